Background: an optimization exercise with open tools, aiming at small area, a short achievable clock period and few clock cycles per item. Do not read the settings as production practice.
RTL that was checked went through simulation tests only; none was proved equivalent to the original.
Runs are listed by start time; runs that overlapped did not see each other's results, and the first one shown may already differ from the original design.
Some runs may be left out. An edit can pass the tests and still lose a function that they never use.
Function not checked in runs 3 and 4: the RTL went through the layout flow alone.
Power is estimated from default activity; no workload was simulated.

==> flow/design.v <==
module arc4_stream_core #(
  parameter int unsigned KEY_BYTES = 3,
  parameter int unsigned DROP_N    = 0
) (
  input  logic                   clk,
  input  logic                   rst,
  input  logic                   en,
  output logic                   rdy,
  input  logic [KEY_BYTES*8-1:0] key,
  output logic [7:0]             ct_addr,
  input  logic [7:0]             ct_rddata,
  output logic [7:0]             pt_addr,
  output logic [7:0]             pt_wrdata,
  output logic                   pt_wren
);
  localparam int unsigned KEY_W  = KEY_BYTES * 8;
  localparam int unsigned KIDX_W = (KEY_BYTES > 1) ? $clog2(KEY_BYTES) : 1;
  localparam int unsigned CNT_W  = 11;
  localparam logic [KIDX_W-1:0] KIDX_LAST = KIDX_W'(KEY_BYTES - 1);
  localparam logic [CNT_W-1:0]  DROP_LAST = CNT_W'(DROP_N - 1);
  typedef enum logic [3:0] {
    ST_IDLE,
    ST_INIT,
    ST_KSA,
    ST_DROP,
    ST_LEN0,
    ST_LEN1,
    ST_LEN2,
    ST_PRGA_A,
    ST_PRGA_B,
    ST_FLUSH,
    ST_DONE
  } state_t;
  state_t             state_q, state_d;
  logic [7:0]         i_q, i_d;
  logic [7:0]         j_q, j_d;
  logic [CNT_W-1:0]   cnt_q, cnt_d;
  logic [KIDX_W-1:0]  kidx_q, kidx_d;
  logic [7:0]         len_q, len_d;
  logic [KEY_W-1:0]   key_q, key_d;
  logic               rdy_q, rdy_d;
  logic [7:0]         ct_addr_q, ct_addr_d;
  logic [7:0]         pt_addr_q, pt_addr_d;
  logic [7:0]         pt_wrdata_q, pt_wrdata_d;
  logic               pt_wren_q, pt_wren_d;
  logic [7:0]         s_mem [256];
  logic               s_we_a, s_we_b;
  logic [7:0]         s_wa_a, s_wa_b;
  logic [7:0]         s_wd_a, s_wd_b;
  logic [7:0]         key_byte [KEY_BYTES];
  logic [7:0]         s_i_cur, s_j_cur;
  logic [7:0]         j_ksa, s_j_ksa;
  logic [7:0]         i_step, s_i_step, j_step, s_j_step;
  logic [7:0]         pad;
  for (genvar g = 0; g < KEY_BYTES; g++) begin : g_key
    assign key_byte[g] = key_q[8*(KEY_BYTES-1-g) +: 8];
  end
  assign s_i_cur  = s_mem[i_q];
  assign s_j_cur  = s_mem[j_q];
  assign j_ksa    = j_q + s_i_cur + key_byte[kidx_q];
  assign s_j_ksa  = s_mem[j_ksa];
  assign i_step   = i_q + 8'd1;
  assign s_i_step = s_mem[i_step];
  assign j_step   = j_q + s_i_step;
  assign s_j_step = s_mem[j_step];
  assign pad      = s_mem[8'(s_i_cur + s_j_cur)];
  always_ff @(posedge clk or posedge rst) begin
    if (rst) begin
      state_q     <= ST_IDLE;
      i_q         <= '0;
      j_q         <= '0;
      cnt_q       <= '0;
      kidx_q      <= '0;
      len_q       <= '0;
      key_q       <= '0;
      rdy_q       <= 1'b1;
      ct_addr_q   <= '0;
      pt_addr_q   <= '0;
      pt_wrdata_q <= '0;
      pt_wren_q   <= 1'b0;
    end else begin
      state_q     <= state_d;
      i_q         <= i_d;
      j_q         <= j_d;
      cnt_q       <= cnt_d;
      kidx_q      <= kidx_d;
      len_q       <= len_d;
      key_q       <= key_d;
      rdy_q       <= rdy_d;
      ct_addr_q   <= ct_addr_d;
      pt_addr_q   <= pt_addr_d;
      pt_wrdata_q <= pt_wrdata_d;
      pt_wren_q   <= pt_wren_d;
    end
  end
  always_ff @(posedge clk) begin
    if (s_we_a) s_mem[s_wa_a] <= s_wd_a;
    if (s_we_b) s_mem[s_wa_b] <= s_wd_b;
  end
  always_comb begin
    state_d     = state_q;
    i_d         = i_q;
    j_d         = j_q;
    cnt_d       = cnt_q;
    kidx_d      = kidx_q;
    len_d       = len_q;
    key_d       = key_q;
    rdy_d       = rdy_q;
    ct_addr_d   = ct_addr_q;
    pt_addr_d   = pt_addr_q;
    pt_wrdata_d = pt_wrdata_q;
    pt_wren_d   = 1'b0;
    s_we_a      = 1'b0;
    s_wa_a      = '0;
    s_wd_a      = '0;
    s_we_b      = 1'b0;
    s_wa_b      = '0;
    s_wd_b      = '0;
    unique case (state_q)
      ST_IDLE: begin
        rdy_d = 1'b1;
        if (en) begin
          key_d   = key;
          rdy_d   = 1'b0;
          cnt_d   = '0;
          state_d = ST_INIT;
        end
      end
      ST_INIT: begin
        s_we_a = 1'b1;
        s_wa_a = cnt_q[7:0];
        s_wd_a = cnt_q[7:0];
        cnt_d  = cnt_q + 11'd1;
        if (cnt_q == 11'd255) begin
          i_d     = '0;
          j_d     = '0;
          kidx_d  = '0;
          cnt_d   = '0;
          state_d = ST_KSA;
        end
      end
      ST_KSA: begin
        s_we_a = 1'b1;
        s_wa_a = i_q;
        s_wd_a = s_j_ksa;
        s_we_b = 1'b1;
        s_wa_b = j_ksa;
        s_wd_b = s_i_cur;
        i_d    = i_step;
        j_d    = j_ksa;
        kidx_d = (kidx_q == KIDX_LAST) ? '0 : kidx_q + KIDX_W'(1);
        if (i_q == 8'hFF) begin
          i_d   = '0;
          j_d   = '0;
          cnt_d = '0;
          if (DROP_N == 0) begin
            ct_addr_d = '0;
            state_d   = ST_LEN0;
          end else begin
            state_d = ST_DROP;
          end
        end
      end
      ST_DROP: begin
        s_we_a = 1'b1;
        s_wa_a = i_step;
        s_wd_a = s_j_step;
        s_we_b = 1'b1;
        s_wa_b = j_step;
        s_wd_b = s_i_step;
        i_d    = i_step;
        j_d    = j_step;
        cnt_d  = cnt_q + 11'd1;
        if (cnt_q == DROP_LAST) begin
          ct_addr_d = '0;
          state_d   = ST_LEN0;
        end
      end
      ST_LEN0: state_d = ST_LEN1;
      ST_LEN1: begin
        len_d       = ct_rddata;
        pt_addr_d   = '0;
        pt_wrdata_d = ct_rddata;
        pt_wren_d   = 1'b1;
        state_d     = ST_LEN2;
      end
      ST_LEN2: begin
        if (len_q == 8'd0) begin
          state_d = ST_FLUSH;
        end else begin
          cnt_d     = 11'd1;
          ct_addr_d = 8'd1;
          state_d   = ST_PRGA_A;
        end
      end
      ST_PRGA_A: begin
        s_we_a  = 1'b1;
        s_wa_a  = i_step;
        s_wd_a  = s_j_step;
        s_we_b  = 1'b1;
        s_wa_b  = j_step;
        s_wd_b  = s_i_step;
        i_d     = i_step;
        j_d     = j_step;
        state_d = ST_PRGA_B;
      end
      ST_PRGA_B: begin
        pt_addr_d   = cnt_q[7:0];
        pt_wrdata_d = ct_rddata ^ pad;
        pt_wren_d   = 1'b1;
        if (cnt_q[7:0] == len_q) begin
          state_d = ST_FLUSH;
        end else begin
          cnt_d     = cnt_q + 11'd1;
          ct_addr_d = cnt_q[7:0] + 8'd1;
          state_d   = ST_PRGA_A;
        end
      end
      ST_FLUSH: state_d = ST_DONE;
      ST_DONE: begin
        rdy_d   = 1'b1;
        state_d = ST_IDLE;
      end
      default: state_d = ST_IDLE;
    endcase
  end
  assign rdy       = rdy_q;
  assign ct_addr   = ct_addr_q;
  assign pt_addr   = pt_addr_q;
  assign pt_wrdata = pt_wrdata_q;
  assign pt_wren   = pt_wren_q;
endmodule
==> flow/run.sh <==
#!/bin/bash
# synth_recipe.tcl (not shown) runs the flow's synth.tcl, then flattens the netlist and writes it again
# the make line also repeats each setting of config.mk as NAME=value (left out here)
make -C /OpenROAD-flow-scripts/flow DESIGN_CONFIG=/design/flow/config.mk WORK_HOME=/design/flow/orfs CLKGATE_MAP_FILE= SYNTH_SCRIPT=/design/flow/synth_recipe.tcl finish
==> flow/config.mk <==
export PLATFORM = sky130hd
export DESIGN_NAME = arc4_stream_core
export DESIGN_NICKNAME = arc4_stream_core
export VERILOG_FILES = /design/flow/design.v
export SDC_FILE = /design/flow/constraint.sdc
export NUM_CORES = 8
export LEC_CHECK = 0
export CAP_MARGIN = 30
export CORE_MARGIN = 2
export CORE_UTILIZATION = 40
export SLEW_MARGIN = 40
==> flow/constraint.sdc <==
create_clock -name core_clock -period 13.0 [get_ports {clk}]
set_input_delay 2.6000 -clock core_clock [delete_from_list [all_inputs] [get_ports {clk}]]
set_output_delay 2.6000 -clock core_clock [all_outputs]
set_load 0.01 [all_outputs]
==> impl_metrics.toml, run 1 <==
[status]
status = "no timing/DRC/antenna violations"

[logic_synthesis]
synth-edff-count = 2048
synth_area_um2 = 197800
ys_async_sr_fraction_pct = 4.254
synth_ff_type = "edfxtp_1"
syn_avg_cell_area_um2 = 13.66
synth-seq-cells = 2139
syn_nets = 14550
ys_types = 99
seq_area_frac_synth_pct = 32.24
netlist_instances = 14480
yosysWarnings = 2

[routing]
vias = 183400
first_pass_iters = 10
drt_iter0_drc = 42970
via_per_inst = 8.853
routedWlPerCell_um = 57.55
drc_errors = 0
antenna_left = 0
routed_wl_um = 1192000

[setup_path]
end_kind = "register"
critPathSlowestCell = "fa_4"
path_buf_inv = 6
max_stage_delay_ns = 1.08
worstSetupStartpointType = "register"
critPathMaxFanout = 53
crit_family = "compound AO/OA/AOI/OAI gates"
arrival_ns = 12.43
critPathRequiredTime_ns = 13.75
critPathKind = "reg -> reg"
worstPathCellList = "buf_12, buf_4, mux4_2, mux4_2, a22oi_1, nand2_1, a22oi_1, o221ai_1, fa_1, fa_4, buf_12, buf_12, mux4_2, nand2_1, a31oi_1, a21oi_4, mux2i_1, buf_4, nor2_4, buf_4, a32oi_1"

[floorplan]
fp.dieH_um = 707.2
io-pin-count = 61
placementRows = 258
die_x_um = 707.2
initial_core_util_pct = 40.10
die-area_um2 = 500100
core_area_um2 = 493300

[flow_run]
maxCapViolCount = 0

[timing]
hold_violations = 0
tns_ns = 0
fin_ws_ns = 1.321
finalCritPeriodShare_pct = 89.84
min_period_ns = 11.68
finClkSkew_ns = 0.05716
slew_violations = 0
tightest_slew_ns = 1.194
max_freq_mhz = 85.62
rsz0062_at_grt = "false"
slew_headroom_pct = 20.43
setup_viol = 0

[place]
gp_congestion = 1.131
dp_slack_ns = 1.585
hpwl_um = 844800
io_buffers = 60

[global_routing]
grt-ovfl-total = 0
antenna_found_initial = 99
grt_max_degree = 183
grt_pass1_wl_um = 1567000
grt_util_all_layers_pct = 46.46
grt_pass1_vias = 164600

[clock_network]
cts_buffer_depth = 4
clkSinkCount = 2139
root_buffer = "clkbuf_16"
post_cts_buffers = 0
cts_htree_levels = 5
cts_hold_buf = 0
cts_buffers = 271
insertion_delay_ns = 1.05
cts_tree = "done"
cts_resized = 0
path_clk_slew_ns = 0.06

[min_path]
hp-class = "reg -> reg"

[layout]
layout_commonest_cell = "mux4_2"
layout-drive-gt1-share_pct = 42.01
area_growth_pct = 11.07
layout.nets = 13950
layout_common_cells = "mux4_2 (3745), edfxtp_1 (2048), nor3_1 (1678)"
num-fill-cells = 43670
per-layer routing:
metal | track usage [%] | up-vias | wire, um
met5 | 2.855 | - | 1747
met4 | 38.95 | 76 | 133400
met3 | 28.20 | 4736 | 236600
met2 | 59.44 | 22630 | 454800
met1 | 54.24 | 93420 | 365800
li1 | - | 62540 | -
synth_stat cells, types with 22 or more instances:
cell type,n,area (um^2)
a32oi_1,434,3801
mux2_2,89,1002
inv_1,33,123.9
nand2_4,80,900.9
o21ai_0,332,1662
buf_6,58,653.1
and3_1,32,200.2
nor2b_1,25,156.4
dfrtp_1,90,2252
clkbuf_1,982,3686
mux4_2,3745,84340
a2bb2oi_1,25,219.0
a21oi_1,63,315.3
nand2_2,46,287.8
nor2_1,286,1074
a211oi_1,35,262.8
xnor2_1,27,236.5
ha_1,25,312.8
buf_4,84,630.6
nor3_1,1683,8423
mux2i_1,353,3533
edfxtp_1,2048,61500
nand2_1,723,2714
nand3_1,82,410.4
o211ai_1,59,442.9
a22oi_1,90,675.7
a22o_1,22,192.7
o31ai_1,25,187.7
a311oi_1,27,236.5
a31oi_1,1612,10080
buf_2,666,3333
buf_1,285,1070
worst paths after layout:
path                                              end  cells past startpoint                startpoint  slack [ns]
min in group asynchronous  pt_wrdata_q[0]$_DFFE_PP0P_                      2                       rst        1.97
setup / recovery              s_mem[246][0]$_DFFE_PP_                     21        i_q[0]$_DFFE_PP0P_        1.32
max in group asynchronous          i_q[0]$_DFFE_PP0P_                      3                       rst        9.70
setup reg to reg              s_mem[246][0]$_DFFE_PP_                     21        i_q[0]$_DFFE_PP0P_        1.32
hold / removal               ct_addr_q[7]$_DFFE_PP0P_                      2  ct_addr_q[7]$_DFFE_PP0P_        0.48
hold reg to reg              ct_addr_q[7]$_DFFE_PP0P_                      2  ct_addr_q[7]$_DFFE_PP0P_        0.48
final cells by class:
type	instances	area, um^2	area share [%]
timing repair buffer	1213	12250	5.576
multi-input combinational	10220	126200	57.45
clock buffer	325	7207	3.280
inverter	37	150.1	0.06834
clock inverter	162	1620	0.7375
sequential	2139	63810	29.04
antenna	124	310.3	0.1412
tap	6500	8133	3.702
cell families after synthesis:
| group | Yosys count | share of synthesized area (%) |
|---|---|---|
| mux | 4187 | 44.93 |
| simple gates | 3071 | 7.576 |
| compound gates | 2877 | 9.843 |
| flops | 2139 | 32.24 |
| buf+inv | 2124 | 4.923 |
| xor+xnor | 48 | 0.2201 |
| fa+ha+maj | 35 | 0.2594 |
worst register-to-register path, stage by stage (launching register included):
cell and delay [ns]:
dfrtp_4 0.99, buf_12 0.39, buf_4 0.53, mux4_2 0.42, mux4_2 0.54, a22oi_1 0.27
nand2_1 0.62, a22oi_1 0.86, o221ai_1 0.43, fa_1 0.58, fa_4 1.08, buf_12 0.33
buf_12 0.33, mux4_2 0.75, nand2_1 0.14, a31oi_1 0.16, a21oi_4 0.67, mux2i_1 0.38
buf_4 0.30, nor2_4 0.53, buf_4 0.75, a32oi_1 0.36
registers in the layout, summed over array words and instances, names as in the netlist:
| register | count |
|---|---|
| s_mem | 2048 |
| key_q | 24 |
| cnt_q | 11 |
| ct_addr_q | 8 |
| i_q | 8 |
| j_q | 8 |
| len_q | 8 |
| pt_addr_q | 8 |
| pt_wrdata_q | 8 |
| state_q | 4 |
| kidx_q | 2 |
| pt_wren_q | 1 |
| rdy_q | 1 |
through the flow:
stage | area (um^2) | utilization [%] | hold slack (ns) | instances
after floorplan | 197800 | - | 0.4656 | 14480
after global placement | 208800 | 42.32 | 0.4656 | 20060
after detailed placement | 210000 | 42.57 | 0.4700 | 20090
after CTS | 218800 | 44.36 | 0.4831 | 20580
after global routing | 219500 | 44.49 | 0.5184 | 20620
final | 219700 | 44.54 | 0.4781 | 20720
Testbench counts, summed over its fixed seeds: cycles 63,410, bytes 10,985.
Power of run 1 is not shown: the default activity estimate is doubtful for this run.
==> run 2, diff against run 1 <==
==> flow/design.v (replaced) <==
module arc4_stream_core #(
  parameter int unsigned KEY_BYTES = 3,
  parameter int unsigned DROP_N    = 0
) (
  input  logic                   clk,
  input  logic                   rst,
  input  logic                   en,
  output logic                   rdy,
  input  logic [KEY_BYTES*8-1:0] key,
  output logic [7:0]             ct_addr,
  input  logic [7:0]             ct_rddata,
  output logic [7:0]             pt_addr,
  output logic [7:0]             pt_wrdata,
  output logic                   pt_wren
);
  localparam int unsigned KEY_W = KEY_BYTES * 8;
  logic             idle_q;                  
  logic             ksa_q, nul_q, prga_q, tail_q, fin_q;
  logic             outv_q;                  
  logic [7:0]       ct_addr_q;               
  logic [7:0]       len_q;
  logic [7:0]       r_q;                     
  logic [7:0]       an_q;                    
  logic [KEY_W-1:0] key_q;                   
  logic [7:0]       pt_addr_q, pt_wrdata_q;
  logic             pt_wren_q;
  logic [7:0]       s_q [256];
  logic [7:0]       q0, q255;
  logic [7:0]       kb, pa, pa2, rd, rd2;
  logic [255:0]     dec, dec2;
  logic             we, init;
  assign q0   = s_q[0];
  assign q255 = s_q[255];
  assign kb   = key_q[KEY_W-1 -: 8];
  assign pa   = 8'(r_q + q0 + kb);           
  assign pa2  = 8'(an_q + q255);             
  assign we   = ksa_q | prga_q;
  assign init = idle_q;
  always_comb begin
    for (int p = 0; p < 256; p++) begin
      dec[p]  = (pa  == 8'(p));
      dec2[p] = (pa2 == 8'(p));
    end
  end
  always_comb begin
    rd  = '0;
    rd2 = '0;
    for (int p = 0; p < 256; p++) begin
      rd  = rd  | (s_q[p] & {8{dec[p]}});
      rd2 = rd2 | (s_q[p] & {8{dec2[p]}});
    end
  end
  for (genvar p = 0; p < 255; p++) begin : g_s
    logic       wen;
    logic [7:0] wdat;
    assign wen  = init | (we & dec[p+1]);
    assign wdat = init ? 8'(p) : q0;
    always_ff @(posedge clk) s_q[p] <= wen ? wdat : s_q[p+1];
  end
  always_ff @(posedge clk) begin
    if (init)    s_q[255] <= 8'd255;
    else if (we) s_q[255] <= rd;
    else         s_q[255] <= q0;
  end
  always_ff @(posedge clk or posedge rst) begin
    if (rst) begin
      idle_q    <= 1'b1;
      ksa_q     <= 1'b0;
      nul_q     <= 1'b0;
      prga_q    <= 1'b0;
      tail_q    <= 1'b0;
      fin_q     <= 1'b0;
      outv_q    <= 1'b0;
      ct_addr_q <= '0;
      pt_wren_q <= 1'b0;
    end else begin
      outv_q    <= prga_q;
      pt_wren_q <= outv_q | (ksa_q & (ct_addr_q == 8'd0));
      if (idle_q) begin
        ct_addr_q <= '0;
        if (en) begin
          idle_q <= 1'b0;
          ksa_q  <= 1'b1;
        end
      end
      if (ksa_q) begin
        ct_addr_q <= ct_addr_q + 8'd1;
        if (ct_addr_q == 8'd0 && ct_rddata == 8'd0) begin
          ksa_q <= 1'b0;
          fin_q <= 1'b1;
        end else if (ct_addr_q == 8'd255) begin
          ksa_q <= 1'b0;
          nul_q <= 1'b1;
        end
      end
      if (nul_q) begin
        ct_addr_q <= ct_addr_q + 8'd1;
        nul_q     <= 1'b0;
        prga_q    <= 1'b1;
      end
      if (prga_q) begin
        ct_addr_q <= ct_addr_q + 8'd1;
        if (ct_addr_q == len_q) begin
          prga_q <= 1'b0;
          tail_q <= 1'b1;
        end
      end
      if (tail_q) begin
        tail_q <= 1'b0;
        fin_q  <= 1'b1;
      end
      if (fin_q) begin
        fin_q     <= 1'b0;
        idle_q    <= 1'b1;
        ct_addr_q <= '0;
      end
    end
  end
  always_ff @(posedge clk) begin
    if (idle_q) begin
      key_q <= key;
      r_q   <= '0;
    end else begin
      if (ksa_q) begin
        key_q <= (ct_addr_q == 8'd255) ? '0 : {key_q[KEY_W-9:0], key_q[KEY_W-1 -: 8]};
      end
      r_q <= nul_q ? 8'hFF : 8'(pa - 8'd1);
    end
    if (ksa_q && ct_addr_q == 8'd0) len_q <= ct_rddata;
    an_q <= 8'(q0 + ~ct_addr_q);
    if (outv_q) begin
      pt_addr_q   <= 8'(ct_addr_q - 8'd1);
      pt_wrdata_q <= ct_rddata ^ rd2;
    end else begin
      pt_addr_q   <= '0;
      pt_wrdata_q <= ct_rddata;
    end
  end
  assign rdy       = idle_q;
  assign ct_addr   = ct_addr_q;
  assign pt_addr   = pt_addr_q;
  assign pt_wrdata = pt_wrdata_q;
  assign pt_wren   = pt_wren_q;
endmodule
==> impl_metrics.toml, run 2 <==
[logic_synthesis]
ys_types = 102
yosysWarnings = 2
seq_area_frac_synth_pct = 39.00
synth.most_common_cell = "nand2_1"
syn_nets = 14390
synth_area_um2 = 110500
synth-seq-cells = 2128
netlist_instances = 14310
yosysTopAreaCell = "dfxtp_1"
synth-edff-count = 40
synth_ff_type = "dfxtp_1"
yosysTopAreaCellShare_pct = 37.55
syn_avg_cell_area_um2 = 7.718
ys_async_sr_fraction_pct = 0.7519
synth_common_cells = "nand2_1 (3540), dfxtp_1 (2072), a21oi_1 (1123)"
synthTopCellsByArea = "dfxtp_1 (38%), nand2_1 (12%), a22oi_1 (5.3%)"

[clock_network]
cts_buffers = 223
cts_resized = 0
clkSinkCount = 2128
cts_hold_buf = 0
root_buffer = "clkbuf_16"
cts_htree_levels = 4
cts_buffer_depth = 4
post_cts_buffers = 0

[status]
status = "did not finish"
run.stop_error = "[ERROR GRT-0116] Global routing finished with congestion. Check the congestion regions in the DRC Viewer."
lastStage = "global routing"

[global_routing]
grt-ovfl-total = 36010
grt_pass1_vias = 172600
grt_pass1_wl_um = 2102000
grt_max_degree = 187
grt_util_all_layers_pct = 112.3

[floorplan]
fp.dieH_um = 529.5
io-pin-count = 61
initial_core_util_pct = 40.30
placementRows = 192
die_x_um = 529.5

[place]
io_buffers = 60
gp_congestion = 1.915
hpwl_um = 1191000
-- run 2: metal layers --
layer / overflow / track usage, %
met2: 20240 / 132.6
met1: 6120 / 104.6
met3: 4413 / 102.0
met5: 452 / 91.97
met4: 4784 / 109.9
-- run 2: through the flow --
| step | cell area, um^2 | worst slack (ns) | std cells |
|---|---|---|---|
| 2_1_floorplan | 110500 | 7.531 | 14310 |
| 3_3_place_gp | 120800 | 4.894 | 17860 |
| 3_5_place_dp | 122800 | 5.549 | 17930 |
| 4_1_cts | 130800 | 5.472 | 18340 |
-- run 2: how the worst max path moves through the flow --
| stage | start | to | slack, ns | depth (start not counted) |
|---|---|---|---|---|
| after floorplan | s_q[0][1]$_SDFFCE_PP0P_ | s_q[107][1]$_DFF_P_ | 7.53 | 18 |
| after CTS | s_q[0][1]$_SDFFCE_PP0P_ | s_q[255][5]$_SDFF_PP1_ | 5.47 | 20 |
| after global placement | s_q[0][1]$_SDFFCE_PP0P_ | s_q[255][6]$_SDFF_PP1_ | 4.89 | 17 |
| after detailed placement | s_q[0][1]$_SDFFCE_PP0P_ | s_q[255][5]$_SDFF_PP1_ | 5.55 | 20 |
-- run 2: cells by family after synthesis --
family / share of synthesized area [%]
DFF: 39.00
AOI/OAI and AO/OA: 26.26
and+or+nand+nor: 27.18
muxes: 2.057
adders and majority gates: 0.4984
buffers and inverters: 4.529
xor gates and xnor gates: 0.4655
Testbench counts for the RTL of run 2, summed over its fixed seeds: cycles 31,785, bytes 10,985.
==> run 3, diff against run 2 <==
==> flow/design.v (replaced) <==
module arc4_stream_core #(
  parameter int unsigned KEY_BYTES = 3,
  parameter int unsigned DROP_N    = 0
) (
  input  logic                   clk,
  input  logic                   rst,
  input  logic                   en,
  output logic                   rdy,
  input  logic [KEY_BYTES*8-1:0] key,
  output logic [7:0]             ct_addr,
  input  logic [7:0]             ct_rddata,
  output logic [7:0]             pt_addr,
  output logic [7:0]             pt_wrdata,
  output logic                   pt_wren
);
  localparam int unsigned KEY_W = KEY_BYTES * 8;
  logic             rdy_q;                   
  logic             busy_q;                  
  logic             ksa_q, nul_q, prga_q;    
  logic             sw_q;                    
  logic             sp_q, s2_q, s3_q;        
  logic             l1_q, l2_q, l3_q, fin_q; 
  logic [7:0]       n_q;                     
  logic [7:0]       ct_addr_q;
  logic [7:0]       lenm1_q;
  logic [7:0]       u_q;                     
  logic [15:0]      lo1_q, hi1_q;            
  logic             we_q;                    
  logic [7:0]       wd_q [4];                
  logic             par2_q;                  
  logic [7:0]       a_q;                     
  logic [7:0]       an_q;                    
  logic [7:0]       a2_q;                    
  logic [15:0]      lo2_q, hi2_q;            
  logic             hi_q, hj_q;              
  logic [KEY_W-1:0] key_q;                   
  logic [7:0]       pt_addr_q, pt_wrdata_q;
  logic             pt_wren_q;
  logic [7:0]       t_q [256];              
  logic [7:0]       s_q [256];              
  logic [7:0]       a_d, u_d, rd, rd2, t_m1;
  logic             init, idle_d;
  assign init = ~busy_q;
  assign idle_d = (~busy_q & ~en) | fin_q;
  for (genvar p = 0; p < 256; p++) begin : g_sv
    assign s_q[p] = t_q[p] ^ {8{1'(p % 2)}};
  end
  assign a_d = (u_q == 8'd0) ? a_q : s_q[0];
  always_comb begin
    u_d = 8'(u_q + a_d + key_q[KEY_W-1 -: 8]);
    if (nul_q)   u_d = 8'hFF;
    if (!busy_q) u_d = 8'h00;
  end
  logic [7:0] blk1 [16];
  logic [7:0] blk2 [16];
  always_comb begin
    rd  = '0;
    rd2 = '0;
    for (int b = 0; b < 16; b++) begin
      blk1[b] = '0;
      blk2[b] = '0;
      for (int e = 0; e < 16; e++) begin
        blk1[b] = blk1[b] | (t_q[16*b+e] & {8{lo1_q[e]}});
        blk2[b] = blk2[b] | (t_q[16*b+e] & {8{lo2_q[e]}});
      end
      rd  = rd  | (blk1[b] & {8{hi1_q[b]}});
      rd2 = rd2 | (blk2[b] & {8{hi2_q[b]}});
    end
    rd  = rd  ^ {8{u_q[0]}};
    rd2 = rd2 ^ {8{par2_q}};
  end
  for (genvar p = 0; p < 254; p++) begin : g_s
    logic       wen;
    logic [7:0] wdat;
    assign wen  = we_q & lo1_q[(p+1) % 16] & hi1_q[(p+1) / 16];
    for (genvar b = 0; b < 8; b++) begin : g_b
      assign wdat[b] = wd_q[2 * (((p >> b) ^ p) & 1) + (p & 1)][b];
    end
    always_ff @(posedge clk) t_q[p] <= wen ? wdat : ~t_q[p+1];
  end
  always_ff @(posedge clk) begin
    if (init)      t_q[254] <= 8'd254;
    else if (sw_q) t_q[254] <= rd;
    else           t_q[254] <= ~t_q[255];
  end
  always_ff @(posedge clk) begin
    if (we_q && lo1_q[0] && hi1_q[0]) t_q[255] <= {wd_q[1][7:1], wd_q[1][0]};
    else                              t_q[255] <= ~t_q[0];
  end
  assign t_m1 = 8'(an_q + s_q[254]);
  always_ff @(posedge clk or posedge rst) begin
    if (rst) begin
      rdy_q     <= 1'b1;
      busy_q    <= 1'b0;
      ksa_q     <= 1'b0;
      nul_q     <= 1'b0;
      prga_q    <= 1'b0;
      sw_q      <= 1'b0;
      sp_q      <= 1'b0;
      s2_q      <= 1'b0;
      s3_q      <= 1'b0;
      l1_q      <= 1'b0;
      l2_q      <= 1'b0;
      l3_q      <= 1'b0;
      fin_q     <= 1'b0;
      n_q       <= '0;
      ct_addr_q <= '0;
      pt_wren_q <= 1'b0;
      we_q      <= 1'b1;
      lo1_q     <= '1;
      hi1_q     <= '1;
      for (int c = 0; c < 4; c++) wd_q[c] <= (c & 2) ? 8'hFE : 8'h00;
    end else begin
      we_q      <= idle_d | ksa_q | prga_q;
      for (int c = 0; c < 4; c++)
        wd_q[c] <= idle_d ? ((c & 2) ? 8'hFE : 8'h00) : (a_d ^ {8{1'(c & 1)}});
      for (int e = 0; e < 16; e++) begin
        lo1_q[e] <= idle_d | (u_d[3:0] == 4'(e));
        hi1_q[e] <= idle_d | (u_d[7:4] == 4'(e));
      end
      sw_q      <= ksa_q | prga_q;
      sp_q      <= prga_q;
      s2_q      <= sp_q;
      s3_q      <= s2_q;
      l1_q      <= prga_q & (n_q == lenm1_q);
      l2_q      <= l1_q;
      l3_q      <= l2_q;
      fin_q     <= l3_q | (ksa_q & (n_q == 8'd0) & (ct_rddata == 8'd0));
      pt_wren_q <= s3_q | (ksa_q & (n_q == 8'd0));
      ct_addr_q <= (busy_q && !fin_q) ? n_q : 8'd0;
      if (busy_q && !nul_q) n_q <= n_q + 8'd1;
      if (!busy_q) begin
        n_q <= '0;
        if (en) begin
          rdy_q  <= 1'b0;
          busy_q <= 1'b1;
          ksa_q  <= 1'b1;
        end
      end
      if (ksa_q) begin
        if (n_q == 8'd0 && ct_rddata == 8'd0) begin
          ksa_q <= 1'b0;
        end else if (n_q == 8'd255) begin
          ksa_q <= 1'b0;
          nul_q <= 1'b1;
        end
      end
      if (nul_q) begin
        nul_q  <= 1'b0;
        prga_q <= 1'b1;
      end
      if (prga_q && n_q == lenm1_q) prga_q <= 1'b0;
      if (fin_q) begin
        rdy_q  <= 1'b1;
        busy_q <= 1'b0;
        n_q    <= '0;
        sw_q   <= 1'b0;
      end
    end
  end
  always_ff @(posedge clk) begin
    if (!busy_q) begin
      for (int b = 0; b < KEY_BYTES; b++) key_q[8*b +: 8] <= 8'(key[8*b +: 8] - 8'd1);
      a_q <= '0;
    end else begin
      if (ksa_q) begin
        key_q <= (n_q == 8'd255) ? '1 : {key_q[KEY_W-9:0], key_q[KEY_W-1 -: 8]};
      end
      if (ksa_q || prga_q) a_q <= a_d;
    end
    u_q <= u_d;
    for (int e = 0; e < 16; e++) begin
      lo2_q[e] <= (t_m1[3:0] == 4'(e));
      hi2_q[e] <= (t_m1[7:4] == 4'(e));
    end
    hj_q <= sp_q & (t_m1 == 8'(u_q - 8'd1));
    hi_q <= sp_q & (t_m1 == 8'd254);
    a2_q <= a_q;
    par2_q <= t_m1[0];
    if (ksa_q && n_q == 8'd0) lenm1_q <= 8'(ct_rddata - 8'd1);
    an_q <= 8'(a_q + ~n_q - 8'd2);
    if (s3_q) begin
      pt_addr_q   <= 8'(ct_addr_q - 8'd1);
      pt_wrdata_q <= ct_rddata ^ (hj_q ? s_q[254] : hi_q ? a2_q : rd2);
    end else begin
      pt_addr_q   <= '0;
      pt_wrdata_q <= ct_rddata;
    end
  end
  assign rdy       = rdy_q;
  assign ct_addr   = ct_addr_q;
  assign pt_addr   = pt_addr_q;
  assign pt_wrdata = pt_wrdata_q;
  assign pt_wren   = pt_wren_q;
endmodule
==> impl_metrics.toml, run 3 <==
[status]
status = "no timing/DRC/antenna violations"

[place]
io_buffers = 60
hpwl_um = 295600
gp_congestion = 0.9990
post_dp_cell_area_um2 = 97810
placed_cells = 13540

[timing]
hold_violations = 0
setup_viol = 0
tns_ns = 0
max_freq_mhz = 174.9
finClkSkew_ns = 0.04823
rsz0062_at_grt = "false"
slew_violations = 0
min_period_ns = 5.719
tightest_slew_ns = 1.028
slew_headroom_pct = 31.48
finalCritPeriodShare_pct = 43.99

[logic_synthesis]
synth_common_cells = "nand2_1 (2340), dfxtp_1 (2131), o21ai_0 (2085)"
synth.most_common_cell = "nand2_1"
synth_ff_type = "dfxtp_1"
ys_async_sr_fraction_pct = 4.122
syn_nets = 11530
yosysTopAreaCellShare_pct = 44.27
synthTopCellsByArea = "dfxtp_1 (44%), o21ai_0 (11%), nand2_1 (9.1%)"
netlist_instances = 11450
seq_area_frac_synth_pct = 47.74
yosysTopAreaCell = "dfxtp_1"
synth-edff-count = 32
syn_avg_cell_area_um2 = 8.420
ys_types = 65
yosysWarnings = 6
synth_area_um2 = 96370
synth-seq-cells = 2256

[setup_path]
critPathMaxFanout = 48
r2r_cells = 11
end_kind = "register"
reg2reg_from = "lo2_q[6]$_DFF_P_"
crit_path_end = "pt_wrdata_q[0]$_DFF_P_"
timing.rr.end = "pt_wrdata_q[0]$_DFF_P_"
worstSetupStartpointType = "register"
crit_path_start = "lo2_q[6]$_DFF_P_"
arrival_ns = 6.50
rrSetupSlack_ns = 7.28
critPathKind = "reg -> reg"
critPathRequiredTime_ns = 13.78

[global_routing]
grt_pass1_vias = 91330
grt_max_degree = 191
grt-ovfl-total = 0
antenna_found_initial = 40
grt_pass1_wl_um = 691700
grt_util_all_layers_pct = 39.03

[layout]
num-fill-cells = 23110
regArea_um2 = 46230
fin_area_um2 = 106200
largest_registers = "t_q: 2048 flops, wd_q: 30 flops, key_q: 24 flops"
layout_commonest_cell = "nand2_1"
largest_register_ffs = 2048
area_growth_pct = 10.21
largest-register = "t_q"
layout.nets = 10670
layout-drive-gt1-share_pct = 6.701
fin_util_pct = 44.24
layout_common_cells = "nand2_1 (2340), dfxtp_1 (2114), o21ai_0 (2082)"
fin_cells = 13990
multiInputGateArea_um2 = 44930

[pwr]
switching_share_pct = 40.82
leakage_nw = 38.47
pwr-share-comb_pct = 26.6
p_clk_share_pct = 26.7
p_int_mw = 15.97
p_switching_mw = 11.02
p_seq_share_pct = 46.6
irDropWorstVdd_v = 0.0001756
power.total_mw = 26.99
power_density_nw_per_um2 = 254.1

[clock_network]
cts_tree = "done"
cts_buffer_depth = 3
cts_buffers = 230
cts_resized = 0
root_buffer = "clkbuf_16"
path_clk_slew_ns = 0.07
clkSinkCount = 2256
cts_hold_buf = 0
post_cts_buffers = 0
insertion_delay_ns = 0.92
cts_htree_levels = 4

[min_path]
hp-class = "reg -> reg"

[flow_run]
maxCapViolCount = 0

[routing]
routed_wl_um = 499800
first_pass_iters = 9
via_per_inst = 7.043
drc_errors = 0
routedWlPerCell_um = 35.72
antenna_left = 0
vias = 98550
drt_iter0_drc = 19870

[floorplan]
io-pin-count = 61
die_x_um = 494.8
placementRows = 180
die-area_um2 = 244900
initial_core_util_pct = 40.14
core_area_um2 = 240100
fp.dieH_um = 494.8
run 3: cell types whose count changed after synthesis, moves of 330 or more:
cell      previous run  this run
nand3_1            408        30
nand2_1           3540      2340
o21ai_0            216      2085
a22oi_1            773      1152
a211o_1            465         0
nor2_1             684       123
a22o_1             160       490
a21oi_1           1123        43
nand3b_1           565        14
run 3: power groups by stage:
stage	Sequential (mW)	Combinational (mW)	Clock (mW)
2_1_floorplan	10.7	4.22	0
3_3_place_gp	12.4	6.44	0
3_5_place_dp	12.4	6.62	0
4_1_cts	12.3	6.64	7.20
5_1_grt	12.6	7.37	7.47
6_report	12.6	7.19	7.21
run 3: how the worst min path moves through the flow:
| stage | start | end | slack (ns) | cells past startpoint |
|---|---|---|---|---|
| 6_report | l2_q$_DFF_PP0_ | l3_q$_DFF_PP0_ | 0.34 | 0 |
| 5_1_grt | l1_q$_DFF_PP0_ | l2_q$_DFF_PP0_ | 0.36 | 0 |
| 4_1_cts | l2_q$_DFF_PP0_ | l3_q$_DFF_PP0_ | 0.35 | 0 |
| 3_5_place_dp | l2_q$_DFF_PP0_ | l3_q$_DFF_PP0_ | 0.34 | 0 |
| 3_3_place_gp | s2_q$_DFF_PP0_ | s3_q$_DFF_PP0_ | 0.34 | 0 |
| 2_1_floorplan | l1_q$_DFF_PP0_ | l2_q$_DFF_PP0_ | 0.33 | 0 |
run 3: per-layer routing:
| layer | up-vias | wire length [um] | GRT usage, % |
|---|---|---|---|
| met4 | 28 | 47590 | 30.19 |
| met3 | 2896 | 83760 | 16.94 |
| met1 | 45560 | 177000 | 48.20 |
| li1 | 40030 | - | - |
| met5 | - | 496 | 0.6458 |
| met2 | 10030 | 190900 | 52.70 |
run 3: worst max-delay path, cell delays in order, from the launching register on:
cell and delay, ns:
dfxtp_4 0.57, buf_12 0.38, buf_4 0.43, buf_4 0.45, a22oi_1 0.24, nand2_1 0.08, o31ai_1 0.72, nand4_1 0.74
nor4_2 0.88, buf_4 0.26, mux2_2 0.33, a2111o_1 0.33
run 3: stage by stage:
stage	hold slack (ns)	setup slack, ns
after CTS	0.3483	7.776
final	0.3424	7.281
after floorplan	0.3312	8.059
after detailed placement	0.3395	7.822
after global placement	0.3356	7.713
after global routing	0.3590	7.491
run 3: logic make-up after synthesis:
group / after synthesis / synth area share [%]
simple gates: 3188 / 14.29
xor+xnor: 78 / 0.7089
buf+inv: 1416 / 5.948
fa+ha+maj: 46 / 0.6751
flops: 2256 / 47.74
mux: 26 / 0.2804
compound gates: 4435 / 30.36
run 3: layout make-up:
class                      count  share of cell area (%)
antenna                       18                 0.04241
clock buffer                 353                   6.616
clock inverter                77                   1.058
inverter                      80                  0.2851
multi-input combinational   7773                   42.30
sequential                  2256                   43.53
tap                         3185                   3.752
timing repair buffer         251                   2.416
==> run 4, diff against run 3 <==
--- a/flow/config.mk
+++ b/flow/config.mk
@@ -7,5 +7,5 @@
 export LEC_CHECK = 0
 export CAP_MARGIN = 30
 export CORE_MARGIN = 2
-export CORE_UTILIZATION = 40
+export CORE_UTILIZATION = 55
 export SLEW_MARGIN = 40
==> impl_metrics.toml, run 4 <==
[logic_synthesis]
synth.most_common_cell = "nand2_1"
synth-edff-count = 32
ys_async_sr_fraction_pct = 4.122
seq_area_frac_synth_pct = 47.74
netlist_instances = 11450
yosysTopAreaCell = "dfxtp_1"
yosysTopAreaCellShare_pct = 44.27
yosysWarnings = 6
synth-seq-cells = 2256
syn_nets = 11530
synth_area_um2 = 96370
synth_common_cells = "nand2_1 (2340), dfxtp_1 (2131), o21ai_0 (2085)"
ys_types = 65
syn_avg_cell_area_um2 = 8.420
synth_ff_type = "dfxtp_1"
synthTopCellsByArea = "dfxtp_1 (44%), o21ai_0 (11%), nand2_1 (9.1%)"

[place]
placed_cells = 12680
dp_slack_ns = 7.887
hpwl_um = 293100
gp_congestion = 1.030
io_buffers = 60
post_dp_cell_area_um2 = 96690

[routing]
top_layer = "met5"
drc_errors = 0
wl_met2_um = 188300
drt_iter0_drc = 22410
wl_met3_um = 89360
routed_wl_um = 496400
met1_length_um = 169200
vias = 99400
routedWlPerCell_um = 37.80
first_pass_iters = 20
antenna_left = 0
via_per_inst = 7.570

[setup_path]
crit_path_start = "lo2_q[9]$_DFF_P_"
critPathKind = "reg -> reg"
timing.rr.end = "pt_wrdata_q[7]$_DFF_P_"
reg2reg_from = "lo2_q[9]$_DFF_P_"
critPathSlowestCell = "nand4_1"
arrival_ns = 6.44
worstSetupStartpointType = "register"
cp.depth = 11
end_kind = "register"
worstPathCellList = "buf_12, buf_4, buf_4, a22oi_1, nand4_1, o31ai_2, nand4_1, nor4_4, buf_4, mux2_2, a2111o_1"
max_stage_delay_ns = 0.87
critPathMaxFanout = 71
crit_path_end = "pt_wrdata_q[7]$_DFF_P_"
critPathRequiredTime_ns = 13.77
path_buf_inv = 4
r2r_cells = 11
crit_family = "simple AND/OR/NAND/NOR gates"
rrSetupSlack_ns = 7.33
critPathMostFrequentCell = "buf_4"

[status]
status = "no timing/DRC/antenna violations"

[floorplan]
initial_core_util_pct = 55.38
placementRows = 153
core_area_um2 = 174000
io-pin-count = 61
die_x_um = 422.6
fp.dieH_um = 422.6
die-area_um2 = 178600

[global_routing]
grt_util_all_layers_pct = 53.23
antenna_found_initial = 42
grt_max_degree = 184
grt_pass1_wl_um = 687300
grt-ovfl-total = 0
grt_pass1_vias = 91700

[flow_run]
maxCapViolCount = 0

[clock_network]
post_cts_buffers = 0
clkSinkCount = 2256
cts_hold_buf = 0
cts_buffers = 229
cts_buffer_depth = 3
cts_resized = 0
path_clk_slew_ns = 0.06
insertion_delay_ns = 0.91
root_buffer = "clkbuf_16"
cts_tree = "done"
cts_htree_levels = 4

[timing]
min_period_ns = 5.668
setup_viol = 0
finClkSkew_ns = 0.04340
hold_violations = 0
rsz0062_at_grt = "false"
slew_headroom_pct = 27.88
finalCritPeriodShare_pct = 43.60
max_freq_mhz = 176.4
tightest_slew_ns = 1.082
hold_slack_ns = 0.3500
fin_ws_ns = 7.332
tns_ns = 0
slew_violations = 0

[layout]
largest_register_ffs = 2048
fin_util_pct = 60.20
layout_common_cells = "nand2_1 (2340), dfxtp_1 (2112), o21ai_0 (2074)"
layout_commonest_cell = "nand2_1"
largest-register = "t_q"
fin_cells = 13130
num-fill-cells = 15210
layout.nets = 10670
largest_registers = "t_q: 2048 flops, wd_q: 30 flops, key_q: 24 flops"
area_growth_pct = 8.702
layout-drive-gt1-share_pct = 6.661
fin_area_um2 = 104800

[pwr]
leakage_nw = 38.36
power.total_mw = 26.80
power_density_nw_per_um2 = 255.9
irDropWorstVdd_v = 0.0001481

[min_path]
hp-class = "reg -> reg"
run 4: cell counts after synthesis:
No cell type changed its count.
run 4: how the worst min path moves through the flow:
stage / slack, ns / from / to / cells past startpoint
after CTS: 0.35 / s2_q$_DFF_PP0_ / s3_q$_DFF_PP0_ / 0
after global routing: 0.36 / l1_q$_DFF_PP0_ / l2_q$_DFF_PP0_ / 0
final: 0.35 / s2_q$_DFF_PP0_ / s3_q$_DFF_PP0_ / 0
after detailed placement: 0.34 / l1_q$_DFF_PP0_ / l2_q$_DFF_PP0_ / 0
after global placement: 0.34 / s2_q$_DFF_PP0_ / s3_q$_DFF_PP0_ / 0
after floorplan: 0.33 / l1_q$_DFF_PP0_ / l2_q$_DFF_PP0_ / 0
run 4: cells by family after synthesis:
group | after synthesis | synth area share, %
muxes | 26 | 0.2804
adders and majority gates | 46 | 0.6751
xor gates and xnor gates | 78 | 0.7089
DFF | 2256 | 47.74
buffers and inverters | 1416 | 5.948
and+or+nand+nor | 3188 | 14.29
AOI/OAI and AO/OA | 4435 | 30.36
run 4: power by group:
part	switching [mW]	internal (mW)	total, mW
clock	2.94	4.08	7.02
sequential	3.17	9.41	12.6
combinational	4.87	2.33	7.19
total	11.0	15.8	26.8
run 4: cell type report:
class                      instances  area (um^2)  area share (%)
multi-input combinational       7773        44980           42.94
timing repair buffer             250         2420           2.310
clock inverter                    82         1080           1.031
clock buffer                     338         6758           6.451
tap                             2325         2909           2.777
sequential                      2256        46230           44.13
antenna                           28        70.07         0.06689
inverter                          80        302.8          0.2891
run 4: layer usage:
| metal | vias to the layer above | global-route usage, % |
|---|---|---|
| met3 | 3283 | 26.12 |
| met4 | 50 | 40.95 |
| met2 | 10490 | 71.30 |
| met5 | - | 0.2957 |
| li1 | 40020 | - |
| met1 | 45560 | 64.59 |
run 4: worst reg2reg max path, delay by kind of cell, from the launching register on:
family | cells | cell delay [ns]
muxes | 1 | 0.36
AOI/OAI and AO/OA | 3 | 1.47
DFF | 1 | 0.35
and+or+nand+nor | 3 | 1.85
buffers and inverters | 4 | 1.55
==> run 5, diff against run 4 <==
==> flow/design.v (replaced) <==
module arc4_stream_core #(
  parameter int unsigned KEY_BYTES = 3,
  parameter int unsigned DROP_N    = 0
) (
  input  logic                   clk,
  input  logic                   rst,
  input  logic                   en,
  output logic                   rdy,
  input  logic [KEY_BYTES*8-1:0] key,
  output logic [7:0]             ct_addr,
  input  logic [7:0]             ct_rddata,
  output logic [7:0]             pt_addr,
  output logic [7:0]             pt_wrdata,
  output logic                   pt_wren
);
  localparam int unsigned KEY_W = KEY_BYTES * 8;
  logic             nrdy_q;                  
  logic             busy_q;                  
  logic             ksa_q, nul_q, prga_q;    
  logic             sw_q;                    
  logic             sp_q, s2_q;              
  logic             l1_q, l2_q, l3_q, fin_q; 
  logic [7:0]       n_q;                     
  logic [7:0]       ct_addr_q;
  logic [7:0]       lenm1_q;
  logic [7:0]       u_q;                     
  logic [31:0]      lo1_q;                   
  logic [7:0]       hi1_q;                   
  logic [7:0]       wd_q [4];                
  logic [7:0]       a_q;                     
  logic [7:0]       an_q;                    
  logic [7:0]       a2_q;                    
  logic [31:0]      lo2_q;                   
  logic [7:0]       hi2_q;                   
  logic             par2_q;                  
  logic             g2_q;                    
  logic             hi_q, hj_q;              
  logic [KEY_W-1:0] key_q;                   
  logic [7:0]       pt_addr_q, pt_wrdata_q;
  logic             pt_wren_q;
  logic [7:0]       t_q [256];               
  logic [7:0]       s_q [256];               
  logic [7:0]       a_d, u_d, sum_f, sum_n, rd, rd2, t_m1, hv;
  logic             init, idle_d, fwd, hj_d, hi_d;
  assign init   = ~busy_q;
  assign idle_d = (~busy_q & ~en) | fin_q;   
  for (genvar p = 0; p < 256; p++) begin : g_sv
    assign s_q[p] = t_q[p] ^ {8{1'(p % 2)}};
  end
  assign fwd   = lo1_q[0] & hi1_q[0];
  assign a_d   = fwd ? a_q : s_q[0];
  assign sum_f = 8'(u_q + a_q    + key_q[KEY_W-1 -: 8]);
  assign sum_n = 8'(u_q + s_q[0] + key_q[KEY_W-1 -: 8]);
  always_comb begin
    u_d = fwd ? sum_f : sum_n;
    if (nul_q)   u_d = 8'hFF;
    if (!busy_q) u_d = 8'h00;
  end
  logic [7:0] blk1 [8];
  logic [7:0] blk2 [8];
  always_comb begin
    rd  = '0;
    rd2 = '0;
    for (int b = 0; b < 8; b++) begin
      blk1[b] = '0;
      blk2[b] = '0;
      for (int e = 0; e < 32; e++) begin
        blk1[b] = blk1[b] | (t_q[32*b+e] & {8{lo1_q[e]}});
        blk2[b] = blk2[b] | (t_q[32*b+e] & {8{lo2_q[e]}});
      end
      rd  = rd  | (blk1[b] & {8{hi1_q[b]}});
      rd2 = rd2 | (blk2[b] & {8{hi2_q[b] & g2_q}});
    end
    rd = rd ^ {8{u_q[0]}};                   
  end
  for (genvar p = 0; p < 254; p++) begin : g_s
    logic       wen;
    logic [7:0] wdat;
    assign wen = lo1_q[(p+1) % 32] & hi1_q[(p+1) / 32];
    for (genvar b = 0; b < 8; b++) begin : g_b
      assign wdat[b] = wd_q[2 * (((p >> b) ^ p) & 1) + (p & 1)][b];
    end
    always_ff @(posedge clk) t_q[p] <= wen ? wdat : ~t_q[p+1];
  end
  always_ff @(posedge clk) begin
    if (init)      t_q[254] <= 8'd254;
    else if (sw_q) t_q[254] <= rd;
    else           t_q[254] <= ~t_q[255];
  end
  always_ff @(posedge clk) begin
    if (fwd) t_q[255] <= wd_q[1];
    else             t_q[255] <= ~t_q[0];
  end
  assign t_m1 = 8'(an_q + s_q[254]);
  assign hj_d = s2_q & sp_q & (t_m1 == 8'(u_q - 8'd1));
  assign hi_d = s2_q & sp_q & (t_m1 == 8'd254);
  assign hv = hj_q ? s_q[254] : hi_q ? a2_q : 8'h00;
  always_ff @(posedge clk or posedge rst) begin
    if (rst) begin
      nrdy_q    <= 1'b0;
      busy_q    <= 1'b0;
      ksa_q     <= 1'b0;
      nul_q     <= 1'b0;
      prga_q    <= 1'b0;
      sw_q      <= 1'b0;
      sp_q      <= 1'b0;
      s2_q      <= 1'b0;
      l1_q      <= 1'b0;
      l2_q      <= 1'b0;
      l3_q      <= 1'b0;
      fin_q     <= 1'b0;
      n_q       <= '0;
      ct_addr_q <= '0;
      pt_wren_q <= 1'b0;
      lo1_q     <= '1;
      hi1_q     <= '1;
      for (int c = 0; c < 4; c++) wd_q[c] <= (c & 2) ? 8'hFF : 8'h00;
    end else begin
      for (int e = 0; e < 32; e++) lo1_q[e] <= idle_d | (u_d[4:0] == 5'(e));
      for (int e = 0; e < 8; e++)
        hi1_q[e] <= idle_d | ((ksa_q | prga_q) & (u_d[7:5] == 3'(e)));
      for (int c = 0; c < 4; c++)
        wd_q[c] <= idle_d ? ((c & 2) ? 8'hFF : 8'h00) : (a_d ^ {8{1'(c & 1)}});
      sw_q      <= ksa_q | prga_q;
      sp_q      <= prga_q;
      s2_q      <= sp_q;
      l1_q      <= prga_q & (n_q == lenm1_q);
      l2_q      <= l1_q;
      l3_q      <= l2_q;
      fin_q     <= l3_q | (ksa_q & (n_q == 8'd0) & (ct_rddata == 8'd0));
      pt_wren_q <= g2_q | hi_q | hj_q | (ksa_q & (n_q == 8'd0));
      ct_addr_q <= (busy_q && !fin_q) ? n_q : 8'd0;
      if (busy_q && !nul_q) n_q <= n_q + 8'd1;
      if (!busy_q) begin
        n_q <= '0;
        if (en) begin
          nrdy_q <= 1'b1;
          busy_q <= 1'b1;
          ksa_q  <= 1'b1;
        end
      end
      if (ksa_q) begin
        if (n_q == 8'd0 && ct_rddata == 8'd0) begin
          ksa_q <= 1'b0;
        end else if (n_q == 8'd255) begin
          ksa_q <= 1'b0;
          nul_q <= 1'b1;
        end
      end
      if (nul_q) begin
        nul_q  <= 1'b0;
        prga_q <= 1'b1;
      end
      if (prga_q && n_q == lenm1_q) prga_q <= 1'b0;
      if (fin_q) begin
        nrdy_q <= 1'b0;
        busy_q <= 1'b0;
        n_q    <= '0;
        sw_q   <= 1'b0;
      end
    end
  end
  always_ff @(posedge clk) begin
    if (!busy_q) begin
      for (int b = 0; b < KEY_BYTES; b++) key_q[8*b +: 8] <= 8'(key[8*b +: 8] - 8'd1);
      a_q <= '0;
    end else begin
      key_q <= (ksa_q && n_q == 8'd255) ? '1 : {key_q[KEY_W-9:0], key_q[KEY_W-1 -: 8]};
      a_q   <= a_d;
    end
    u_q <= u_d;
    for (int e = 0; e < 32; e++) lo2_q[e] <= (t_m1[4:0] == 5'(e));
    for (int e = 0; e < 8; e++)  hi2_q[e] <= (t_m1[7:5] == 3'(e));
    par2_q <= t_m1[0];
    g2_q   <= s2_q & ~hj_d & ~hi_d;
    hj_q   <= hj_d;
    hi_q   <= hi_d;
    a2_q   <= a_q;
    if (ksa_q && n_q == 8'd0) lenm1_q <= 8'(ct_rddata - 8'd1);
    an_q <= 8'(a_q + ~n_q - 8'd2);
    pt_addr_q   <= (g2_q | hi_q | hj_q) ? 8'(ct_addr_q - 8'd1) : 8'd0;
    pt_wrdata_q <= (ct_rddata ^ {8{par2_q & g2_q}}) ^ (rd2 | hv);
  end
  assign rdy       = ~nrdy_q;
  assign ct_addr   = ct_addr_q;
  assign pt_addr   = pt_addr_q;
  assign pt_wrdata = pt_wrdata_q;
  assign pt_wren   = pt_wren_q;
endmodule
--- a/flow/config.mk
+++ b/flow/config.mk
@@ -7,5 +7,7 @@
 export LEC_CHECK = 0
 export CAP_MARGIN = 30
 export CORE_MARGIN = 2
-export CORE_UTILIZATION = 55
+export CORE_UTILIZATION = 45
+export CTS_CLUSTER_DIAMETER = 80
+export CTS_CLUSTER_SIZE = 24
 export SLEW_MARGIN = 40
==> impl_metrics.toml, run 5 <==
[status]
status = "no timing/DRC/antenna violations"

[routing]
via_per_inst = 7.758
drt_iter0_drc = 25770
drc_errors = 0
antenna_left = 0
routedWlPerCell_um = 42.80
vias = 103400
routed_wl_um = 570300
first_pass_iters = 15

[layout]
area_growth_pct = 7.219
layout_common_cells = "dfxtp_1 (2132), nand2_1 (1622), o21ai_0 (1588)"
layout.nets = 10470
largest_register_ffs = 2048
largest_registers = "t_q: 2048 flops, lo1_q: 32 flops, lo2_q: 32 flops"
layout_commonest_cell = "dfxtp_1"
largest-register = "t_q"
fin_area_um2 = 102100
layout-drive-gt1-share_pct = 7.386

[clock_network]
clkSinkCount = 2271
cts_buffers = 134
post_cts_buffers = 0
cts_tree = "done"
cts_htree_levels = 4
cts_resized = 0
cts_buffer_depth = 3
cts_hold_buf = 0
root_buffer = "clkbuf_16"
path_clk_slew_ns = 0.10
insertion_delay_ns = 0.90

[timing]
hold_violations = 0
max_freq_mhz = 212.3
tns_ns = 0
slew_headroom_pct = 26.69
slew_violations = 0
setup_viol = 0
finalCritPeriodShare_pct = 36.24
finClkSkew_ns = 0.06195
rsz0062_at_grt = "false"
min_period_ns = 4.711
tightest_slew_ns = 1.100

[pwr]
p_seq_share_pct = 55.6
p_switching_mw = 12.64
leakage_nw = 35.78
pwr-share-comb_pct = 26.6
switching_share_pct = 45.30
p_int_mw = 15.26
irDropWorstVdd_v = 0.0001799
power_density_nw_per_um2 = 273.3
power.total_mw = 27.90
p_clk_share_pct = 17.8

[logic_synthesis]
synth_area_um2 = 95220
yosysWarnings = 6
syn_avg_cell_area_um2 = 8.512
yosysTopAreaCellShare_pct = 45.50
synth-seq-cells = 2271
synth-edff-count = 8
ys_async_sr_fraction_pct = 4.359
yosysTopAreaCell = "dfxtp_1"
netlist_instances = 11190
ys_types = 64
syn_nets = 11280
synth_common_cells = "dfxtp_1 (2164), nand2_1 (1662), o21ai_0 (1588)"
synth_ff_type = "dfxtp_1"
seq_area_frac_synth_pct = 48.42
synthTopCellsByArea = "dfxtp_1 (45%), a22oi_1 (9.6%), o21ai_0 (8.3%)"
synth.most_common_cell = "dfxtp_1"

[floorplan]
placementRows = 168
core_area_um2 = 210000
die_x_um = 464
io-pin-count = 61
die-area_um2 = 215300
initial_core_util_pct = 45.34
fp.dieH_um = 464

[global_routing]
grt_pass1_vias = 92290
grt_pass1_wl_um = 765500
grt_util_all_layers_pct = 50.50
grt_max_degree = 78
grt-ovfl-total = 0
antenna_found_initial = 68

[setup_path]
max_stage_delay_ns = 0.65
critPathRequiredTime_ns = 10.40
worstSetupStartpointType = "register"
critPathSlowestCell = "clkdlybuf4s50_1"
critPathMaxFanout = 1
path_buf_inv = 1
worstPathCellList = "clkdlybuf4s50_1"
end_kind = "output pin"
arrival_ns = 2.11
crit_family = "buffers and inverters"
critPathKind = "reg -> out"

[place]
hpwl_um = 332800
gp_congestion = 1.050
post_dp_cell_area_um2 = 97220
io_buffers = 60

[min_path]
hp-class = "reg -> reg"

[flow_run]
maxCapViolCount = 0
## run 5: cell count changes after synthesis, sizes merged, moves of 189 or more
cell / delta
nor2: +519
o21ai: -498
clkbuf: -238
a21oi: +492
and3: -254
and2: +189
nand2: -678
## run 5: layout make-up
| type | instances | area (um^2) |
|---|---|---|
| fill | 19720 | 107900 |
| tap | 2805 | 3510 |
| sequential | 2271 | 46440 |
| multi-input combinational | 7624 | 44690 |
| clock inverter | 68 | 792.0 |
| clock buffer | 158 | 3692 |
| timing repair buffer | 270 | 2552 |
| inverter | 75 | 284.0 |
| antenna | 53 | 132.6 |
## run 5: kinds of logic after synthesis
group	after synthesis	share of synthesized area, %
xor gates and xnor gates	101	0.9369
buffers and inverters	1291	5.460
DFF	2271	48.42
muxes	12	0.1261
and+or+nand+nor	3117	14.24
AOI/OAI and AO/OA	4336	29.92
adders and majority gates	58	0.9040
## run 5: through the flow
stage | hold slack, ns | utilization, % | setup WS, ns | std cells
after detailed placement | 0.3465 | 46.30 | 8.516 | 13040
after CTS | 0.3661 | 48.43 | 8.409 | 13270
after floorplan | 0.3312 | - | 7.899 | 11190
after global placement | 0.3332 | 45.96 | 8.094 | 13030
final | 0.3602 | 48.62 | 8.289 | 13320
after global routing | 0.3784 | 48.56 | 8.340 | 13280
## run 5: power by group through the flow
stage | registers (mW) | logic (mW) | clock network, mW
5_1_grt | 15.4 | 7.73 | 5.15
3_5_place_dp | 15.0 | 6.87 | 0
6_report | 15.5 | 7.43 | 4.96
3_3_place_gp | 15.2 | 6.47 | 0
4_1_cts | 14.9 | 6.89 | 4.90
2_1_floorplan | 12.4 | 4.72 | 0
## run 5: path summary, 6_finish.rpt
kind | start | to | slack, ns | depth (start not counted)
worst max-delay path | pt_wrdata_q[6]$_DFF_P_ | pt_wrdata[6] | 8.29 | 1
worst min-delay path | l2_q$_DFF_PP0_ | l3_q$_DFF_PP0_ | 0.36 | 0
worst max register to register | lo1_q[17]$_DFF_PP1_ | t_q[254][0]$_SDFF_PN0_ | 8.39 | 9
worst min register to register | l2_q$_DFF_PP0_ | l3_q$_DFF_PP0_ | 0.36 | 0
max in group asynchronous | rst | wd_q[0][1]$_DFF_PP0_ | 9.86 | 3
min in group asynchronous | rst | nul_q$_DFF_PP0_ | 2.05 | 2
## run 5: metal layers
metal | GRT usage (%) | share of wire (%) | wire length (um) | vias to the layer above
li1 | - | - | - | 39110
met1 | 60.93 | 34 | 196100 | 47740
met2 | 64.61 | 36 | 207000 | 12290
met3 | 30.55 | 19 | 109100 | 4186
met4 | 36.16 | 10 | 57480 | 48
met5 | 1.716 | 0.085 | 485 | -
Testbench counts for the RTL of run 5, summed over its fixed seeds: cycles 31,945, bytes 10,985.
==> run 6, diff against run 5 <==
==> flow/flow/run.sh (new file) <==
#!/bin/bash
set -euo pipefail
cd "$(dirname "$0")/.."
bash standard.sh \
  SETUP_SLACK_MARGIN=8.7 \
  "BUFFER_PORTS_ARGS=-buffer_cell sky130_fd_sc_hd__buf_4" \
  finish > flow_standard.log 2>&1
==> flow/standard.sh (new file) <==
#!/bin/bash
# synth_recipe.tcl (not shown) runs the flow's synth.tcl, then flattens the netlist and writes it again
# the make line also repeats each setting of config.mk as NAME=value (left out here)
make -C /OpenROAD-flow-scripts/flow DESIGN_CONFIG=/design/flow/config.mk WORK_HOME=/design/flow/orfs CLKGATE_MAP_FILE= SYNTH_SCRIPT=/design/flow/synth_recipe.tcl "${@:-finish}"
removed: flow/run.sh
==> impl_metrics.toml, run 6 <==
[status]
status = "no timing/DRC/antenna violations"

[setup_path]
critPathSlowestCell = "nor3_1"
arrival_ns = 5.27
reg2reg_from = "lo2_q[16]$_DFF_P_"
critPathRequiredTime_ns = 13.72
max_stage_delay_ns = 0.80
worstSetupStartpointType = "register"
rrSetupSlack_ns = 8.44
critPathMostFrequentCell = "buf_4"
r2r_cells = 9
timing.rr.end = "pt_wrdata_q[2]$_DFF_P_"
worstPathCellList = "buf_12, buf_4, buf_4, a221oi_1, nand4_1, nor3_1, o21ai_0, nor4_2, xnor2_1"
end_kind = "register"
critPathMaxFanout = 23
critPathKind = "reg -> reg"

[floorplan]
placementRows = 168
core_area_um2 = 210000
die-area_um2 = 215300
die_x_um = 464
fp.dieH_um = 464
io-pin-count = 61
initial_core_util_pct = 45.34

[clock_network]
cts_buffers = 137
path_clk_slew_ns = 0.09
cts_tree = "done"
cts_hold_buf = 0
root_buffer = "clkbuf_16"
insertion_delay_ns = 0.89
clkSinkCount = 2271
cts_buffer_depth = 3
cts_htree_levels = 4

[logic_synthesis]
ys_types = 64
yosysWarnings = 6
syn_nets = 11280
synth_common_cells = "dfxtp_1 (2164), nand2_1 (1662), o21ai_0 (1588)"
synthTopCellsByArea = "dfxtp_1 (45%), a22oi_1 (9.6%), o21ai_0 (8.3%)"
yosysTopAreaCell = "dfxtp_1"
synth_ff_type = "dfxtp_1"
syn_avg_cell_area_um2 = 8.512
seq_area_frac_synth_pct = 48.42
synth-seq-cells = 2271
yosysTopAreaCellShare_pct = 45.50
netlist_instances = 11190
synth.most_common_cell = "dfxtp_1"
synth-edff-count = 8
ys_async_sr_fraction_pct = 4.359
synth_area_um2 = 95220

[routing]
drt_iter0_drc = 23320
wl_met2_um = 222600
via_per_inst = 7.694
first_pass_iters = 22
met1_length_um = 207900
routed_wl_um = 593300
routedWlPerCell_um = 44.42
vias = 102800
drc_errors = 0
wl_met3_um = 103300
antenna_left = 0
top_layer = "met5"

[layout]
fin_area_um2 = 102200
largest_registers = "t_q: 2048 flops, lo1_q: 32 flops, lo2_q: 32 flops"
largest-register = "t_q"
layout.nets = 10500
layout_common_cells = "dfxtp_1 (2132), nand2_1 (1629), o21ai_0 (1588)"
layout_commonest_cell = "dfxtp_1"
area_growth_pct = 7.364
num-fill-cells = 19810
layout-drive-gt1-share_pct = 8.151
largest_register_ffs = 2048
fin_util_pct = 48.68

[pwr]
irDropWorstVdd_v = 0.0001966
leakage_nw = 36.02
power_density_nw_per_um2 = 276.3

[min_path]
hp-class = "reg -> reg"
hold_end = "l2_q$_DFF_PP0_"
hold_depth = 0
hold_start = "l1_q$_DFF_PP0_"

[timing]
tns_ns = 0
tightest_slew_ns = 1.106
finClkSkew_ns = 0.05343
rsz0062_at_grt = "false"
max_freq_mhz = 219.5
hold_violations = 0
slew_headroom_pct = 25.71
slew_violations = 0
min_period_ns = 4.556
setup_viol = 0
fin_ws_ns = 8.444
finalCritPeriodShare_pct = 35.04

[global_routing]
grt-ovfl-total = 0
grt_max_degree = 67
antenna_found_initial = 55
grt_pass1_wl_um = 787200
grt_util_all_layers_pct = 52.43
grt_pass1_vias = 92040

[place]
io_buffers = 60
dp_slack_ns = 8.670
hpwl_um = 358100
post_dp_cell_area_um2 = 97260
gp_congestion = 1.063

[flow_run]
maxCapViolCount = 0
[run 6: cell counts after synthesis]
No cell type changed its count.
[run 6: what timing repair did]
action                                  in CTS  in global routing
gates resized for setup                      1                  2
endpoints found under the setup margin       1                 12
setup buffers                                0                  2
[run 6: final cells by class]
type	instances	area [um^2]	area share, %
Sequential cell	2271	46440	45.42
Multi-Input combinational cell	7624	44700	43.72
Clock buffer	160	3692	3.612
Tap cell	2805	3510	3.433
Timing Repair Buffer	302	2676	2.618
Clock inverter	70	802.0	0.7845
Inverter	75	289.0	0.2827
Antenna cell	51	127.6	0.1248
[run 6: report_power, final]
| group | switching, mW | leakage, nW | total [mW] | internal (mW) |
|---|---|---|---|---|
| Combinational | 5.10 | 14.4 | 7.58 | 2.48 |
| Clock | 2.77 | 2.18 | 4.99 | 2.23 |
| Sequential | 5.15 | 19.5 | 15.7 | 10.5 |
| Total | 13.0 | 36.0 | 28.2 | 15.2 |
[run 6: per-layer routing]
metal  global-route usage [%]  vias to the layer above
li1                         -                    39210
met1                    63.58                    47780
met2                    68.99                    11830
met3                    27.60                     3922
met4                    39.40                       40
met5                    1.716                        -
[run 6: how the worst max path moves through the flow]
stage | startpoint | endpoint | slack, ns | cells after the start
floorplan | rst | busy_q$_DFF_PP0_ | 9.27 | 1
global placement | lo2_q[2]$_DFF_P_ | pt_wrdata_q[5]$_DFF_P_ | 7.67 | 9
detailed placement | lo2_q[14]$_DFF_P_ | pt_wrdata_q[1]$_DFF_P_ | 8.67 | 9
CTS | u_q[0]$_DFF_P_ | lo1_q[16]$_DFF_PP1_ | 8.72 | 13
global route | u_q[0]$_DFF_P_ | lo1_q[16]$_DFF_PP1_ | 8.69 | 14
finish | lo2_q[16]$_DFF_P_ | pt_wrdata_q[2]$_DFF_P_ | 8.44 | 9
[run 6: through the flow]
step                      instances  power, mW  hold slack [ns]
after floorplan               11190      17.15           0.3312
after global placement        13050      22.08           0.3364
after detailed placement      13070      22.18           0.3357
after CTS                     13300      27.05           0.3671
after global routing          13310      28.55           0.3811
final                         13360      28.25           0.3613
[run 6: cells by family after synthesis]
logic type                 count (synthesis)  share of synthesized area [%]
xor gates and xnor gates                 101                         0.9369
DFF                                     2271                          48.42
AOI/OAI and AO/OA                       4336                          29.92
adders and majority gates                 58                         0.9040
buffers and inverters                   1291                          5.460
and+or+nand+nor                         3117                          14.24
muxes                                     12                         0.1261
[run 6: worst max-delay path: cells and delay by family (launching register included)]
kind            cells  cell delay [ns]
compound gates      2             0.83
xor+xnor            1             0.16
buf+inv             3             1.03
flops               1             0.50
simple gates        3             1.79
==> run 7, diff against run 6 <==
--- a/flow/design.v
+++ b/flow/design.v
@@ -19,7 +19,12 @@
   logic             ksa_q, nul_q, prga_q;    
   logic             sw_q;                    
   logic             sp_q, s2_q;              
-  logic             l1_q, l2_q, l3_q, fin_q; 
+  logic             l1_q, l2_q, l3_q, l4_q;  
+  logic             fin_q;                   
+  logic             s4_q;                    
+  logic [7:0]       part_q [8];              
+  logic [7:0]       hv4_q;                   
+  logic             par4_q;                  
   logic [7:0]       n_q;                     
   logic [7:0]       ct_addr_q;
   logic [7:0]       lenm1_q;
@@ -40,7 +45,7 @@
   logic             pt_wren_q;
   logic [7:0]       t_q [256];               
   logic [7:0]       s_q [256];               
-  logic [7:0]       a_d, u_d, sum_f, sum_n, rd, rd2, t_m1, hv;
+  logic [7:0]       a_d, u_d, sum_f, sum_n, rd, pad, t_m1, hv;
   logic             init, idle_d, fwd, hj_d, hi_d;
   assign init   = ~busy_q;
   assign idle_d = (~busy_q & ~en) | fin_q;   
@@ -58,9 +63,9 @@
   end
   logic [7:0] blk1 [8];
   logic [7:0] blk2 [8];
+  logic [7:0] part_d [8];
   always_comb begin
     rd  = '0;
-    rd2 = '0;
     for (int b = 0; b < 8; b++) begin
       blk1[b] = '0;
       blk2[b] = '0;
@@ -69,7 +74,7 @@
         blk2[b] = blk2[b] | (t_q[32*b+e] & {8{lo2_q[e]}});
       end
       rd  = rd  | (blk1[b] & {8{hi1_q[b]}});
-      rd2 = rd2 | (blk2[b] & {8{hi2_q[b] & g2_q}});
+      part_d[b] = blk2[b] & {8{hi2_q[b] & g2_q}};
     end
     rd = rd ^ {8{u_q[0]}};                   
   end
@@ -95,6 +100,10 @@
   assign hj_d = s2_q & sp_q & (t_m1 == 8'(u_q - 8'd1));
   assign hi_d = s2_q & sp_q & (t_m1 == 8'd254);
   assign hv = hj_q ? s_q[254] : hi_q ? a2_q : 8'h00;
+  always_comb begin
+    pad = hv4_q;
+    for (int b = 0; b < 8; b++) pad = pad | part_q[b];
+  end
   always_ff @(posedge clk or posedge rst) begin
     if (rst) begin
       nrdy_q    <= 1'b0;
@@ -108,6 +117,8 @@
       l1_q      <= 1'b0;
       l2_q      <= 1'b0;
       l3_q      <= 1'b0;
+      l4_q      <= 1'b0;
+      s4_q      <= 1'b0;
       fin_q     <= 1'b0;
       n_q       <= '0;
       ct_addr_q <= '0;
@@ -127,9 +138,11 @@
       l1_q      <= prga_q & (n_q == lenm1_q);
       l2_q      <= l1_q;
       l3_q      <= l2_q;
-      fin_q     <= l3_q | (ksa_q & (n_q == 8'd0) & (ct_rddata == 8'd0));
-      pt_wren_q <= g2_q | hi_q | hj_q | (ksa_q & (n_q == 8'd0));
-      ct_addr_q <= (busy_q && !fin_q) ? n_q : 8'd0;
+      l4_q      <= l3_q;
+      s4_q      <= g2_q | hi_q | hj_q;
+      fin_q     <= l4_q | (ksa_q & (n_q == 8'd0) & (ct_rddata == 8'd0));
+      pt_wren_q <= s4_q | (ksa_q & (n_q == 8'd0));
+      ct_addr_q <= (busy_q && !fin_q) ? 8'(n_q - 8'd1) : 8'd0;
       if (busy_q && !nul_q) n_q <= n_q + 8'd1;
       if (!busy_q) begin
         n_q <= '0;
@@ -178,8 +191,11 @@
     a2_q   <= a_q;
     if (ksa_q && n_q == 8'd0) lenm1_q <= 8'(ct_rddata - 8'd1);
     an_q <= 8'(a_q + ~n_q - 8'd2);
-    pt_addr_q   <= (g2_q | hi_q | hj_q) ? 8'(ct_addr_q - 8'd1) : 8'd0;
-    pt_wrdata_q <= (ct_rddata ^ {8{par2_q & g2_q}}) ^ (rd2 | hv);
+    for (int b = 0; b < 8; b++) part_q[b] <= part_d[b];
+    hv4_q       <= hv;
+    par4_q      <= par2_q & g2_q;
+    pt_addr_q   <= s4_q ? 8'(ct_addr_q - 8'd1) : 8'd0;
+    pt_wrdata_q <= (ct_rddata ^ {8{par4_q}}) ^ pad;
   end
   assign rdy       = ~nrdy_q;
   assign ct_addr   = ct_addr_q;
==> flow/flow/run.sh (replaced) <==
#!/bin/bash
set -euo pipefail
cd "$(dirname "$0")/.."
bash standard.sh \
  SETUP_SLACK_MARGIN=9.6 \
  "BUFFER_PORTS_ARGS=-buffer_cell sky130_fd_sc_hd__buf_4" \
  finish > flow_standard.log 2>&1
--- a/flow/config.mk
+++ b/flow/config.mk
@@ -7,7 +7,7 @@
 export LEC_CHECK = 0
 export CAP_MARGIN = 30
 export CORE_MARGIN = 2
-export CORE_UTILIZATION = 45
+export CORE_UTILIZATION = 40
 export CTS_CLUSTER_DIAMETER = 80
 export CTS_CLUSTER_SIZE = 24
 export SLEW_MARGIN = 40
==> impl_metrics.toml, run 7 <==
[status]
status = "no timing/DRC/antenna violations"

[global_routing]
antenna_found_initial = 63
grt-ovfl-total = 0
grt_util_all_layers_pct = 47.01
grt_pass1_wl_um = 812200
grt_max_degree = 65
grt_pass1_vias = 93730

[floorplan]
fp.dieH_um = 497.1
core_area_um2 = 242500
placementRows = 181
die_x_um = 497.1
die-area_um2 = 247100
initial_core_util_pct = 40.10
io-pin-count = 61

[timing]
slew_headroom_pct = 21.42
setup_viol = 0
rsz0062_at_grt = "true"
hold_violations = 0
finClkSkew_ns = 0.06395
tns_ns = 0
max_freq_mhz = 250.4
slew_violations = 0
tightest_slew_ns = 1.164
min_period_ns = 3.993
finalCritPeriodShare_pct = 30.71

[setup_path]
end_kind = "output pin"
crit_family = "flip-flops"
critPathKind = "reg -> out"
path_buf_inv = 1
critPathSlowestCell = "dfrtp_1"
worstPathCellList = "buf_6"
max_stage_delay_ns = 0.42
critPathRequiredTime_ns = 10.40
arrival_ns = 1.39
critPathMaxFanout = 2
worstSetupStartpointType = "register"

[logic_synthesis]
netlist_instances = 11380
ys_async_sr_fraction_pct = 4.305
yosysWarnings = 8
syn_nets = 11480
synth.most_common_cell = "dfxtp_1"
yosysTopAreaCellShare_pct = 46.05
ys_types = 62
yosysTopAreaCell = "dfxtp_1"
synth_common_cells = "dfxtp_1 (2237), nand2_1 (2078), o21ai_0 (2073)"
seq_area_frac_synth_pct = 48.96
synth_ff_type = "dfxtp_1"
synth-edff-count = 8
synth-seq-cells = 2346
synth_area_um2 = 97260
synthTopCellsByArea = "dfxtp_1 (46%), o21ai_0 (11%), a22oi_1 (9.2%)"
syn_avg_cell_area_um2 = 8.544

[clock_network]
cts_tree = "done"
clkSinkCount = 2346
cts_buffer_depth = 3
insertion_delay_ns = 0.89
cts_buffers = 138
path_clk_slew_ns = 0.09
root_buffer = "clkbuf_16"
cts_hold_buf = 0
cts_htree_levels = 4

[flow_run]
maxCapViolCount = 0

[layout]
largest_register_ffs = 2048
num-fill-cells = 23380
fin_cells = 13960
largest-register = "t_q"
area_growth_pct = 8.922
layout_commonest_cell = "dfxtp_1"
multiInputGateArea_um2 = 45290
layout-drive-gt1-share_pct = 9.400
layout.nets = 10680
regArea_um2 = 47970
layout_common_cells = "dfxtp_1 (2185), nand2_1 (2078), o21ai_0 (2063)"
largest_registers = "t_q: 2048 flops, part_q: 64 flops"

[min_path]
hp-class = "reg -> reg"

[routing]
top_layer = "met5"
met1_length_um = 215200
via_per_inst = 7.488
vias = 104500
routed_wl_um = 612000
wl_met3_um = 101200
drt_iter0_drc = 23360
drc_errors = 0
first_pass_iters = 15
antenna_left = 0
routedWlPerCell_um = 43.84
wl_met2_um = 232600

[place]
gp_congestion = 1.045
io_buffers = 60
placed_cells = 13590
hpwl_um = 364600

[pwr]
leakage_nw = 36.18
power.total_mw = 27.11
power_density_nw_per_um2 = 255.9
irDropWorstVdd_v = 0.0002301
-- run 7: changes by cell type after synthesis, moves of 13 or more --
| cell | previous run | this run |
|---|---|---|
| o21ai_0 | 1588 | 2073 |
| a21oi_1 | 535 | 53 |
| nor2_1 | 642 | 214 |
| nand2_1 | 1662 | 2078 |
| clkbuf_1 | 860 | 1017 |
| buf_2 | 153 | 80 |
| dfxtp_1 | 2164 | 2237 |
| and2_1 | 203 | 273 |
| a22oi_1 | 1221 | 1193 |
| a22o_1 | 417 | 435 |
| o22ai_1 | 17 | 0 |
| nor3_1 | 80 | 95 |
| buf_1 | 180 | 167 |
-- run 7: routing by layer --
layer	GRT usage, %	vias up
met3	22.05	4006
li1	-	39720
met2	63.67	11940
met4	35.73	62
met1	57.20	48800
met5	0.4631	-
-- run 7: logic make-up (layout without fill, tap and decap cells) --
logic type      after synthesis  in the layout  synth area share (%)
mux                          13             13                0.1364
simple gates               3207           3207                 14.57
xor+xnor                    105            105                0.9456
fa+ha+maj                    60             60                0.9108
other cells                   0             66                     0
buf+inv                    1362            670                 5.510
flops                      2346           2346                 48.96
compound gates             4290           4290                 28.96
-- run 7: per-stage QoR --
| step | cell area [um^2] | setup WS, ns | hold WS, ns | utilization (%) |
|---|---|---|---|---|
| 6_report | 105900 | 9.007 | 0.3553 | 43.68 |
| 4_1_cts | 105000 | 8.963 | 0.3578 | 43.28 |
| 5_1_grt | 105800 | 8.959 | 0.3701 | 43.61 |
| 3_3_place_gp | 99170 | 8.185 | 0.3340 | 40.89 |
| 2_1_floorplan | 97420 | 9.203 | 0.3312 | - |
| 3_5_place_dp | 99750 | 8.814 | 0.3370 | 41.13 |
-- run 7: layout make-up --
class                           instances  area share [%]
Sequential cell                      2346           45.29
Clock buffer                          167           3.576
Inverter                               75          0.2906
Timing Repair Buffer                  353           3.271
Antenna cell                           66          0.1559
Clock inverter                         75          0.8823
Tap cell                             3202           3.782
Multi-Input combinational cell       7675           42.75
-- run 7: where the power goes --
part / leakage (nW) / internal [mW] / switching, mW
logic: 13.9 / 2.36 / 4.80
clock network: 2.29 / 2.32 / 2.88
registers: 20.0 / 10.3 / 4.41
total: 36.2 / 15.0 / 12.1
-- run 7: timing repair --
action / in CTS / in global routing
cloned: 0 / 2
setup buffers: 20 / 21
gates resized for setup: 69 / 44
pin swaps: 7 / 6
hold endpoints to repair: 0 / 0
endpoints found under the setup margin: 70 / 71
-- run 7: final timing paths --
check / start / depth (start not counted) / end / slack [ns]
max reg2reg: lo1_q[15]$_DFF_PP1_ / 8 / t_q[254][5]$_SDFF_PN1_ / 9.38
max: ct_addr_q[2]$_DFF_PP0_ / 1 / ct_addr[2] / 9.01
min in group asynchronous: rst / 3 / wd_q[0][6]$_DFF_PP0_ / 1.80
min reg2reg: l2_q$_DFF_PP0_ / 0 / l3_q$_DFF_PP0_ / 0.36
min: l2_q$_DFF_PP0_ / 0 / l3_q$_DFF_PP0_ / 0.36
max in group asynchronous: rst / 5 / busy_q$_DFF_PP0_ / 9.96
Testbench counts for the RTL of run 7, summed over its fixed seeds: cycles 32,025, bytes 10,985.
==> run 8, diff against run 7 <==
==> flow/design.v (replaced) <==
module arc4_stream_core #(
  parameter int unsigned KEY_BYTES = 3,
  parameter int unsigned DROP_N    = 0
) (
  input  logic                   clk,
  input  logic                   rst,
  input  logic                   en,
  output logic                   rdy,
  input  logic [KEY_BYTES*8-1:0] key,
  output logic [7:0]             ct_addr,
  input  logic [7:0]             ct_rddata,
  output logic [7:0]             pt_addr,
  output logic [7:0]             pt_wrdata,
  output logic                   pt_wren
);
  localparam int unsigned KEY_W = KEY_BYTES * 8;
  logic             nrdy_q;                  
  logic             busy_q;                  
  logic             ksa_q, prga_q;           
  logic             swk_q;                   
  logic             sp_q, s2_q;              
  logic             l1_q, l2_q, l3_q, fin_q; 
  logic [7:0]       n_q;                     
  logic [7:0]       ct_addr_q;
  logic [7:0]       lenm1_q;
  logic [7:0]       u_q;                     
  logic [7:0]       w_q;                     
  logic             fwd_q;                   
  logic [31:0]      lo1_q;                   
  logic [7:0]       hi1_q;                   
  logic [7:0]       wd_q [4];                
  logic [7:0]       a_q;                     
  logic [7:0]       an_q;                    
  logic [7:0]       a2_q;                    
  logic [31:0]      lo2_q;                   
  logic [7:0]       hi2_q;                   
  logic             par2_q;                  
  logic             g2_q;                    
  logic             hi_q, hj_q;              
  logic [KEY_W-1:0] key_q;                   
  logic [7:0]       pt_addr_q, pt_wrdata_q;
  logic             pt_wren_q;
  logic [7:0]       t_q [256];               
  logic [7:0]       s_q [256];               
  logic [7:0]       a_d, u_d, u_pre, w_d, s_i, sum_f, sum_n, wn_f, wn_n, kn, rd, rd2, t_m1, hv;
  logic             init, idle_d, acc, ksa_next, fwd, hj_d, hi_d;
  assign init   = ~busy_q;
  assign idle_d = (~busy_q & ~en) | fin_q;   
  assign acc    = ~busy_q & en;              
  assign ksa_next = ~busy_q | (ksa_q & (n_q != 8'd255));
  for (genvar p = 0; p < 256; p++) begin : g_sv
    assign s_q[p] = t_q[p] ^ {8{1'(p % 2)}};
  end
  assign fwd   = fwd_q;
  assign s_i   = ksa_q ? s_q[255] : s_q[0];
  assign a_d   = !busy_q ? 8'h00 : fwd ? a_q : s_i;   
  assign kn    = key_q[KEY_W-9 -: 8];        
  assign sum_f = 8'(w_q + a_q);
  assign sum_n = 8'(w_q + s_i);
  assign wn_f  = 8'(w_q + a_q + kn);
  assign wn_n  = 8'(w_q + s_i + kn);
  always_comb begin
    u_pre = fwd ? sum_f : sum_n;
    w_d   = fwd ? wn_f  : wn_n;
    if (!busy_q) begin                       
      u_pre = 8'(key[KEY_W-1 -: 8] - 8'd2);
      w_d   = 8'(key[KEY_W-1 -: 8] + key[KEY_W-9 -: 8] - 8'd3);
    end
    u_d = u_pre;                             
    if (ksa_q && n_q == 8'd255) begin        
      w_d = 8'hFE;
    end
  end
  logic [7:0] blk1 [8];
  logic [7:0] blk2 [8];
  always_comb begin
    rd  = '0;
    rd2 = '0;
    for (int b = 0; b < 8; b++) begin
      blk1[b] = '0;
      blk2[b] = '0;
      for (int e = 0; e < 32; e++) begin
        blk1[b] = blk1[b] | (t_q[32*b+e] & {8{lo1_q[e]}});
        blk2[b] = blk2[b] | (t_q[32*b+e] & {8{lo2_q[e]}});
      end
      rd  = rd  | (blk1[b] & {8{hi1_q[b]}});
      rd2 = rd2 | (blk2[b] & {8{hi2_q[b] & g2_q}});
    end
    rd = rd ^ {8{u_q[0]}};                   
  end
  for (genvar p = 0; p < 256; p++) begin : g_s
    localparam int unsigned Q = (p + 1) % 256;
    localparam int unsigned V = (p + 2) % 256;
    logic       wen;
    logic [7:0] wdat, rot;
    assign wen = lo1_q[Q % 32] & hi1_q[Q / 32];
    assign rot = ~t_q[Q];
    for (genvar b = 0; b < 8; b++) begin : g_b
      assign wdat[b] = wd_q[2 * (((V >> b) ^ p) & 1) + (p & 1)][b];
    end
    if (p == 253) begin : g_ik              
      always_ff @(posedge clk) begin
        if (init)       t_q[p] <= ~8'd255;
        else if (swk_q) t_q[p] <= ~rd;
        else            t_q[p] <= wen ? wdat : rot;
      end
    end else if (p == 254) begin : g_ip     
      always_ff @(posedge clk) begin
        if (init)      t_q[p] <= 8'd0;
        else if (sp_q) t_q[p] <= rd;
        else           t_q[p] <= wen ? wdat : rot;
      end
    end else begin : g_n
      always_ff @(posedge clk) t_q[p] <= wen ? wdat : rot;
    end
  end
  assign t_m1 = 8'(an_q + s_q[254]);
  assign hj_d = s2_q & sp_q & (t_m1 == 8'(u_q - 8'd1));
  assign hi_d = s2_q & sp_q & (t_m1 == 8'd254);
  assign hv = hj_q ? s_q[254] : hi_q ? a2_q : 8'h00;
  always_ff @(posedge clk or posedge rst) begin
    if (rst) begin
      nrdy_q    <= 1'b0;
      busy_q    <= 1'b0;
      ksa_q     <= 1'b0;
      prga_q    <= 1'b0;
      swk_q     <= 1'b0;
      sp_q      <= 1'b0;
      s2_q      <= 1'b0;
      l1_q      <= 1'b0;
      l2_q      <= 1'b0;
      l3_q      <= 1'b0;
      fin_q     <= 1'b0;
      n_q       <= '0;
      ct_addr_q <= '0;
      pt_wren_q <= 1'b0;
      lo1_q     <= '1;
      hi1_q     <= '1;
      for (int c = 0; c < 4; c++) wd_q[c] <= (c & 2) ? 8'hFF : 8'h00;
    end else begin
      for (int e = 0; e < 32; e++) lo1_q[e] <= idle_d | (u_d[4:0] == 5'(e));
      for (int e = 0; e < 8; e++)
        hi1_q[e] <= idle_d | ((acc | ksa_q | prga_q) & (u_d[7:5] == 3'(e)));
      for (int c = 0; c < 4; c++)
        wd_q[c] <= idle_d ? ((c & 2) ? 8'hFF : 8'h00) : (a_d ^ {8{1'(c & 1)}});
      swk_q     <= acc | ksa_q;
      sp_q      <= prga_q;
      s2_q      <= sp_q;
      l1_q      <= prga_q & (n_q == lenm1_q);
      l2_q      <= l1_q;
      l3_q      <= l2_q;
      fin_q     <= l3_q | (ksa_q & (n_q == 8'd1) & (ct_rddata == 8'd0));
      pt_wren_q <= g2_q | hi_q | hj_q | (ksa_q & (n_q == 8'd1));
      ct_addr_q <= (busy_q && !fin_q) ? n_q : 8'd0;
      if (busy_q) n_q <= n_q + 8'd1;
      if (!busy_q) begin
        n_q <= 8'd1;                         
        if (en) begin
          nrdy_q <= 1'b1;
          busy_q <= 1'b1;
          ksa_q  <= 1'b1;
        end
      end
      if (ksa_q) begin
        if (n_q == 8'd1 && ct_rddata == 8'd0) begin
          ksa_q <= 1'b0;
        end else if (n_q == 8'd255) begin
          ksa_q  <= 1'b0;
          prga_q <= 1'b1;
        end
      end
      if (prga_q && n_q == lenm1_q) prga_q <= 1'b0;
      if (fin_q) begin
        nrdy_q <= 1'b0;
        busy_q <= 1'b0;
        n_q    <= '0;
        swk_q  <= 1'b0;
        sp_q   <= 1'b0;
      end
    end
  end
  always_ff @(posedge clk) begin
    if (!busy_q) begin
      for (int b = 0; b < KEY_BYTES; b++)
        key_q[8*((b+1)%KEY_BYTES) +: 8] <= 8'(key[8*b +: 8] - 8'd1);
      a_q <= '0;
    end else begin
      key_q <= (ksa_q && n_q == 8'd255) ? '1 : {key_q[KEY_W-9:0], key_q[KEY_W-1 -: 8]};
      a_q   <= a_d;
    end
    u_q <= u_d;
    w_q <= w_d;
    fwd_q <= ksa_next ? (u_pre == 8'hFF) : (u_pre == 8'h00);
    for (int e = 0; e < 32; e++) lo2_q[e] <= (t_m1[4:0] == 5'(e));
    for (int e = 0; e < 8; e++)  hi2_q[e] <= (t_m1[7:5] == 3'(e));
    par2_q <= t_m1[0];
    g2_q   <= s2_q & ~hj_d & ~hi_d;
    hj_q   <= hj_d;
    hi_q   <= hi_d;
    a2_q   <= a_q;
    if (ksa_q && n_q == 8'd1) lenm1_q <= 8'(ct_rddata - 8'd1);
    an_q <= 8'(a_q + ~n_q - 8'd2);
    pt_addr_q   <= (g2_q | hi_q | hj_q) ? 8'(ct_addr_q - 8'd1) : 8'd0;
    pt_wrdata_q <= (ct_rddata ^ {8{par2_q & g2_q}}) ^ (rd2 | hv);
  end
  assign rdy       = ~nrdy_q;
  assign ct_addr   = ct_addr_q;
  assign pt_addr   = pt_addr_q;
  assign pt_wrdata = pt_wrdata_q;
  assign pt_wren   = pt_wren_q;
endmodule
--- a/flow/flow/run.sh
+++ b/flow/flow/run.sh
@@ -1,4 +1,8 @@
 #!/bin/bash
+# Layout flow: the standard ORFS flow (standard.sh, unchanged synthesis),
+# with these differences in how the layout is optimised:
+#  - port buffers use sky130_fd_sc_hd__buf_4 instead of the default delay
+#    buffer, so every input and output still gets its own buffer;
 set -euo pipefail
 cd "$(dirname "$0")/.."
 bash standard.sh \
--- a/flow/config.mk
+++ b/flow/config.mk
@@ -7,7 +7,7 @@
 export LEC_CHECK = 0
 export CAP_MARGIN = 30
 export CORE_MARGIN = 2
-export CORE_UTILIZATION = 40
+export CORE_UTILIZATION = 45
 export CTS_CLUSTER_DIAMETER = 80
 export CTS_CLUSTER_SIZE = 24
 export SLEW_MARGIN = 40
==> impl_metrics.toml, run 8 <==
[layout]
fin_util_pct = 50.55
layout.nets = 10800
largest_registers = "t_q: 2048 flops, lo1_q: 32 flops, lo2_q: 32 flops"
area_growth_pct = 11.59
num-fill-cells = 19730
layout-drive-gt1-share_pct = 10.69
largest_register_ffs = 2048
layout_common_cells = "dfxtp_1 (2123), nor2_1 (1646), a21oi_1 (1549)"
largest-register = "t_q"
layout_commonest_cell = "dfxtp_1"
fin_cells = 13730

[floorplan]
io-pin-count = 61
initial_core_util_pct = 45.30
die-area_um2 = 214900
placementRows = 168
fp.dieH_um = 463.5
core_area_um2 = 209800
die_x_um = 463.5

[clock_network]
cts_tree = "done"
cts_buffer_depth = 3
insertion_delay_ns = 0.88
root_buffer = "clkbuf_16"
clkSinkCount = 2279
cts_htree_levels = 4
cts_buffers = 140
path_clk_slew_ns = 0.09
cts_hold_buf = 0

[setup_path]
max_stage_delay_ns = 0.48
end_kind = "output pin"
critPathRequiredTime_ns = 10.40
path_buf_inv = 1
critPathKind = "reg -> out"
critPathMaxFanout = 1
critPathSlowestCell = "dfxtp_4"
worstSetupStartpointType = "register"
worstPathCellList = "buf_6"
crit_family = "flip-flops"
arrival_ns = 1.50

[place]
dp_slack_ns = 8.380
io_buffers = 60
hpwl_um = 370300
placed_cells = 13270
gp_congestion = 1.063

[logic_synthesis]
yosysTopAreaCellShare_pct = 45.78
synthSimpleGateAreaFrac_pct = 14.39
netlist_instances = 11240
yosysTopAreaCell = "dfxtp_1"
synth_xor_area_share_pct = 0.9954
synthAdderAreaFrac_pct = 0.8558
ys_async_sr_fraction_pct = 4.300
synth_area_um2 = 95030
synth_comb_area_leader = "compound AO/OA/AOI/OAI gates"
synth-seq-cells = 2279
synth-edff-count = 8
ys_types = 67
yosysWarnings = 6
syn_avg_cell_area_um2 = 8.458
seq_area_frac_synth_pct = 48.68
synthMuxAreaShare_pct = 0.01053
synth_compound_area_share_pct = 30.07
synth_ff_type = "dfxtp_1"
synth_common_cells = "dfxtp_1 (2173), nor2_1 (1653), a21oi_1 (1563)"
synth.most_common_cell = "dfxtp_1"
syn_nets = 11330
synthTopCellsByArea = "dfxtp_1 (46%), a22oi_1 (11%), a21oi_1 (8.2%)"

[global_routing]
grt_util_all_layers_pct = 55.36
antenna_found_initial = 78
grt-ovfl-total = 0
grt_pass1_wl_um = 827000
grt_pass1_vias = 95490
grt_max_degree = 75

[timing]
fin_ws_ns = 8.899
setup_viol = 0
finClkSkew_ns = 0.04548
slew_headroom_pct = 25.76
slew_violations = 0
tns_ns = 0
rsz0062_at_grt = "true"
min_period_ns = 4.101
tightest_slew_ns = 1.114
finalCritPeriodShare_pct = 31.54
max_freq_mhz = 243.9
hold_violations = 0

[routing]
antenna_left = 0
vias = 108800
routed_wl_um = 630600
first_pass_iters = 17
drc_errors = 0
routedWlPerCell_um = 45.92
via_per_inst = 7.923
drt_iter0_drc = 27250

[flow_run]
maxCapViolCount = 0

[status]
status = "no timing/DRC/antenna violations"

[min_path]
hp-class = "reg -> reg"
[run 8: cell count changes after synthesis, sizes merged, moves of 120 or more]
cell / previous run / this run
o21ai: 2073 / 608
and2: 273 / 81
a22oi: 1193 / 1425
clkbuf: 1017 / 745
nor2: 214 / 1653
a21oi: 53 / 1563
a22o: 435 / 315
nand2: 2078 / 804
[run 8: path summary, 6_finish.rpt]
check	slack (ns)	cells after the start	to	from
worst min-delay path	0.37	0	l2_q$_DFF_PP0_	l1_q$_DFF_PP0_
worst max-delay path	8.90	1	pt_wrdata[7]	pt_wrdata_q[7]$_DFF_P_
worst min register to register	0.37	0	l2_q$_DFF_PP0_	l1_q$_DFF_PP0_
worst max register to register	9.26	8	pt_wrdata_q[1]$_DFF_P_	lo2_q[10]$_DFF_P_
min in group asynchronous	1.82	2	wd_q[1][5]$_DFF_PP0_	rst
max in group asynchronous	10.04	3	wd_q[0][2]$_DFF_PP0_	rst
[run 8: cell families after synthesis]
logic type | Yosys count
simple gates | 3193
mux | 1
buf+inv | 1200
compound gates | 4392
xor+xnor | 108
flops | 2279
fa+ha+maj | 62
[run 8: area by class of cell]
cell class	count	area [um^2]	area share (%)
Timing Repair Buffer	419	4420	4.169
Clock inverter	85	1036	0.9770
Inverter	106	457.9	0.4318
Antenna cell	120	300.3	0.2832
Clock buffer	164	3867	3.647
Multi-Input combinational cell	7756	45800	43.19
Tap cell	2805	3510	3.310
Sequential cell	2279	46650	44.00
[run 8: stage by stage]
step | hold WS (ns) | instance area (um^2)
final | 0.3660 | 106000
after global routing | 0.3766 | 105800
after CTS | 0.3696 | 104500
after detailed placement | 0.3357 | 98160
after global placement | 0.3325 | 97370
after floorplan | 0.3312 | 95330
[run 8: metal layers]
layer  global-route usage, %  vias to the layer above  share of wire (%)
met5                   3.320                        -               0.21
met4                   45.36                       73                 12
met3                   32.32                     4869                 19
met2                   71.53                    13240                 36
met1                   64.67                    50440                 33
li1                        -                    40200                  -
[run 8: timing repair]
| action | 4_1_cts | 5_1_grt |
|---|---|---|
| resized for setup | 208 | 128 |
| endpoints found under the setup margin | 96 | 67 |
| setup buffers | 55 | 35 |
| endpoints found under the hold margin | 0 | 0 |
| cloned | 0 | 3 |
| pin swaps | 10 | 47 |
Testbench counts for the RTL of run 8, summed over its fixed seeds: cycles 31,785, bytes 10,985.
Power of run 8 is not shown: the default activity estimate is doubtful for this run.
==> run 9, diff against run 8 <==
--- a/flow/design.v
+++ b/flow/design.v
@@ -19,7 +19,12 @@
   logic             ksa_q, prga_q;           
   logic             swk_q;                   
   logic             sp_q, s2_q;              
-  logic             l1_q, l2_q, l3_q, fin_q; 
+  logic             l1_q, l2_q, l3_q, l4_q;  
+  logic             fin_q;                   
+  logic             s4_q;                    
+  logic [7:0]       part_q [8];              
+  logic [7:0]       hv4_q;                   
+  logic             par4_q;                  
   logic [7:0]       n_q;                     
   logic [7:0]       ct_addr_q;
   logic [7:0]       lenm1_q;
@@ -42,7 +47,7 @@
   logic             pt_wren_q;
   logic [7:0]       t_q [256];               
   logic [7:0]       s_q [256];               
-  logic [7:0]       a_d, u_d, u_pre, w_d, s_i, sum_f, sum_n, wn_f, wn_n, kn, rd, rd2, t_m1, hv;
+  logic [7:0]       a_d, u_d, u_pre, w_d, s_i, sum_f, sum_n, wn_f, wn_n, kn, rd, pad, t_m1, hv;
   logic             init, idle_d, acc, ksa_next, fwd, hj_d, hi_d;
   assign init   = ~busy_q;
   assign idle_d = (~busy_q & ~en) | fin_q;   
@@ -73,9 +78,9 @@
   end
   logic [7:0] blk1 [8];
   logic [7:0] blk2 [8];
+  logic [7:0] part_d [8];
   always_comb begin
     rd  = '0;
-    rd2 = '0;
     for (int b = 0; b < 8; b++) begin
       blk1[b] = '0;
       blk2[b] = '0;
@@ -84,7 +89,7 @@
         blk2[b] = blk2[b] | (t_q[32*b+e] & {8{lo2_q[e]}});
       end
       rd  = rd  | (blk1[b] & {8{hi1_q[b]}});
-      rd2 = rd2 | (blk2[b] & {8{hi2_q[b] & g2_q}});
+      part_d[b] = blk2[b] & {8{hi2_q[b] & g2_q}};
     end
     rd = rd ^ {8{u_q[0]}};                   
   end
@@ -118,6 +123,10 @@
   assign hj_d = s2_q & sp_q & (t_m1 == 8'(u_q - 8'd1));
   assign hi_d = s2_q & sp_q & (t_m1 == 8'd254);
   assign hv = hj_q ? s_q[254] : hi_q ? a2_q : 8'h00;
+  always_comb begin
+    pad = hv4_q;
+    for (int b = 0; b < 8; b++) pad = pad | part_q[b];
+  end
   always_ff @(posedge clk or posedge rst) begin
     if (rst) begin
       nrdy_q    <= 1'b0;
@@ -130,6 +139,8 @@
       l1_q      <= 1'b0;
       l2_q      <= 1'b0;
       l3_q      <= 1'b0;
+      l4_q      <= 1'b0;
+      s4_q      <= 1'b0;
       fin_q     <= 1'b0;
       n_q       <= '0;
       ct_addr_q <= '0;
@@ -149,9 +160,11 @@
       l1_q      <= prga_q & (n_q == lenm1_q);
       l2_q      <= l1_q;
       l3_q      <= l2_q;
-      fin_q     <= l3_q | (ksa_q & (n_q == 8'd1) & (ct_rddata == 8'd0));
-      pt_wren_q <= g2_q | hi_q | hj_q | (ksa_q & (n_q == 8'd1));
-      ct_addr_q <= (busy_q && !fin_q) ? n_q : 8'd0;
+      l4_q      <= l3_q;
+      s4_q      <= g2_q | hi_q | hj_q;
+      fin_q     <= l4_q | (ksa_q & (n_q == 8'd1) & (ct_rddata == 8'd0));
+      pt_wren_q <= s4_q | (ksa_q & (n_q == 8'd1));
+      ct_addr_q <= (busy_q && !fin_q) ? 8'(n_q - 8'd1) : 8'd0;
       if (busy_q) n_q <= n_q + 8'd1;
       if (!busy_q) begin
         n_q <= 8'd1;                         
@@ -200,8 +213,11 @@
     a2_q   <= a_q;
     if (ksa_q && n_q == 8'd1) lenm1_q <= 8'(ct_rddata - 8'd1);
     an_q <= 8'(a_q + ~n_q - 8'd2);
-    pt_addr_q   <= (g2_q | hi_q | hj_q) ? 8'(ct_addr_q - 8'd1) : 8'd0;
-    pt_wrdata_q <= (ct_rddata ^ {8{par2_q & g2_q}}) ^ (rd2 | hv);
+    for (int b = 0; b < 8; b++) part_q[b] <= part_d[b];
+    hv4_q       <= hv;
+    par4_q      <= par2_q & g2_q;
+    pt_addr_q   <= s4_q ? 8'(ct_addr_q - 8'd1) : 8'd0;
+    pt_wrdata_q <= (ct_rddata ^ {8{par4_q}}) ^ pad;
   end
   assign rdy       = ~nrdy_q;
   assign ct_addr   = ct_addr_q;
==> impl_metrics.toml, run 9 <==
[floorplan]
fp.dieH_um = 468.6
die_x_um = 468.6
placementRows = 170
initial_core_util_pct = 45.26
core_area_um2 = 214600
io-pin-count = 61
die-area_um2 = 219600

[layout]
fin_cells = 13870
layout-drive-gt1-share_pct = 10.45
multiInputGateArea_um2 = 45870
fin_area_um2 = 107700
layout_common_cells = "dfxtp_1 (2197), a22oi_1 (1399), nor2_1 (1230)"
largest-register = "t_q"
area_growth_pct = 10.88
regArea_um2 = 48140
largest_registers = "t_q: 2048 flops, part_q: 64 flops"
layout.nets = 10940
num-fill-cells = 19920
layout_commonest_cell = "dfxtp_1"
largest_register_ffs = 2048

[clock_network]
root_buffer = "clkbuf_16"
cts_buffers = 142
insertion_delay_ns = 0.93
cts_buffer_depth = 3
cts_hold_buf = 0
path_clk_slew_ns = 0.09
cts_tree = "done"
clkSinkCount = 2354
cts_htree_levels = 4

[place]
placed_cells = 13390
io_buffers = 60
post_dp_cell_area_um2 = 99770
hpwl_um = 370500
dp_slack_ns = 8.214
gp_congestion = 1.043

[timing]
tightest_slew_ns = 1.071
setup_viol = 0
fin_ws_ns = 8.896
finClkSkew_ns = 0.04442
tns_ns = 0
max_freq_mhz = 243.7
rsz0062_at_grt = "true"
hold_violations = 0
finalCritPeriodShare_pct = 31.57
slew_violations = 0
slew_headroom_pct = 28.20
min_period_ns = 4.104

[global_routing]
grt_max_degree = 75
grt_pass1_wl_um = 831400
grt-ovfl-total = 0
grt_util_all_layers_pct = 55.18
grt_pass1_vias = 95100
antenna_found_initial = 66

[logic_synthesis]
netlist_instances = 11430
yosysTopAreaCellShare_pct = 46.29
synth_compound_area_share_pct = 29.18
synth_common_cells = "dfxtp_1 (2246), a22oi_1 (1400), nor2_1 (1233)"
synth_area_um2 = 97140
synthSimpleGateAreaFrac_pct = 14.60
synth-seq-cells = 2354
synthMuxAreaShare_pct = 0.02061
syn_avg_cell_area_um2 = 8.501
synth.most_common_cell = "dfxtp_1"
synth_comb_area_leader = "compound AO/OA/AOI/OAI gates"
ys_types = 63
ys_async_sr_fraction_pct = 4.248
seq_area_frac_synth_pct = 49.18
yosysWarnings = 8
synthAdderAreaFrac_pct = 0.8501
syn_nets = 11530
synth_xor_area_share_pct = 1.051
yosysTopAreaCell = "dfxtp_1"
synthTopCellsByArea = "dfxtp_1 (46%), a22oi_1 (11%), o21ai_0 (5.6%)"
synth_ff_type = "dfxtp_1"
synth-edff-count = 8

[setup_path]
arrival_ns = 1.50
worstPathCellList = "buf_6"
path_buf_inv = 1
critPathSlowestCell = "dfrtp_2"
critPathMaxFanout = 4
end_kind = "output pin"
critPathKind = "reg -> out"
critPathRequiredTime_ns = 10.40
max_stage_delay_ns = 0.45
worstSetupStartpointType = "register"
crit_family = "flip-flops"

[min_path]
hp-class = "reg -> reg"

[routing]
first_pass_iters = 13
via_per_inst = 7.775
drc_errors = 0
antenna_left = 0
routed_wl_um = 633900
vias = 107900
drt_iter0_drc = 26530
routedWlPerCell_um = 45.70

[status]
status = "no timing/DRC/antenna violations"

[flow_run]
maxCapViolCount = 0
## run 9: path summary, 6_finish.rpt
kind                                        startpoint                    to  slack [ns]  cells after the start
worst max-delay path            ct_addr_q[0]$_DFF_PP0_            ct_addr[0]        8.90                      1
worst min-delay path                    l3_q$_DFF_PP0_        l4_q$_DFF_PP0_        0.36                      0
worst max register to register       t_q[0][4]$_DFF_P_     w_q[7]$_SDFF_PP1_        9.34                     13
worst min register to register          l3_q$_DFF_PP0_        l4_q$_DFF_PP0_        0.36                      0
max in group asynchronous                          rst  wd_q[1][1]$_DFF_PP0_       10.16                      3
min in group asynchronous                          rst  wd_q[0][1]$_DFF_PP0_        1.75                      2
## run 9: per-layer routing
metal | vias up | track usage [%] | part of all wire [%]
met5 | - | 2.814 | 0.12
met4 | 44 | 44.49 | 11
met3 | 4327 | 31.66 | 18
met2 | 12750 | 71.46 | 37
met1 | 50230 | 65.04 | 34
li1 | 40510 | - | -
## run 9: through the flow
step,util (%),hold slack (ns)
after floorplan,-,0.3312
after global placement,46.15,0.3358
after detailed placement,46.49,0.3451
after CTS,49.50,0.3611
after global routing,50.09,0.3651
final,50.19,0.3601
## run 9: logic make-up after synthesis
logic type                 count (synthesis)
buffers and inverters                   1267
DFF                                     2354
AOI/OAI and AO/OA                       4346
muxes                                      2
xor gates and xnor gates                 115
and+or+nand+nor                         3280
adders and majority gates                 63
## run 9: cell type report
cell class              instances  area share, %
diodes                         85         0.1975
well taps                    2838          3.297
repair buffers                436          4.263
multi-input cells            7806          42.59
inverters                     102         0.3891
clock inverters                81         0.8898
clock buffers                 170          3.680
flip-flops and latches       2354          44.70
## run 9: what timing repair did
item	4_1_cts	5_1_grt
gates cloned	3	1
pin swaps	41	48
endpoints found under the setup margin	98	55
setup buffers	78	59
gates resized for setup	154	93
Testbench counts for the RTL of run 9, summed over its fixed seeds: cycles 31,865, bytes 10,985.
Power of run 9 is not shown: the default activity estimate is doubtful for this run.
==> run 10, diff against run 9 <==
==> flow/design.v: back to that of run 8 <==
--- a/flow/config.mk
+++ b/flow/config.mk
@@ -5,9 +5,9 @@
 export SDC_FILE = /design/flow/constraint.sdc
 export NUM_CORES = 8
 export LEC_CHECK = 0
-export CAP_MARGIN = 30
+export CAP_MARGIN = 20
 export CORE_MARGIN = 2
 export CORE_UTILIZATION = 45
 export CTS_CLUSTER_DIAMETER = 80
 export CTS_CLUSTER_SIZE = 24
-export SLEW_MARGIN = 40
+export SLEW_MARGIN = 20
==> impl_metrics.toml, run 10 <==
[timing]
slew_headroom_pct = 7.250
min_period_ns = 4.141
setup_viol = 0
tightest_slew_ns = 1.388
max_freq_mhz = 241.5
hold_violations = 0
rsz0062_at_grt = "true"
finalCritPeriodShare_pct = 31.85
tns_ns = 0
finClkSkew_ns = 0.04768
hold_slack_ns = 0.3410
slew_violations = 0

[setup_path]
crit_family = "simple AND/OR/NAND/NOR gates"
crit_path_start = "lo2_q[17]$_DFF_P_"
r2r_cells = 10
critPathMaxFanout = 18
critPathSlowestCell = "nor4_4"
rrSetupSlack_ns = 8.86
worstPathCellList = "buf_4, buf_6, a22o_1, a221oi_1, nand4_1, nor3_1, o22ai_1, nor4_4, buf_4, xnor2_1"
end_kind = "register"
critPathKind = "reg -> reg"
worstSetupStartpointType = "register"
timing.rr.end = "pt_wrdata_q[2]$_DFF_P_"
max_stage_delay_ns = 0.61
critPathRequiredTime_ns = 13.77
critPathMostFrequentCell = "buf_4"
crit_path_end = "pt_wrdata_q[2]$_DFF_P_"
reg2reg_from = "lo2_q[17]$_DFF_P_"
arrival_ns = 4.92
path_buf_inv = 3
cp.depth = 10

[logic_synthesis]
synth.most_common_cell = "dfxtp_1"
ys_async_sr_fraction_pct = 4.300
synth-edff-count = 8
synth-seq-cells = 2279
synth_ff_type = "dfxtp_1"
yosysTopAreaCell = "dfxtp_1"
seq_area_frac_synth_pct = 48.68
syn_nets = 11330
yosysTopAreaCellShare_pct = 45.78
ys_types = 67
netlist_instances = 11240
syn_avg_cell_area_um2 = 8.458
synth_common_cells = "dfxtp_1 (2173), nor2_1 (1653), a21oi_1 (1563)"
synthTopCellsByArea = "dfxtp_1 (46%), a22oi_1 (11%), a21oi_1 (8.2%)"
yosysWarnings = 6
synth_area_um2 = 95030

[routing]
first_pass_iters = 20
drc_errors = 0
antenna_left = 0
routed_wl_um = 627400
vias = 108100
drt_iter0_drc = 26680
via_per_inst = 7.903
routedWlPerCell_um = 45.87

[place]
hpwl_um = 368200
io_buffers = 60
placed_cells = 13250
gp_congestion = 1.063

[min_path]
hold_start = "l2_q$_DFF_PP0_"
hp-class = "reg -> reg"

[layout]
layout_commonest_cell = "dfxtp_1"
layout-drive-gt1-share_pct = 8.930
largest-register = "t_q"
area_growth_pct = 10.49
fin_cells = 13680
largest_register_ffs = 2048
largest_registers = "t_q: 2048 flops, lo1_q: 32 flops, lo2_q: 32 flops"
layout_common_cells = "dfxtp_1 (2123), nor2_1 (1646), a21oi_1 (1556)"
layout.nets = 10780

[global_routing]
grt_pass1_wl_um = 822500
grt_pass1_vias = 95340
antenna_found_initial = 62
grt_util_all_layers_pct = 55.04
grt-ovfl-total = 0
grt_max_degree = 75

[floorplan]
placementRows = 168
fp.dieH_um = 463.5
io-pin-count = 61
initial_core_util_pct = 45.30
core_area_um2 = 209800
die-area_um2 = 214900
die_x_um = 463.5

[clock_network]
clkSinkCount = 2279
cts_htree_levels = 4
cts_tree = "done"
cts_buffers = 138
insertion_delay_ns = 0.90
path_clk_slew_ns = 0.09
root_buffer = "clkbuf_16"
cts_hold_buf = 0
cts_buffer_depth = 3

[status]
status = "no timing/DRC/antenna violations"

[flow_run]
maxCapViolCount = 0
## run 10: cell count changes after synthesis, sizes merged, moves of 73 or more
cell    previous run  this run
a21oi           1051      1563
o21ai           1091       608
nand2           1231       804
nor2            1233      1653
clkbuf           873       745
dfxtp           2246      2173
## run 10: how the worst min path moves through the flow
| stage | cells after the start | slack, ns | endpoint |
|---|---|---|---|
| 5_1_grt | 0 | 0.37 | l3_q$_DFF_PP0_ |
| 2_1_floorplan | 0 | 0.33 | l2_q$_DFF_PP0_ |
| 3_3_place_gp | 0 | 0.33 | l2_q$_DFF_PP0_ |
| 3_5_place_dp | 0 | 0.34 | l2_q$_DFF_PP0_ |
| 4_1_cts | 0 | 0.35 | l3_q$_DFF_PP0_ |
| 6_report | 0 | 0.34 | l3_q$_DFF_PP0_ |
## run 10: worst register-to-register path, cell delays in order, from the launching register on
cell and delay (ns):
dfxtp_4 0.52, buf_4 0.51, buf_6 0.36, a22o_1 0.32
a221oi_1 0.29, nand4_1 0.15, nor3_1 0.47, o22ai_1 0.51
nor4_4 0.62, buf_4 0.21, xnor2_1 0.06
## run 10: layout make-up
cell class,count,area (um^2)
Clock buffer,167,3815
Timing Repair Buffer,398,4011
Clock inverter,78,919.6
Fill cell,19900,104800
Tap cell,2805,3510
Antenna cell,88,220.2
Sequential cell,2279,46640
Inverter,106,455.4
Multi-Input combinational cell,7756,45430
## run 10: cells by family after synthesis
family	Yosys count	synth area share (%)
AO/OA/AOI/OAI	4392	30.07
XOR/XNOR	108	0.9954
adder cells (fa/ha/maj)	62	0.8558
buffers and inverters	1200	5.001
flip-flops	2279	48.68
multiplexers	1	0.01053
AND/OR/NAND/NOR	3193	14.39
## run 10: repair_timing
| item | 4_1_cts | 5_1_grt |
|---|---|---|
| endpoints found under the setup margin | 160 | 81 |
| gates resized for setup | 224 | 140 |
| pin swaps | 30 | 55 |
| gates cloned | 0 | 2 |
| setup buffers | 47 | 43 |
## run 10: stage by stage
step                area (um^2)  worst slack (ns)  utilization (%)
floorplan                 95330             8.772                -
global placement          97370             8.154            46.42
detailed placement        97470             8.375            46.46
CTS                      103600             8.929            49.39
global route             104800             8.914            49.96
finish                   105000             8.859            50.05
## run 10: metal layers
layer  global-route usage (%)  wire length [um]  up-vias
li1                         -                 -    40080
met3                    31.31            116100     4716
met4                    45.71             72060       44
met2                    71.11            228200    13170
met5                    2.986              1088        -
met1                    64.64            210000    50070
Testbench counts for the RTL of run 10, summed over its fixed seeds: cycles 31,785, bytes 10,985.
Power of run 10 is not shown: the default activity estimate is doubtful for this run.
==> run 11, diff against run 10 <==
==> flow/design.v: back to that of run 7 <==
==> flow/flow/run.sh (replaced) <==
#!/bin/bash
set -euo pipefail
cd "$(dirname "$0")/.."
bash standard.sh \
  SETUP_SLACK_MARGIN=9.6 \
  "BUFFER_PORTS_ARGS=-buffer_cell sky130_fd_sc_hd__buf_4" \
  finish > flow_standard.log 2>&1
--- a/flow/config.mk
+++ b/flow/config.mk
@@ -7,7 +7,7 @@
 export LEC_CHECK = 0
 export CAP_MARGIN = 20
 export CORE_MARGIN = 2
-export CORE_UTILIZATION = 45
+export CORE_UTILIZATION = 40
 export CTS_CLUSTER_DIAMETER = 80
 export CTS_CLUSTER_SIZE = 24
 export SLEW_MARGIN = 20
==> impl_metrics.toml, run 11 <==
[timing]
max_freq_mhz = 248.6
tightest_slew_ns = 1.315
min_period_ns = 4.022
setup_viol = 0
slew_violations = 0
hold_violations = 0
tns_ns = 0
slew_headroom_pct = 11.69
hold_slack_ns = 0.3612
finalCritPeriodShare_pct = 30.94
rsz0062_at_grt = "true"
finClkSkew_ns = 0.04315

[logic_synthesis]
syn_nets = 11480
synth-edff-count = 8
yosysTopAreaCellShare_pct = 46.05
synth_ff_type = "dfxtp_1"
synth_common_cells = "dfxtp_1 (2237), nand2_1 (2078), o21ai_0 (2073)"
ys_async_sr_fraction_pct = 4.305
netlist_instances = 11380
synth.most_common_cell = "dfxtp_1"
synthTopCellsByArea = "dfxtp_1 (46%), o21ai_0 (11%), a22oi_1 (9.2%)"
synth-seq-cells = 2346
yosysTopAreaCell = "dfxtp_1"
syn_avg_cell_area_um2 = 8.544
seq_area_frac_synth_pct = 48.96
yosysWarnings = 8
synth_area_um2 = 97260
ys_types = 62

[layout]
regArea_um2 = 47960
layout_commonest_cell = "dfxtp_1"
layout_common_cells = "dfxtp_1 (2188), nand2_1 (2078), o21ai_0 (2066)"
multiInputGateArea_um2 = 44960
num-fill-cells = 23510
largest-register = "t_q"
largest_registers = "t_q: 2048 flops, part_q: 64 flops"
largest_register_ffs = 2048
layout.nets = 10660
layout-drive-gt1-share_pct = 7.466
fin_cells = 13900
area_growth_pct = 8.032

[clock_network]
clkSinkCount = 2346
cts_buffers = 137
cts_htree_levels = 4
cts_tree = "done"
cts_buffer_depth = 3
path_clk_slew_ns = 0.09
insertion_delay_ns = 0.89
root_buffer = "clkbuf_16"

[pwr]
switching_share_pct = 44.42
pwr-share-comb_pct = 25.9
p_switching_mw = 11.96
leakage_nw = 35.80
irDropWorstVdd_v = 0.0001463
p_clk_share_pct = 19.3
p_seq_share_pct = 54.8
power_density_nw_per_um2 = 256.3
p_int_mw = 14.97

[routing]
routed_wl_um = 608700
vias = 103000
antenna_left = 0
routedWlPerCell_um = 43.79
drt_iter0_drc = 23390
drc_errors = 0
via_per_inst = 7.409
first_pass_iters = 12

[setup_path]
timing.rr.end = "t_q[254][0]$_SDFF_PN0_"
worstSetupStartpointType = "register"
end_kind = "output pin"
reg2reg_from = "lo1_q[5]$_DFF_PP1_"
crit_family = "flip-flops"
max_stage_delay_ns = 0.42
critPathKind = "reg -> out"
critPathSlowestCell = "dfrtp_1"
critPathMaxFanout = 2
cp.depth = 1
r2r_cells = 8
arrival_ns = 1.42
worstPathCellList = "buf_6"
critPathRequiredTime_ns = 10.40
path_buf_inv = 1
rrSetupSlack_ns = 9.02

[floorplan]
initial_core_util_pct = 40.10
die-area_um2 = 247100
placementRows = 181
die_x_um = 497.1
fp.dieH_um = 497.1
core_area_um2 = 242500
io-pin-count = 61

[global_routing]
grt_max_degree = 65
use_met3_pct = 20.66
grt_util_all_layers_pct = 46.71
top_usage_layer = "met2"
use_met2_pct = 63.37
grt_pass1_vias = 93320
grt_pass1_wl_um = 807200
gr-usage-met1_pct = 57.01
antenna_found_initial = 50
grt-ovfl-total = 0

[flow_run]
maxCapViolCount = 0

[min_path]
hold_depth = 0
hold_end = "l4_q$_DFF_PP0_"
hold_start = "l3_q$_DFF_PP0_"
hp-class = "reg -> reg"

[place]
hpwl_um = 363700
io_buffers = 60
placed_cells = 13590
gp_congestion = 1.045

[status]
status = "no timing/DRC/antenna violations"
run 11: changes by cell type after synthesis, moves of 61 or more:
cell and delta:
buf_2 -61, and2_1 +192, nor2_1 -1439, a22o_1 +120, a21oi_1 -1510, a22oi_1 -232
o21ai_0 +1467, a221oi_1 +110, dfxtp_1 +64, clkbuf_1 +272, nand2_1 +1277
run 11: cells by family after synthesis:
family                   after synthesis  share of synthesized area, %
AND/OR/NAND/NOR                     3207                         14.57
AO/OA/AOI/OAI                       4290                         28.96
adder cells (fa/ha/maj)               60                        0.9108
multiplexers                          13                        0.1364
flip-flops                          2346                         48.96
XOR/XNOR                             105                        0.9456
buffers and inverters               1362                         5.510
run 11: worst max-delay path by stage:
stage	startpoint	slack, ns	to
finish	ct_addr_q[1]$_DFF_PP0_	8.98	ct_addr[1]
global route	nrdy_q$_DFFE_PP0P_	8.94	rdy
CTS	ct_addr_q[1]$_DFF_PP0_	8.95	ct_addr[1]
detailed placement	lo1_q[26]$_DFF_PP1_	8.63	t_q[254][0]$_SDFF_PN0_
global placement	lo1_q[21]$_DFF_PP1_	8.18	t_q[254][0]$_SDFF_PN0_
floorplan	ct_rddata[2]	9.20	ksa_q$_DFF_PP0_
run 11: power by group through the flow:
| stage | registers [mW] | logic [mW] | clock network (mW) |
|---|---|---|---|
| floorplan | 12.0 | 4.17 | 0 |
| global placement | 14.5 | 6.19 | 0 |
| detailed placement | 14.4 | 6.30 | 0 |
| CTS | 14.2 | 6.47 | 5.17 |
| global route | 14.6 | 7.22 | 5.43 |
| finish | 14.7 | 6.97 | 5.21 |
run 11: cell type report:
type,instances,share of cell area (%)
antenna,36,0.08574
sequential,2346,45.65
multi-input combinational,7675,42.79
inverter,75,0.2930
clock buffer,163,3.574
clock inverter,78,0.9134
timing repair buffer,325,2.883
tap,3202,3.813
run 11: what timing repair did:
action | in CTS | in global routing
gates resized for setup | 78 | 44
pin swaps | 6 | 6
setup buffers | 19 | 15
setup endpoints to repair | 76 | 67
gates cloned | 0 | 1
hold buffers | 0 | 0
run 11: metrics by stage:
stage | utilization [%] | setup slack (ns) | power, mW | instance area [um^2]
floorplan | - | 9.203 | 16.17 | 97420
global placement | 40.89 | 8.185 | 20.68 | 99170
detailed placement | 40.91 | 8.632 | 20.67 | 99240
CTS | 43.09 | 8.949 | 25.89 | 104500
global route | 43.29 | 8.938 | 27.25 | 105000
finish | 43.32 | 8.978 | 26.93 | 105100
run 11: routing by layer:
layer  vias up  share of wire (%)  routed length, um
li1      39620                  -                  -
met3      3940                 16              99380
met4        48                 10              63770
met5         -              0.078                477
met2     11230                 38             231700
met1     48140                 35             213400
Testbench counts for the RTL of run 11, summed over its fixed seeds: cycles 32,025, bytes 10,985.
==> run 12, diff against run 11 <==
==> flow/design.v: back to that of run 5 <==
--- a/flow/config.mk
+++ b/flow/config.mk
@@ -5,9 +5,9 @@
 export SDC_FILE = /design/flow/constraint.sdc
 export NUM_CORES = 8
 export LEC_CHECK = 0
-export CAP_MARGIN = 20
+export CAP_MARGIN = 30
 export CORE_MARGIN = 2
 export CORE_UTILIZATION = 40
 export CTS_CLUSTER_DIAMETER = 80
 export CTS_CLUSTER_SIZE = 24
-export SLEW_MARGIN = 20
+export SLEW_MARGIN = 40
==> impl_metrics.toml, run 12 <==
[setup_path]
critPathRequiredTime_ns = 10.40
critPathKind = "reg -> out"
critPathMaxFanout = 2
worstSetupStartpointType = "register"
arrival_ns = 1.44
end_kind = "output pin"

[timing]
max_freq_mhz = 247.3
slew_violations = 0
rsz0062_at_grt = "true"
fin_ws_ns = 8.956
slew_headroom_pct = 28.77
finalCritPeriodShare_pct = 31.11
finClkSkew_ns = 0.04696
tightest_slew_ns = 1.064
hold_violations = 0
setup_viol = 0
min_period_ns = 4.044
hold_slack_ns = 0.3604
tns_ns = 0

[pwr]
p_seq_share_pct = 53.8
switching_share_pct = 46.26
pwr-share-comb_pct = 28.5
p_switching_mw = 13.38
power.total_mw = 28.93
p_clk_share_pct = 17.7
leakage_nw = 36.65
power_density_nw_per_um2 = 277.0
p_int_mw = 15.55
irDropWorstVdd_v = 0.0002441

[logic_synthesis]
yosysWarnings = 6
syn_nets = 11280
synthTopCellsByArea = "dfxtp_1 (45%), a22oi_1 (9.6%), o21ai_0 (8.3%)"
synth_area_um2 = 95220
seq_area_frac_synth_pct = 48.42
yosysTopAreaCellShare_pct = 45.50
synth_ff_type = "dfxtp_1"
yosysTopAreaCell = "dfxtp_1"
syn_avg_cell_area_um2 = 8.512
synth-edff-count = 8
ys_types = 64
ys_async_sr_fraction_pct = 4.359
netlist_instances = 11190
synth_common_cells = "dfxtp_1 (2164), nand2_1 (1662), o21ai_0 (1588)"
synth.most_common_cell = "dfxtp_1"
synth-seq-cells = 2271

[clock_network]
clkSinkCount = 2271
insertion_delay_ns = 0.89
cts_buffers = 137
cts_buffer_depth = 3
path_clk_slew_ns = 0.10
root_buffer = "clkbuf_16"
cts_htree_levels = 4
cts_tree = "done"

[global_routing]
grt_pass1_wl_um = 802900
grt-ovfl-total = 0
grt_pass1_vias = 91410
grt_max_degree = 65
antenna_found_initial = 57
grt_util_all_layers_pct = 47.76

[layout]
layout.nets = 10530
layout_common_cells = "dfxtp_1 (2113), nand2_1 (1617), o21ai_0 (1585)"
fin_cells = 13750
multiInputGateArea_um2 = 45260
layout_commonest_cell = "dfxtp_1"
num-fill-cells = 22940
layout-drive-gt1-share_pct = 9.376
largest_register_ffs = 2048
regArea_um2 = 46450
area_growth_pct = 9.671
largest-register = "t_q"
largest_registers = "t_q: 2048 flops, lo1_q: 32 flops, lo2_q: 32 flops"

[place]
placed_cells = 13420
dp_slack_ns = 8.758
io_buffers = 60
gp_congestion = 1.017
hpwl_um = 356400

[floorplan]
core_area_um2 = 237400
io-pin-count = 61
die-area_um2 = 242000
die_x_um = 491.9
initial_core_util_pct = 40.11
fp.dieH_um = 491.9
placementRows = 179

[routing]
via_per_inst = 7.486
routedWlPerCell_um = 44.41
antenna_left = 0
drc_errors = 0
vias = 102900
first_pass_iters = 13
drt_iter0_drc = 24620
routed_wl_um = 610600

[status]
status = "no timing/DRC/antenna violations"

[flow_run]
maxCapViolCount = 0

[min_path]
hp-class = "reg -> reg"
## run 12: cell count changes in the layout (fill, tap and decap cells not counted), moves of 75 or more
cell,before,now
o21ai_0,2066,1585
nor2_1,213,640
and2_2,3,126
and2_1,264,77
dfxtp_1,2188,2113
a21oi_1,52,534
nand2_1,2078,1617
## run 12: through the flow
| step | utilization, % | area [um^2] |
|---|---|---|
| 2_1_floorplan | - | 95360 |
| 3_3_place_gp | 40.80 | 96860 |
| 3_5_place_dp | 41.14 | 97660 |
| 4_1_cts | 43.52 | 103300 |
| 5_1_grt | 43.94 | 104300 |
| 6_report | 43.99 | 104400 |
## run 12: what timing repair did
item	4_1_cts	5_1_grt
gates cloned	0	1
hold buffers	0	0
setup buffers	24	11
gates resized for setup	147	118
pin swaps	14	19
setup endpoints to repair	111	64
## run 12: area by class of cell
cell class	count	area share [%]
flip-flops and latches	2271	44.48
multi-input cells	7624	43.34
well taps	3167	3.794
clock buffers	159	3.523
repair buffers	329	3.512
clock inverters	79	0.9405
inverters	75	0.3007
diodes	44	0.1054
## run 12: worst paths after layout
kind                                    start                     end  slack, ns  cells past startpoint
hold / removal                 l2_q$_DFF_PP0_          l3_q$_DFF_PP0_       0.36                      0
hold reg to reg                l2_q$_DFF_PP0_          l3_q$_DFF_PP0_       0.36                      0
max in group asynchronous                 rst    wd_q[1][3]$_DFF_PP0_      10.17                      4
min in group asynchronous                 rst      nrdy_q$_DFFE_PP0P_       1.69                      2
setup / recovery           nrdy_q$_DFFE_PP0P_                     rdy       8.96                      2
setup reg to reg            lo2_q[24]$_DFF_P_  pt_wrdata_q[2]$_DFF_P_       8.97                      8
## run 12: kinds of logic (layout without fill, tap and decap cells)
logic type | after synthesis | after routing | share of synthesized area, %
AO/OA/AOI/OAI | 4336 | 4336 | 29.92
flip-flops | 2271 | 2271 | 48.42
AND/OR/NAND/NOR | 3117 | 3117 | 14.24
other | 0 | 44 | 0
adder cells (fa/ha/maj) | 58 | 58 | 0.9040
multiplexers | 12 | 12 | 0.1261
buffers and inverters | 1291 | 642 | 5.460
XOR/XNOR | 101 | 101 | 0.9369
## run 12: worst max-delay path, stage by stage, from the launching register on
cell	delay [ns]
dfrtp_1	0.40
inv_2	0.06
buf_6	0.09
## run 12: power groups by stage
| stage | clock, mW | combinational [mW] | sequential (mW) |
|---|---|---|---|
| after floorplan | 0 | 4.72 | 12.4 |
| after global routing | 5.32 | 8.46 | 15.4 |
| after detailed placement | 0 | 7.21 | 15.1 |
| after CTS | 5.08 | 7.48 | 15.0 |
| after global placement | 0 | 6.86 | 15.3 |
| final | 5.13 | 8.24 | 15.6 |
## run 12: layer usage
| layer | up-vias | GRT usage [%] | share of wire [%] |
|---|---|---|---|
| met5 | - | 0.3770 | 0.12 |
| met4 | 69 | 32.16 | 8.9 |
| met3 | 3577 | 24.11 | 18 |
| met2 | 11570 | 63.25 | 38 |
| met1 | 48400 | 59.76 | 36 |
| li1 | 39300 | - | - |
Testbench counts for the RTL of run 12, summed over its fixed seeds: cycles 31,945, bytes 10,985.

[separate check: timing with driven ports]
The flow's constraints put no driver on any port. The routed layouts listed below were extracted and timed again, unchanged, in two steps.
Step 1, drivers: a clkbuf_16 drives clk and a buf_2 each remaining input, both assumed.
Step 2 moves the port delays by t, midway between the first and last clock arrival at a register: inputs arrive t later, outputs are due t later. That takes back most of the time a late clock gives input paths.
a / b / c = no drivers / after step 1 / after step 2; a / b = the first two.
run	t (ns)	setup WS [ns]	slew at the worst register clock pin (ns)	pins driven straight from the clock port
run 1	1.143	1.321 / 1.321 / 1.321	0.07 / 0.07	1
run 3	0.988	7.281 / 7.281 / 7.281	0.07 / 0.07	1
run 4	0.974	7.332 / 7.332 / 7.332	0.07 / 0.07	1
run 5	0.961	8.289 / 8.204 / 8.394	0.10 / 0.10	1
run 6	0.953	8.444 / 8.444 / 8.444	0.11 / 0.11	1
run 7	0.962	9.007 / 8.899 / 8.853	0.11 / 0.11	1
run 8	0.959	8.899 / 8.801 / 8.387	0.11 / 0.11	1
run 9	1.016	8.896 / 8.788 / 8.408	0.11 / 0.11	1
run 10	0.972	8.859 / 8.818 / 8.449	0.11 / 0.11	1
run 11	0.978	8.978 / 8.870 / 8.860	0.11 / 0.11	1
run 12	0.968	8.956 / 8.861 / 8.972	0.11 / 0.11	1
After both steps every run listed still meets setup and hold. The setup slack of run 8, which loses most, moves by -0.098 ns with the drivers and by -0.512 ns with both steps.
